Source: an optimization exercise on an open RTL-to-GDS flow (aim: small area, a short achievable clock period and few clock cycles). Production flows keep margins and buffers that such runs may drop.
The RTL was checked by simulation tests, not by an equivalence proof against the original design.
The runs stand in the order in which they began. Some may have run side by side, so a run need not build on the results above it, and the first need not be the original design.
Some runs may be left out. An edit can pass the tests and still lose a function that they never use.
No activity file was given, so power comes from the tool's default toggle rates.

**design/flow/config.mk**
```make
export PLATFORM = sky130hd
export DESIGN_NAME = mem_subsys
export DESIGN_NICKNAME = mem_subsys
export VERILOG_FILES = /design/flow/design.v
export SDC_FILE = /design/flow/constraint.sdc
export NUM_CORES = 4
export LEC_CHECK = 0
export CAP_MARGIN = 20
export CORE_MARGIN = 2
export CORE_UTILIZATION = 40
export PLACE_DENSITY = 0.42
export SLEW_MARGIN = 20
```
**design/flow/constraint.sdc**
```tcl
create_clock -name core_clock -period 7.0 [get_ports {clk_in}]
set_input_delay 1.4000 -clock core_clock [delete_from_list [all_inputs] [get_ports {clk_in}]]
set_output_delay 1.4000 -clock core_clock [all_outputs]
set_load 0.01 [all_outputs]
```
**design/flow/design.v**
```verilog
package mem_subsys_pkg;
  localparam int ADDR_W = 32;
  localparam int DATA_W = 32;
  localparam int BYTE_W = 8;
  typedef enum logic [1:0] {
    LEN_BYTE = 2'd0,
    LEN_HALF = 2'd1,
    LEN_WORD = 2'd2
  } mem_len_t;
  localparam logic [1:0] IO_SEL = 2'b11;
  localparam int unsigned MEM_BYTES = 131072;
endpackage
`timescale 1ns/100ps
module byte_sequencer (
  input  logic                                clk_in,
  input  logic                                reset,
  input  logic                                rdy_in,
  input  logic                                seq_start,
  input  logic [mem_subsys_pkg::ADDR_W-1:0]   seq_addr,
  input  mem_subsys_pkg::mem_len_t            seq_len,
  input  logic                                seq_write,
  input  logic [mem_subsys_pkg::DATA_W-1:0]   seq_wdata,
  input  logic [mem_subsys_pkg::BYTE_W-1:0]   mem_din,
  output logic                                seq_busy,
  output logic                                seq_done,
  output logic [mem_subsys_pkg::DATA_W-1:0]   seq_rdata,
  output logic [mem_subsys_pkg::ADDR_W-1:0]   mem_a,
  output logic [mem_subsys_pkg::BYTE_W-1:0]   mem_dout,
  output logic                                mem_wr
);
  localparam int BW = mem_subsys_pkg::BYTE_W;
  logic                               busy_q;
  logic [2:0]                         step_q;
  logic [2:0]                         nbytes_q;
  logic                               write_q;
  logic [mem_subsys_pkg::DATA_W-1:0]  wdata_q;
  logic [mem_subsys_pkg::DATA_W-1:0]  rdata_q;
  logic [2:0]                         start_bytes;
  logic [2:0]                         rd_idx;
  logic [2:0]                         last_idx;
  always_comb begin
    case (seq_len)
      mem_subsys_pkg::LEN_BYTE: start_bytes = 3'd1;
      mem_subsys_pkg::LEN_HALF: start_bytes = 3'd2;
      default:                  start_bytes = 3'd4;
    endcase
  end
  assign rd_idx   = step_q - 3'd2;
  assign last_idx = nbytes_q - 3'd1;
  assign seq_busy = busy_q;
  assign seq_done = rdy_in && busy_q &&
                    (write_q ? (step_q == nbytes_q) : (step_q == nbytes_q + 3'd1));
  always_comb begin
    seq_rdata = rdata_q;
    seq_rdata[last_idx[1:0]*BW +: BW] = mem_din;
  end
  always_ff @(posedge clk_in) begin
    if (reset) begin
      busy_q <= 1'b0;
      step_q <= 3'd0;
      mem_a  <= '0;
      mem_wr <= 1'b0;
    end else if (rdy_in) begin
      if (seq_start) begin
        busy_q   <= 1'b1;
        step_q   <= 3'd1;
        nbytes_q <= start_bytes;
        write_q  <= seq_write;
        mem_a    <= seq_addr;
        mem_wr   <= seq_write;
        mem_dout <= seq_wdata[BW-1:0];
        wdata_q  <= seq_wdata >> BW;
        rdata_q  <= '0;
      end else if (busy_q) begin
        if (seq_done) begin
          busy_q <= 1'b0;
          step_q <= 3'd0;
          mem_wr <= 1'b0;
        end else begin
          step_q <= step_q + 3'd1;
          if (step_q < nbytes_q) begin
            mem_a    <= mem_a + 1'b1;
            mem_dout <= wdata_q[BW-1:0];
            wdata_q  <= wdata_q >> BW;
          end else begin
            mem_wr <= 1'b0;
          end
          if (!write_q && step_q >= 3'd2) begin
            rdata_q[rd_idx[1:0]*BW +: BW] <= mem_din;
          end
        end
      end
    end
  end
endmodule
`timescale 1ns/100ps
module mem_ctrl (
  input  logic                                clk_in,
  input  logic                                reset,
  input  logic                                rdy_in,
  input  logic                                ic_req,
  input  logic [mem_subsys_pkg::ADDR_W-1:0]   ic_addr,
  input  logic                                ls_read,
  input  logic                                ls_write,
  input  logic [mem_subsys_pkg::ADDR_W-1:0]   ls_addr,
  input  mem_subsys_pkg::mem_len_t            ls_len,
  input  logic [mem_subsys_pkg::DATA_W-1:0]   ls_wdata,
  input  logic                                io_buffer_full,
  input  logic                                seq_busy,
  input  logic                                seq_done,
  input  logic [mem_subsys_pkg::DATA_W-1:0]   seq_rdata,
  output logic                                ic_done,
  output logic [mem_subsys_pkg::DATA_W-1:0]   ic_word,
  output logic                                ls_done,
  output logic [mem_subsys_pkg::DATA_W-1:0]   ls_rdata,
  output logic                                seq_start,
  output logic [mem_subsys_pkg::ADDR_W-1:0]   seq_addr,
  output mem_subsys_pkg::mem_len_t            seq_len,
  output logic                                seq_write,
  output logic [mem_subsys_pkg::DATA_W-1:0]   seq_wdata
);
  logic                               ls_pend_q;
  logic                               ls_wr_q;
  logic [mem_subsys_pkg::ADDR_W-1:0]  ls_addr_q;
  mem_subsys_pkg::mem_len_t           ls_len_q;
  logic [mem_subsys_pkg::DATA_W-1:0]  ls_wdata_q;
  logic                               own_ls_q;
  logic                               ls_io;
  logic                               ls_hold;
  logic                               start_ls;
  logic                               start_ic;
  assign ls_io   = (ls_addr_q[17:16] == mem_subsys_pkg::IO_SEL);
  assign ls_hold = ls_wr_q && ls_io && io_buffer_full;
  assign start_ls = rdy_in && !seq_busy && ls_pend_q && !ls_hold;
  assign start_ic = rdy_in && !seq_busy && ic_req && !start_ls;
  assign seq_start = start_ls || start_ic;
  assign seq_addr  = start_ls ? ls_addr_q : ic_addr;
  assign seq_len   = start_ls ? ls_len_q : mem_subsys_pkg::LEN_WORD;
  assign seq_write = start_ls && ls_wr_q;
  assign seq_wdata = ls_wdata_q;
  assign ls_done  = seq_done && own_ls_q;
  assign ic_done  = seq_done && !own_ls_q;
  assign ls_rdata = seq_rdata;
  assign ic_word  = seq_rdata;
  always_ff @(posedge clk_in) begin
    if (reset) begin
      ls_pend_q <= 1'b0;
      own_ls_q  <= 1'b0;
    end else if (rdy_in) begin
      if (ls_read || ls_write) begin
        ls_pend_q  <= 1'b1;
        ls_wr_q    <= ls_write;
        ls_addr_q  <= ls_addr;
        ls_len_q   <= ls_len;
        ls_wdata_q <= ls_wdata;
      end else if (start_ls) begin
        ls_pend_q <= 1'b0;
      end
      if (seq_start) begin
        own_ls_q <= start_ls;
      end
    end
  end
endmodule
`timescale 1ns/100ps
module icache #(
  parameter int ICACHE_INDEX_BITS = 6
) (
  input  logic                                clk_in,
  input  logic                                reset,
  input  logic                                rdy_in,
  input  logic                                flush,
  input  logic                                fetch,
  input  logic [mem_subsys_pkg::ADDR_W-1:0]   fetch_pc,
  input  logic                                ic_done,
  input  logic [mem_subsys_pkg::DATA_W-1:0]   ic_word,
  output logic                                instr_valid,
  output logic [mem_subsys_pkg::DATA_W-1:0]   instr,
  output logic                                ic_req,
  output logic [mem_subsys_pkg::ADDR_W-1:0]   ic_addr
);
  localparam int LINES  = 1 << ICACHE_INDEX_BITS;
  localparam int IDX_HI = ICACHE_INDEX_BITS + 1;
  localparam int TAG_LO = ICACHE_INDEX_BITS + 2;
  localparam int TAG_W  = 18 - TAG_LO;
  logic [LINES-1:0]                   valid_q;
  logic [TAG_W-1:0]                   tag_q  [LINES];
  logic [mem_subsys_pkg::DATA_W-1:0]  data_q [LINES];
  logic                               instr_valid_q;
  logic [mem_subsys_pkg::DATA_W-1:0]  instr_q;
  logic                               ic_req_q;
  logic [mem_subsys_pkg::ADDR_W-1:0]  ic_addr_q;
  logic                               drop_q;
  logic                               pend_q;
  logic [mem_subsys_pkg::ADDR_W-1:0]  pend_pc_q;
  logic                               look_req;
  logic [mem_subsys_pkg::ADDR_W-1:0]  look_pc;
  logic [ICACHE_INDEX_BITS-1:0]       look_idx;
  logic                               hit;
  logic [ICACHE_INDEX_BITS-1:0]       fill_idx;
  assign look_req = !ic_req_q && (fetch || (pend_q && !flush));
  assign look_pc  = (pend_q && !fetch) ? pend_pc_q : fetch_pc;
  assign look_idx = look_pc[IDX_HI:2];
  assign hit      = valid_q[look_idx] && (tag_q[look_idx] == look_pc[17:TAG_LO]);
  assign fill_idx = ic_addr_q[IDX_HI:2];
  assign instr_valid = instr_valid_q && rdy_in;
  assign instr       = instr_q;
  assign ic_req      = ic_req_q;
  assign ic_addr     = ic_addr_q;
  always_ff @(posedge clk_in) begin
    if (reset) begin
      valid_q       <= '0;
      instr_valid_q <= 1'b0;
      ic_req_q      <= 1'b0;
      drop_q        <= 1'b0;
      pend_q        <= 1'b0;
    end else if (rdy_in) begin
      instr_valid_q <= 1'b0;
      if (look_req) begin
        pend_q <= 1'b0;
        if (hit) begin
          instr_valid_q <= 1'b1;
          instr_q       <= data_q[look_idx];
        end else begin
          ic_req_q  <= 1'b1;
          ic_addr_q <= {look_pc[mem_subsys_pkg::ADDR_W-1:2], 2'b00};
          drop_q    <= 1'b0;
        end
      end else if (ic_req_q) begin
        if (fetch) begin
          pend_q    <= 1'b1;
          pend_pc_q <= fetch_pc;
        end else if (flush) begin
          pend_q <= 1'b0;
        end
        if (flush) begin
          drop_q <= 1'b1;
        end
        if (ic_done) begin
          ic_req_q           <= 1'b0;
          valid_q[fill_idx]  <= 1'b1;
          tag_q[fill_idx]    <= ic_addr_q[17:TAG_LO];
          data_q[fill_idx]   <= ic_word;
          instr_valid_q      <= !(drop_q || flush);
          instr_q            <= ic_word;
        end
      end else if (flush) begin
        pend_q <= 1'b0;
      end
    end
  end
endmodule
`timescale 1ns/100ps
module mem_subsys #(
  parameter int ICACHE_INDEX_BITS = 6
) (
  input  logic                                clk_in,
  input  logic                                reset,
  input  logic                                rdy_in,
  input  logic                                flush,
  input  logic                                fetch,
  input  logic [mem_subsys_pkg::ADDR_W-1:0]   fetch_pc,
  output logic                                instr_valid,
  output logic [mem_subsys_pkg::DATA_W-1:0]   instr,
  input  logic                                ls_read,
  input  logic                                ls_write,
  input  logic [mem_subsys_pkg::ADDR_W-1:0]   ls_addr,
  input  logic [1:0]                          ls_len,
  input  logic [mem_subsys_pkg::DATA_W-1:0]   ls_wdata,
  output logic                                ls_done,
  output logic [mem_subsys_pkg::DATA_W-1:0]   ls_rdata,
  input  logic [mem_subsys_pkg::BYTE_W-1:0]   mem_din,
  output logic [mem_subsys_pkg::BYTE_W-1:0]   mem_dout,
  output logic [mem_subsys_pkg::ADDR_W-1:0]   mem_a,
  output logic                                mem_wr,
  input  logic                                io_buffer_full
);
  logic                               ic_req;
  logic [mem_subsys_pkg::ADDR_W-1:0]  ic_addr;
  logic                               ic_done;
  logic [mem_subsys_pkg::DATA_W-1:0]  ic_word;
  logic                               seq_start;
  logic [mem_subsys_pkg::ADDR_W-1:0]  seq_addr;
  mem_subsys_pkg::mem_len_t           seq_len;
  logic                               seq_write;
  logic [mem_subsys_pkg::DATA_W-1:0]  seq_wdata;
  logic                               seq_busy;
  logic                               seq_done;
  logic [mem_subsys_pkg::DATA_W-1:0]  seq_rdata;
  icache #(
    .ICACHE_INDEX_BITS (ICACHE_INDEX_BITS)
  ) icache0 (
    .clk_in      (clk_in),
    .reset       (reset),
    .rdy_in      (rdy_in),
    .flush       (flush),
    .fetch       (fetch),
    .fetch_pc    (fetch_pc),
    .ic_done     (ic_done),
    .ic_word     (ic_word),
    .instr_valid (instr_valid),
    .instr       (instr),
    .ic_req      (ic_req),
    .ic_addr     (ic_addr)
  );
  mem_ctrl mem_ctrl0 (
    .clk_in         (clk_in),
    .reset          (reset),
    .rdy_in         (rdy_in),
    .ic_req         (ic_req),
    .ic_addr        (ic_addr),
    .ls_read        (ls_read),
    .ls_write       (ls_write),
    .ls_addr        (ls_addr),
    .ls_len         (mem_subsys_pkg::mem_len_t'(ls_len)),
    .ls_wdata       (ls_wdata),
    .io_buffer_full (io_buffer_full),
    .seq_busy       (seq_busy),
    .seq_done       (seq_done),
    .seq_rdata      (seq_rdata),
    .ic_done        (ic_done),
    .ic_word        (ic_word),
    .ls_done        (ls_done),
    .ls_rdata       (ls_rdata),
    .seq_start      (seq_start),
    .seq_addr       (seq_addr),
    .seq_len        (seq_len),
    .seq_write      (seq_write),
    .seq_wdata      (seq_wdata)
  );
  byte_sequencer byte_sequencer0 (
    .clk_in    (clk_in),
    .reset     (reset),
    .rdy_in    (rdy_in),
    .seq_start (seq_start),
    .seq_addr  (seq_addr),
    .seq_len   (seq_len),
    .seq_write (seq_write),
    .seq_wdata (seq_wdata),
    .mem_din   (mem_din),
    .seq_busy  (seq_busy),
    .seq_done  (seq_done),
    .seq_rdata (seq_rdata),
    .mem_a     (mem_a),
    .mem_dout  (mem_dout),
    .mem_wr    (mem_wr)
  );
endmodule
```
**design/flow/run.sh**
```bash
#!/bin/bash
# synth_recipe.tcl (not shown) runs the flow's synth.tcl, then flattens the netlist and writes it again
# the make line also repeats each setting of config.mk as NAME=value (left out here)
make -C /OpenROAD-flow-scripts/flow DESIGN_CONFIG=/design/flow/config.mk WORK_HOME=/design/flow/orfs CLKGATE_MAP_FILE= SYNTH_SCRIPT=/design/flow/synth_recipe.tcl finish
```
==> summary.txt, run 1 <==
Floorplanning
  – Die Height: between 500 and 600 um
  – Initial core utilization: 0.4019
  – DIE AREA: approximately 0.31 mm^2
  – DIE WIDTH: 555.3 um
  – Core Area: ~0.3 mm^2
  – Cell row count: slightly above 200
  – # IOs: around 220

Worst setup path
  – Critical path buffers and inverters: 3
  – Slowest cell on crit path: o31ai_2
  – CP Cell Sequence: clkdlybuf4s50_1 -> nor2b_4 -> buf_4 -> a211oi_1 -> a21oi_1 -> o22ai_1 -> o21ai_0 -> nor4bb_1 -> xor2_1 -> nor4_1 -> mux2i_1 -> o31ai_2 -> and3_2 -> buf_12
  – Crit. Startpoint: fetch
  – CP endpoint kind: flop
  – Reg-to-reg slack, setup: ~0.75 ns
  – WS Path Type: input pin to flop
  – Reg2reg end: icache0.instr_q[8]$_DFFE_PP_
  – Crit-path leading delay family: simple AND/OR/NAND/NOR gates
  – Worst EP required: between 7 and 8 ns
  – Max Fanout on Critical Path: 69
  – CP Launch Type: input pin
  – CP Capture Point: icache0.instr_q[8]$_DFFE_PP_
  – Depth of the most critical reg-to-reg path: 13
  – Levels on crit path: 14
  – Worst EP arrival: just over 7 ns
  – Critical Path Max Stage Delay: slightly above 0.8 ns
  – Worst r2r src: icache0.pend_q$_SDFFE_PP0P_

Cells and area
  – Layout Cells excl Fill: 13850
  – Most common cell after layout, fill and taps aside: edfxtp_1
  – Area occupied by registers: around 0.09 mm^2
  – Share of layout cells above drive strength 1: 0.1026
  – Multi-input logic area: 0.02999 mm^2
  – Fill count: 26880
  – Fin util: 0.4675
  – Area growth syn-to-layout: 16.34%
  – Commonest non-fill, non-tap cells in the layout: edfxtp_1 (2915), nand2_1 (2530), nand3_1 (1131)
  – Nets: 9720

Power and ir drop
  – PD cells: 283.0 mW/mm^2
  – Static Leak: about 48 nW
  – Worst vdd ir: about 0.00021 V

Timing
  – Crit share post-route: 0.9343
  – Setup violations, final: 0
  – Max Slew Vio Count: 0
  – Worst Tran Pin Value: about 1.2 ns
  – Min Tclk post-route: 6.540 ns
  – RSZ-0062 raised after global routing: false
  – Skew final: 0.04172 ns
  – Final hold viol count: 0
  – Final hold slack: 0.4649 ns
  – Max transition margin: 0.1600
  – Fmax: about 0.15 GHz

Yosys
  – Top_reg_cell synth: edfxtp_1
  – Sequential fraction of the synthesis area: 0.7376
  – Synth Cell Area: approximately 0.12 mm^2
  – Flops & latches, synth: about 3000
  – EDFF count, synth: ~2900
  – Syn Area/Cell: between 10 and 15 um^2
  – Netlist cell types: 80
  – Ys Warns: 3
  – Mapped Cells: 9308
  – Asr flop ratio synth: 0

Status
  – Status: finished clean

Detailed routing
  – DRT Pass-1 Iters: 7
  – Starting DRT DRC Count: around 7600
  – Via-to-Cell Ratio: 5.721
  – Post-route ant nets: 0
  – DRC: 0
  – DRT Wirelength: 433.8 mm
  – Wire length per cell: about 31 um
  – Total number of vias: ~79000

Place
  – Final HPWL from detailed placement: between 200 and 250 mm
  – DP Cell Count: about 13000
  – # port buffers: between 200 and 250
  – Routability cong.: 0.7870

CTS
  – Setup bufs post-CTS: 0
  – CTS clk-pin slew, worst paths: 0.05 ns
  – TritonCTS buffer count: 343
  – CTS tree: done
  – Worst-case clock buffer depth: 4
  – Post-CTS sizing: 0
  – Clock Sinks: between 3000 and 4000
  – Cts hold-fix bufs: 0
  – H-tree Lvls: 5
  – Root Buffer: clkbuf_16
  – Worst skew pair latency: 0.93 ns

Global routing
  – Total track usage: 0.2756
  – Total gr overflow: 0
  – Largest net degree at the start of global routing: ~150
  – Vias in the first global route: ~75000
  – Global-route wire length before repair: ~600 mm
  – Initial antenna violation count: 25

Run
  – Max-cap violations: 0

Worst hold path
  – Hold Path Class: flop to flop
area by class of cell:
cell class | instances | share of cell area
clock inverters | 165 | 0.008554
inverters | 79 | 0.002318
clock buffers | 448 | 0.06542
well taps | 3978 | 0.03519
flip-flops and latches | 3022 | 0.6340
diodes | 11 | 0.0001946
multi-input cells | 5560 | 0.2120
repair buffers | 583 | 0.04232
worst min path at each step:
| stage | to | depth (start not counted) | start |
|---|---|---|---|
| global placement | icache0.valid_q[53]$_SDFFE_PP0P_ | 1 | icache0.valid_q[53]$_SDFFE_PP0P_ |
| detailed placement | icache0.valid_q[53]$_SDFFE_PP0P_ | 1 | icache0.valid_q[53]$_SDFFE_PP0P_ |
| global route | icache0.valid_q[54]$_SDFFE_PP0P_ | 1 | icache0.valid_q[54]$_SDFFE_PP0P_ |
| CTS | icache0.valid_q[53]$_SDFFE_PP0P_ | 1 | icache0.valid_q[53]$_SDFFE_PP0P_ |
| floorplan | icache0.valid_q[34]$_SDFFE_PP0P_ | 1 | icache0.valid_q[34]$_SDFFE_PP0P_ |
| finish | icache0.valid_q[55]$_SDFFE_PP0P_ | 1 | icache0.valid_q[55]$_SDFFE_PP0P_ |
flip-flops by register name (all words and copies together) (netlist names), 2 cells and up:
signal / cells
byte_sequencer0.mem_a: 32
byte_sequencer0.mem_dout: 8
byte_sequencer0.nbytes_q: 3
byte_sequencer0.rdata_q: 32
byte_sequencer0.step_q: 3
byte_sequencer0.wdata_q: 24
icache0.data_q: 2048
icache0.ic_addr_q: 30
icache0.instr_q: 32
icache0.pend_pc_q: 30
icache0.tag_q: 640
icache0.valid_q: 64
mem_ctrl0.ls_addr_q: 32
mem_ctrl0.ls_len_q: 2
mem_ctrl0.ls_wdata_q: 32
per-layer routing:
metal | vias to the layer above | wire [um] | GRT usage
met5 | - | 0 | 0
met4 | 0 | 9766 | 0.06577
met3 | 512 | 21860 | 0.02981
met2 | 2384 | 207700 | 0.4512
met1 | 41130 | 194500 | 0.3935
li1 | 35180 | - | -
cell families after synthesis:
group / after synthesis / synth area share
fa+ha+maj: 17 / 0.001750
compound gates: 1025 / 0.06380
buf+inv: 726 / 0.02457
xor+xnor: 27 / 0.001945
flops: 3022 / 0.7376
mux: 218 / 0.02028
simple gates: 4273 / 0.1500
power by group:
group	internal (mW)	switching [mW]
clock	9.89	7.32
sequential	19.9	0.0502
combinational	0.820	2.01
cell usage after synthesis, drive strengths merged (29+ instances only):
cell / n / area, um^2
nand3: 1131 / 5660
a211oi: 108 / 815.8
buf: 191 / 965.9
nor2: 304 / 1141
o21ai: 117 / 585.6
a32oi: 29 / 254.0
and3: 144 / 900.9
o22ai: 29 / 181.4
mux2i: 165 / 1655
nor2b: 34 / 212.7
a311oi: 294 / 2575
nor3: 31 / 155.2
inv: 77 / 291.5
nand2: 2532 / 9504
a31oi: 133 / 832.1
o2bb2ai: 31 / 271.5
nand4: 34 / 212.7
mux2: 34 / 382.9
dfxtp: 107 / 2142
a2bb2oi: 32 / 280.3
a21oi: 83 / 426.7
clkbuf: 456 / 1722
a311o: 64 / 640.6
edfxtp: 2915 / 87530
metrics by stage:
step	power, mW	setup slack, ns	cell area [um^2]	setup TNS (ns)
2_1_floorplan	21.94	1.676	121600	0
3_3_place_gp	23.18	-0.4262	130900	-16.40
3_5_place_dp	23.20	-0.4032	130900	-15.07
4_1_cts	40.37	0.5537	141400	0
5_1_grt	41.18	0.3779	141400	0
6_report	40.02	0.4596	141400	0
Testbench counts, summed over its fixed seeds: cycles 131,202.
==> run 2, diff against run 1 <==
==> design/flow/design.v (replaced) <==
package mem_subsys_pkg;
  localparam int ADDR_W = 32;
  localparam int DATA_W = 32;
  localparam int BYTE_W = 8;
  typedef enum logic [1:0] {
    LEN_BYTE = 2'd0,
    LEN_HALF = 2'd1,
    LEN_WORD = 2'd2
  } mem_len_t;
  localparam logic [1:0] IO_SEL = 2'b11;
  localparam int unsigned MEM_BYTES = 131072;
endpackage
`timescale 1ns/100ps
module mem_subsys #(
  parameter int ICACHE_INDEX_BITS = 6
) (
  input  logic                                clk_in,
  input  logic                                reset,
  input  logic                                rdy_in,
  input  logic                                flush,
  input  logic                                fetch,
  input  logic [mem_subsys_pkg::ADDR_W-1:0]   fetch_pc,
  output logic                                instr_valid,
  output logic [mem_subsys_pkg::DATA_W-1:0]   instr,
  input  logic                                ls_read,
  input  logic                                ls_write,
  input  logic [mem_subsys_pkg::ADDR_W-1:0]   ls_addr,
  input  logic [1:0]                          ls_len,
  input  logic [mem_subsys_pkg::DATA_W-1:0]   ls_wdata,
  output logic                                ls_done,
  output logic [mem_subsys_pkg::DATA_W-1:0]   ls_rdata,
  input  logic [mem_subsys_pkg::BYTE_W-1:0]   mem_din,
  output logic [mem_subsys_pkg::BYTE_W-1:0]   mem_dout,
  output logic [mem_subsys_pkg::ADDR_W-1:0]   mem_a,
  output logic                                mem_wr,
  input  logic                                io_buffer_full
);
  logic [17:2]  a_q;
  logic [1:0]   lo_q;
  logic         wr_q;
  logic [16:2]  pc_q;
  logic [7:0]   b0_q;
  logic [31:0]  sh_q;
  logic         f_pend_q;
  logic [1:0]   f_k_q;
  logic         op_f_q;
  logic         l_pend_q;
  logic         l_wr_q;
  logic [1:0]   l_len_q;
  logic         op_l_q;
  logic         spec_q;
  logic         c0_q;
  logic         iv_q;
  logic         ld_q;
  logic         hit;
  logic         f3;
  logic         f_job;
  logic [1:0]   f_k;
  logic [1:0]   l_mask;
  logic         l_last;
  logic         l_bus;
  logic [17:2]  a_d;
  logic [1:0]   lo_d;
  logic         wr_d;
  logic         op_f_d;
  logic         op_l_d;
  logic         spec_d;
  logic [1:0]   f_k_d;
  logic         ld_d;
  logic [1:0]   n_mask;
  logic         n_wr;
  logic         go;
  logic         shift_en;
  assign hit = spec_q && (fetch_pc[16:2] == a_q[16:2]);
  assign f3  = op_f_q && (lo_q == 2'd3);
  always_comb begin
    if (fetch) begin
      f_job = 1'b1;
      f_k   = {1'b0, hit};
    end else if (flush) begin
      f_job = 1'b0;
      f_k   = f_k_q;
    end else if (op_f_q) begin
      f_job = (lo_q != 2'd3);
      f_k   = lo_q + 2'd1;
    end else begin
      f_job = f_pend_q;
      f_k   = f_k_q;
    end
  end
  assign l_mask = {l_len_q[1], l_len_q[1] | l_len_q[0]};
  assign l_last = l_wr_q ? ((lo_q & l_mask) == l_mask) : ((lo_q & l_mask) == 2'd0);
  assign l_bus  = ls_read || ls_write || (l_pend_q && !(op_l_q && l_last));
  assign n_mask = {ls_len[1], ls_len[1] | ls_len[0]};
  always_comb begin
    a_d    = a_q;
    lo_d   = lo_q;
    wr_d   = 1'b0;
    op_f_d = 1'b0;
    op_l_d = 1'b0;
    spec_d = 1'b0;
    f_k_d  = f_k;
    ld_d   = op_l_q && !l_wr_q && l_last;
    n_wr   = l_wr_q;
    go     = 1'b1;
    if (l_bus) begin
      if (ls_read || ls_write) begin
        a_d  = ls_addr[17:2];
        lo_d = ls_write ? ls_addr[1:0] : (ls_addr[1:0] | n_mask);
        n_wr = ls_write;
      end else if (op_l_q) begin
        lo_d = l_wr_q ? lo_q + 2'd1 : lo_q - 2'd1;
      end
      go     = !(n_wr && a_d[17] && io_buffer_full);
      op_l_d = go;
      wr_d   = n_wr && go;
      if (ls_read || ls_write)
        ld_d = ls_write && go && ((ls_addr[1:0] & n_mask) == n_mask);
      else
        ld_d = ld_d || (l_wr_q && go && ((lo_d & l_mask) == l_mask));
      if (f_k[1]) f_k_d = 2'd1;
    end else if (f_job) begin
      a_d    = {1'b0, fetch ? fetch_pc[16:2] : pc_q};
      lo_d   = f_k;
      op_f_d = 1'b1;
    end else if (f3) begin
      a_d    = {1'b0, a_q[16:2] + 15'd1};
      lo_d   = 2'd0;
      spec_d = 1'b1;
    end else begin
      spec_d = spec_q;
    end
  end
  assign shift_en = !(l_pend_q && l_wr_q) || wr_q;
  always_ff @(posedge clk_in) begin
    if (reset) begin
      wr_q     <= 1'b0;
      f_pend_q <= 1'b0;
      op_f_q   <= 1'b0;
      l_pend_q <= 1'b0;
      op_l_q   <= 1'b0;
      spec_q   <= 1'b0;
      iv_q     <= 1'b0;
      ld_q     <= 1'b0;
    end else if (rdy_in) begin
      wr_q     <= wr_d;
      f_pend_q <= f_job;
      op_f_q   <= op_f_d;
      l_pend_q <= l_bus;
      op_l_q   <= op_l_d;
      spec_q   <= spec_d;
      iv_q     <= f3 && !flush;
      ld_q     <= ld_d;
    end
  end
  always_ff @(posedge clk_in) begin
    if (rdy_in) begin
      a_q   <= a_d;
      lo_q  <= lo_d;
      f_k_q <= f_k_d;
      c0_q  <= spec_q || (op_f_q && lo_q == 2'd0);
      if (fetch) pc_q <= fetch_pc[16:2];
      if (c0_q) b0_q <= mem_din;
      if (ls_read || ls_write) begin
        l_wr_q  <= ls_write;
        l_len_q <= ls_len;
      end
      if (ls_write) sh_q <= ls_wdata;
      else if (shift_en) sh_q <= {mem_din, sh_q[31:8]};
    end
  end
  assign mem_a    = {14'd0, a_q, lo_q};
  assign mem_wr   = wr_q;
  assign mem_dout = sh_q[7:0];
  assign instr_valid = iv_q && rdy_in;
  assign instr       = {mem_din, sh_q[31:16], b0_q};
  assign ls_done  = ld_q && rdy_in;
  assign ls_rdata = {l_len_q[1] ? sh_q[15:8]  : 8'd0,
                     l_len_q[1] ? sh_q[23:16] : 8'd0,
                     (l_len_q != 2'd0) ? sh_q[31:24] : 8'd0,
                     mem_din};
endmodule
==> summary.txt, run 2 <==
Status
  – Status: finished clean

Power and ir drop
  – Logic gate share of total power: 0.197 (+0.126)
  – Worst vdd ir: 0.0001332 V (-36%)
  – Clock Power Share: 0.354 (-0.076)
  – Sw Share: 0.2492 (+0.01485)
  – PD cells: 208.4 mW/mm^2 (-26%)
  – P_int: 1.084 mW (-96%)
  – Sequential share of power: 0.449 (-0.050)
  – Sw power: 0.3596 mW (-96%)
  – Static Leak: 2.478 nW (-95%)

Detailed routing
  – DRT Pass-1 Iters: 4 (-3)
  – Total number of vias: 3717 (-95%)
  – DRT Wirelength: 12.97 mm (-97%)
  – WL met1: 5.861 mm (-97%)
  – Starting DRT DRC Count: 206 (-97%)
  – Wire length per cell: 17.24 um (-45%)
  – DRC: 0 (unchanged)
  – Via-to-Cell Ratio: 4.943 (-14%)
  – Met3 routed WL: 768 um (-96%)
  – Post-route ant nets: 0 (unchanged)
  – DR top layer: met4
  – Wire length on met2: 6.189 mm (-97%)

Cells and area
  – Fin util: 0.5534 (+0.08585)
  – Largest registers: sh_q x32, a_q x16, pc_q x15
  – Area growth syn-to-layout: 36.62%
  – Nets: 693 (-93%)
  – Commonest non-fill, non-tap cells in the layout: clkdlybuf4s50_1 (174), edfxtp_1 (79), mux2_2 (47)
  – Reg with most FFs: sh_q
  – Antenna diodes: 0 (-11)
  – Share of layout cells above drive strength 1: 0.1328 (+0.03019)
  – Most common cell after layout, fill and taps aside: clkdlybuf4s50_1
  – Largest register FFs: 32 (-98%)

CTS
  – Clock Sinks: 87 (-97%)
  – TritonCTS buffer count: 9 (-97%)
  – Worst-case clock buffer depth: 2 (-2)
  – Root Buffer: clkbuf_16
  – Setup bufs post-CTS: 0 (unchanged)
  – CTS clk-pin slew, worst paths: 0.06 ns (about the same)
  – H-tree Lvls: 3 (-2)
  – Worst skew pair latency: 0.35 ns (-0.58 ns)
  – CTS tree: done
  – Cts hold-fix bufs: 0 (unchanged)
  – Post-CTS sizing: 0 (unchanged)

Worst setup path
  – Worst EP arrival: 2.96 ns (-4.14 ns)
  – CP Launch Type: input pin
  – CP endpoint kind: output pin
  – Max Fanout on Critical Path: 32 (-54%)
  – CP Cell Sequence: clkdlybuf4s50_1 -> buf_4 -> and2_1 -> clkdlybuf4s50_1
  – Critical Path Max Stage Delay: 0.52 ns (-0.29 ns)
  – WS Path Type: input pin to output pin
  – Worst EP required: 5.60 ns (-1.96 ns)
  – Crit-path most repeated cell: clkdlybuf4s50_1
  – Critical path buffers and inverters: 3 (unchanged)
  – Crit-path leading delay family: buffers and inverters
  – Slowest cell on crit path: clkdlybuf4s50_1

Floorplanning
  – Cell row count: 41 (-80%)
  – Core Area: 0.01252 mm^2 (-96%)
  – DIE AREA: 0.01359 mm^2 (-96%)
  – DIE WIDTH: 116.6 um (-79%)
  – Initial core utilization: 0.4050 (+0.003179)
  – Die Height: 116.6 um (-79%)
  – # IOs: 221 (unchanged)

Timing
  – Final hold slack: 0.4463 ns (-0.01855 ns)
  – Setup slack after layout: 2.640 ns (+2.181 ns)
  – Final hold viol count: 0 (unchanged)
  – Worst Tran Pin Value: 0.9957 ns (-0.2292 ns)
  – Max Slew Vio Count: 0 (unchanged)
  – Max transition margin: 0.3362 (+0.1762)
  – Fmax: 0.2294 GHz (+50%)
  – Skew final: 0.007984 ns (-0.03373 ns)
  – RSZ-0062 raised after global routing: false
  – Min Tclk post-route: 4.360 ns (-2.181 ns)
  – Setup violations, final: 0 (unchanged)
  – Crit share post-route: 0.6228 (-0.3115)
  – Fin Setup TNS: 0 ns (unchanged)

Global routing
  – Vias in the first global route: 3596 (-95%)
  – Largest net degree at the start of global routing: 38 (-75%)
  – Global-route wire length before repair: 19.64 mm (-97%)
  – Total gr overflow: 0 (unchanged)
  – Total track usage: 0.1941 (-0.08147)
  – Initial antenna violation count: 0 (-100%)

Yosys
  – Synth Cell Area: 0.005070 mm^2 (-96%)
  – Top-area cell type share of the netlist area: 0.4679 (-0.2521)
  – EDFF count, synth: 79 (-97%)
  – Sequential fraction of the synthesis area: 0.4995 (-0.2381)
  – Top_reg_cell synth: edfxtp_1
  – Count leader, synth: edfxtp_1
  – Syn Area/Cell: 11.29 um^2 (-14%)
  – Netlist cell types: 58 (-28%)
  – Ys Warns: 1 (-2)
  – Post-synth top area cell: edfxtp_1
  – Flops & latches, synth: 87 (-97%)
  – Mapped Cells: 449 (-95%)
  – Top cell types by occurrence after synthesis: edfxtp_1 (79), buf_4 (56), mux2_2 (47), nand2_1 (31), nor2_1 (27)
  – Asr flop ratio synth: 0 (unchanged)
  – Synth area leaders: edfxtp_1 (47%), mux2_2 (10%), buf_4 (8.3%)

Place
  – Pre-CTS setup slack: 2.638 ns (+3.041 ns)
  – # port buffers: 175 (-20%)
  – Routability cong.: 0.8082 (+2.7%)
  – Final HPWL from detailed placement: 9.455 mm (-96%)

Worst hold path
  – Hold Path Class: flop to flop

Run
  – Max-cap violations: 0 (unchanged)
-- run 2: changes by cell type in the layout (fill, tap and decap cells not counted), moves of 142 or more --
cell / delta
nand2_1: -2499
nor2_1: -205
nand3_1: -1125
clkbuf_16: -346
a311oi_1: -294
edfxtp_1: -2836
mux2i_1: -153
buf_4: -275
and3_1: -142
-- run 2: power by group through the flow --
stage / logic, mW / clock network, mW / registers (mW)
3_5_place_dp: 0.285 / 0 / 0.660
4_1_cts: 0.287 / 0.520 / 0.649
2_1_floorplan: 0.159 / 0 / 0.650
5_1_grt: 0.309 / 0.540 / 0.654
3_3_place_gp: 0.284 / 0 / 0.658
6_report: 0.284 / 0.511 / 0.648
-- run 2: area by class of cell --
cell class              count  area, um^2
clock buffers              11       232.7
clock inverters             4       71.32
fillers                  1120        5590
inverters                  12       45.04
multi-input cells         288        2061
flip-flops and latches     87        2532
well taps                 172       215.2
repair buffers            178        1769
-- run 2: kinds of logic (layout without fill, tap and decap cells) --
| group | Yosys count | count (layout) | synth area share |
|---|---|---|---|
| other | 1 | 14 | 0.0007397 |
| xor gates and xnor gates | 28 | 28 | 0.04837 |
| buffers and inverters | 87 | 205 | 0.1108 |
| muxes | 52 | 52 | 0.1143 |
| DFF | 87 | 87 | 0.4995 |
| adders and majority gates | 3 | 3 | 0.007405 |
| and+or+nand+nor | 121 | 121 | 0.1244 |
| AOI/OAI and AO/OA | 70 | 70 | 0.09452 |
-- run 2: per-layer routing --
metal	global-route usage	vias up
met5	0	-
met4	0.05882	0
met3	0.04826	9
met2	0.3124	146
met1	0.2603	1767
li1	-	1795
-- run 2: final timing paths --
check	start	to	slack [ns]	cells after the start
setup / recovery	rdy_in	ls_done	2.64	4
hold / removal	iv_q$_SDFFE_PP0P_	iv_q$_SDFFE_PP0P_	0.45	2
setup reg to reg	lo_q[0]$_DFFE_PP_	a_q[7]$_DFFE_PP_	3.76	5
hold reg to reg	iv_q$_SDFFE_PP0P_	iv_q$_SDFFE_PP0P_	0.45	2
-- run 2: metrics by stage --
stage,cells,power (mW),area [um^2]
2_1_floorplan,462,0.8091,5119
3_3_place_gp,737,0.9421,6623
3_5_place_dp,737,0.9452,6623
4_1_cts,752,1.456,6927
5_1_grt,752,1.502,6927
6_report,752,1.443,6927
-- run 2: worst min-delay path, delay by kind of cell, from the launching register on --
kind	cells	cell delay [ns]
flip-flops	1	0.30
AND/OR/NAND/NOR	1	0.05
AO/OA/AOI/OAI	1	0.05
Testbench counts for the RTL of run 2, summed over its fixed seeds: cycles 126,909.
==> run 3, diff against run 2 <==
--- a/design/flow/design.v
+++ b/design/flow/design.v
@@ -42,7 +42,7 @@
   logic [7:0]   b0_q;
   logic [31:0]  sh_q;
   logic         f_pend_q;
-  logic [1:0]   f_k_q;
+  logic         f0d_q;
   logic         op_f_q;
   logic         l_pend_q;
   logic         l_wr_q;
@@ -50,6 +50,7 @@
   logic         op_l_q;
   logic         spec_q;
   logic         c0_q;
+  logic         ldf_q;
   logic         iv_q;
   logic         ld_q;
   logic         hit;
@@ -65,7 +66,7 @@
   logic         op_f_d;
   logic         op_l_d;
   logic         spec_d;
-  logic [1:0]   f_k_d;
+  logic         f0d_d;
   logic         ld_d;
   logic [1:0]   n_mask;
   logic         n_wr;
@@ -79,13 +80,13 @@
       f_k   = {1'b0, hit};
     end else if (flush) begin
       f_job = 1'b0;
-      f_k   = f_k_q;
+      f_k   = {1'b0, f0d_q};
     end else if (op_f_q) begin
       f_job = (lo_q != 2'd3);
       f_k   = lo_q + 2'd1;
     end else begin
       f_job = f_pend_q;
-      f_k   = f_k_q;
+      f_k   = {1'b0, f0d_q};
     end
   end
   assign l_mask = {l_len_q[1], l_len_q[1] | l_len_q[0]};
@@ -99,7 +100,7 @@
     op_f_d = 1'b0;
     op_l_d = 1'b0;
     spec_d = 1'b0;
-    f_k_d  = f_k;
+    f0d_d  = f_k != 2'd0;
     ld_d   = op_l_q && !l_wr_q && l_last;
     n_wr   = l_wr_q;
     go     = 1'b1;
@@ -118,20 +119,19 @@
         ld_d = ls_write && go && ((ls_addr[1:0] & n_mask) == n_mask);
       else
         ld_d = ld_d || (l_wr_q && go && ((lo_d & l_mask) == l_mask));
-      if (f_k[1]) f_k_d = 2'd1;
-    end else if (f_job) begin
-      a_d    = {1'b0, fetch ? fetch_pc[16:2] : pc_q};
+    end else if (f_job && (!fetch || hit)) begin
+      a_d    = fetch ? a_q : {1'b0, pc_q};
       lo_d   = f_k;
       op_f_d = 1'b1;
     end else if (f3) begin
-      a_d    = {1'b0, a_q[16:2] + 15'd1};
+      a_d    = {1'b0, pc_q + 15'd1};
       lo_d   = 2'd0;
       spec_d = 1'b1;
     end else begin
       spec_d = spec_q;
     end
   end
-  assign shift_en = !(l_pend_q && l_wr_q) || wr_q;
+  assign shift_en = (!(l_pend_q && l_wr_q) || wr_q) && !ldf_q;
   always_ff @(posedge clk_in) begin
     if (reset) begin
       wr_q     <= 1'b0;
@@ -157,7 +157,8 @@
     if (rdy_in) begin
       a_q   <= a_d;
       lo_q  <= lo_d;
-      f_k_q <= f_k_d;
+      f0d_q <= f0d_d;
+      ldf_q <= ls_read;
       c0_q  <= spec_q || (op_f_q && lo_q == 2'd0);
       if (fetch) pc_q <= fetch_pc[16:2];
       if (c0_q) b0_q <= mem_din;
@@ -165,7 +166,7 @@
         l_wr_q  <= ls_write;
         l_len_q <= ls_len;
       end
-      if (ls_write) sh_q <= ls_wdata;
+      if (ls_read || ls_write) sh_q <= ls_write ? ls_wdata : 32'd0;
       else if (shift_en) sh_q <= {mem_din, sh_q[31:8]};
     end
   end
@@ -175,8 +176,5 @@
   assign instr_valid = iv_q && rdy_in;
   assign instr       = {mem_din, sh_q[31:16], b0_q};
   assign ls_done  = ld_q && rdy_in;
-  assign ls_rdata = {l_len_q[1] ? sh_q[15:8]  : 8'd0,
-                     l_len_q[1] ? sh_q[23:16] : 8'd0,
-                     (l_len_q != 2'd0) ? sh_q[31:24] : 8'd0,
-                     mem_din};
+  assign ls_rdata = {sh_q[15:8], sh_q[23:16], sh_q[31:24], mem_din};
 endmodule
==> design/flow/flow/run.sh (new file) <==
#!/bin/bash
# Standard ORFS layout with: plain buf_1 cells as the port buffers,
# resizing free to change cell footprints, and a clock tree of clkbuf_8
# without dummy loads. The make output goes to standard.log; ORFS keeps
# each step's log under orfs/logs/.
set -euo pipefail
bash standard.sh 'BUFFER_PORTS_ARGS=-buffer_cell sky130_fd_sc_hd__buf_1' MATCH_CELL_FOOTPRINT=0 \
  'CTS_ARGS=-sink_clustering_enable -repair_clock_nets -dont_use_dummy_load -buf_list sky130_fd_sc_hd__clkbuf_8' \
  finish > standard.log 2>&1
==> design/flow/standard.sh (new file) <==
#!/bin/bash
# synth_recipe.tcl (not shown) runs the flow's synth.tcl, then flattens the netlist and writes it again
# the make line also repeats each setting of config.mk as NAME=value (left out here)
make -C /OpenROAD-flow-scripts/flow DESIGN_CONFIG=/design/flow/config.mk WORK_HOME=/design/flow/orfs CLKGATE_MAP_FILE= SYNTH_SCRIPT=/design/flow/synth_recipe.tcl "${@:-finish}"
--- a/design/flow/config.mk
+++ b/design/flow/config.mk
@@ -9,4 +9,5 @@
 export CORE_MARGIN = 2
 export CORE_UTILIZATION = 40
 export PLACE_DENSITY = 0.42
+export SETUP_SLACK_MARGIN = 3.9
 export SLEW_MARGIN = 20
removed: design/flow/run.sh
==> summary.txt, run 3 <==
Status
  – Status: finished clean

Yosys
  – Mapped Cells: 442 (-1.6%)
  – Syn Area/Cell: 10.41 um^2 (-7.8%)
  – Sequential fraction of the synthesis area: 0.5503 (+0.05079)
  – Synth area leaders: edfxtp_1 (52%), buf_4 (7.5%), nand2_1 (5.4%)
  – Top_reg_cell synth: edfxtp_1
  – Netlist cell types: 46 (-21%)
  – Count leader, synth: edfxtp_1
  – Top cell types by occurrence after synthesis: edfxtp_1 (79), nand2_1 (66), o21ai_0 (49), buf_4 (46), nand2b_1 (34)
  – EDFF count, synth: 79 (unchanged)
  – Flops & latches, synth: 87 (unchanged)
  – Ys Warns: 1 (unchanged)
  – Asr flop ratio synth: 0 (unchanged)
  – Post-synth top area cell: edfxtp_1
  – Synth Cell Area: 0.004602 mm^2 (-9.2%)
  – Top-area cell type share of the netlist area: 0.5155 (+0.04758)

Worst setup path
  – CP Launch Type: input pin
  – Max Fanout on Critical Path: 5 (-84%)
  – WS Path Type: input pin to output pin
  – Worst EP arrival: 1.84 ns (-1.12 ns)
  – CP endpoint kind: output pin
  – Worst EP required: 5.60 ns (about the same)

Timing
  – Fin Setup TNS: 0 ns (unchanged)
  – Skew final: 0.03019 ns (+0.02220 ns)
  – Crit share post-route: 0.4632 (-0.1596)
  – Fmax: 0.3084 GHz (+34%)
  – Final hold slack: 0.4824 ns (+0.03606 ns)
  – Min Tclk post-route: 3.242 ns (-1.117 ns)
  – Worst Tran Pin Value: 0.9467 ns (-0.04897 ns)
  – Setup slack after layout: 3.758 ns (+1.117 ns)
  – Final hold viol count: 0 (unchanged)
  – Max transition margin: 0.3689 (+0.03265)
  – Setup violations, final: 0 (unchanged)
  – RSZ-0062 raised after global routing: true
  – Max Slew Vio Count: 0 (unchanged)

CTS
  – Worst skew pair latency: 0.35 ns (about the same)
  – Clock Sinks: 87 (unchanged)
  – Cts hold-fix bufs: 0 (unchanged)
  – CTS tree: done
  – Worst-case clock buffer depth: 2 (unchanged)
  – H-tree Lvls: 3 (unchanged)
  – Root Buffer: clkbuf_8
  – TritonCTS buffer count: 9 (unchanged)
  – CTS clk-pin slew, worst paths: 0.07 ns (about the same)

Cells and area
  – Largest registers: sh_q x32, a_q x16, pc_q x15
  – Most common cell after layout, fill and taps aside: buf_1
  – Share of layout cells above drive strength 1: 0.09677 (-0.03598)
  – Reg with most FFs: sh_q
  – Area growth syn-to-layout: 17.35%
  – Antenna diodes: 0 (unchanged)
  – Fill count: 1138 (+1.6%)
  – Fin util: 0.4770 (-0.07637)
  – Largest register FFs: 32 (unchanged)
  – Nets: 708 (+2.2%)
  – Commonest non-fill, non-tap cells in the layout: buf_1 (154), edfxtp_1 (79), nand2_1 (65)

Power and ir drop
  – PD cells: 201.0 mW/mm^2 (-3.5%)
  – Worst vdd ir: 0.0001272 V (-4.5%)
  – Static Leak: 1.899 nW (-23%)
  – Tot Pwr: 1.085 mW (-25%)

Place
  – Final HPWL from detailed placement: 7.934 mm (-16%)
  – Pre-CTS setup slack: 2.974 ns (+0.3359 ns)
  – Routability cong.: 0.7728 (-4.4%)
  – # port buffers: 175 (unchanged)

Floorplanning
  – Core Area: 0.01132 mm^2 (-9.6%)
  – DIE AREA: 0.01238 mm^2 (-8.9%)
  – # IOs: 221 (unchanged)
  – Cell row count: 39 (-4.9%)
  – Initial core utilization: 0.4065 (+0.001461)
  – Die Height: 111.3 um (-4.6%)
  – DIE WIDTH: 111.3 um (-4.6%)

Detailed routing
  – Wire length per cell: 16.03 um (-7.0%)
  – DRT Pass-1 Iters: 6 (+2)
  – DRC: 0 (unchanged)
  – Starting DRT DRC Count: 153 (-26%)
  – DRT Wirelength: 11.74 mm (-9.5%)
  – Via-to-Cell Ratio: 4.861 (-1.7%)
  – Total number of vias: 3558 (-4.3%)
  – Post-route ant nets: 0 (unchanged)

Global routing
  – Vias in the first global route: 3358 (-6.6%)
  – Total track usage: 0.1846 (-0.009505)
  – Largest net degree at the start of global routing: 71 (+87%)
  – Total gr overflow: 0 (unchanged)
  – Global-route wire length before repair: 17.76 mm (-9.6%)
  – Initial antenna violation count: 0 (unchanged)

Worst hold path
  – Hold Path Class: flop to flop

Run
  – Max-cap violations: 0 (unchanged)
[run 3: worst paths after layout]
path                     startpoint                end  slack, ns  cells past startpoint
setup / recovery             rdy_in        instr_valid       3.76                      4
hold / removal    ld_q$_SDFFE_PP0P_  ld_q$_SDFFE_PP0P_       0.48                      2
setup reg to reg  lo_q[0]$_DFFE_PP_   a_q[4]$_DFFE_PP_       4.36                      7
hold reg to reg   ld_q$_SDFFE_PP0P_  ld_q$_SDFFE_PP0P_       0.48                      2
[run 3: what timing repair did]
action	4_1_cts	5_1_grt
endpoints found under the setup margin	89	29
setup buffers	6	1
gates cloned	1	2
pin swaps	3	3
hold endpoints to repair	0	0
resized for setup	29	3
[run 3: kinds of logic (layout without fill, tap and decap cells)]
family | Yosys count | after routing | share of synthesized area
AND/OR/NAND/NOR | 162 | 163 | 0.1775
flip-flops | 87 | 87 | 0.5503
AO/OA/AOI/OAI | 81 | 82 | 0.1006
buffers and inverters | 75 | 207 | 0.09897
XOR/XNOR | 30 | 30 | 0.05710
adder cells (fa/ha/maj) | 3 | 3 | 0.008157
multiplexers | 3 | 3 | 0.006526
other | 1 | 14 | 0.0008149
[run 3: routing by layer]
layer	part of all wire	vias up	global-route usage
met5	0	-	0
met4	0.0064	0	0.04198
met3	0.055	8	0.04101
met2	0.47	136	0.2988
met1	0.47	1627	0.2548
li1	-	1787	-
[run 3: cell type report]
cell class | count | area, um^2 | area share
multi-input cells | 295 | 1717 | 0.3179
inverters | 11 | 41.29 | 0.007646
well taps | 143 | 178.9 | 0.03313
repair buffers | 187 | 807.0 | 0.1494
clock buffers | 9 | 123.9 | 0.02294
flip-flops and latches | 87 | 2532 | 0.4690
[run 3: through the flow]
| stage | instance area, um^2 | std cells |
|---|---|---|
| after floorplan | 4688 | 455 |
| after global placement | 5135 | 713 |
| after detailed placement | 5135 | 713 |
| after CTS | 5376 | 729 |
| after global routing | 5400 | 732 |
| final | 5400 | 732 |
[run 3: power breakdown]
group	leakage [nW]	total (mW)	internal (mW)	switching (mW)
Sequential	0.832	0.635	0.609	0.0258
Combinational	1.00	0.176	0.0673	0.109
Clock	0.0647	0.274	0.115	0.159
Total	1.90	1.09	0.792	0.293
[run 3: critical path, stage by stage]
cell    delay, ns
buf_1        0.08
buf_6        0.12
and2_4       0.13
buf_6        0.11
Testbench counts for the RTL of run 3, summed over its fixed seeds: cycles 127,405.
==> run 4, diff against run 3 <==
==> design/flow/flow/run.sh (replaced) <==
#!/bin/bash
# Standard ORFS layout with: plain buf_1 cells as the port buffers,
# resizing free to change cell footprints, a clock tree of clkbuf_8 without
# dummy loads, and after placement the rdy_in input buffer split so that
# the gates of instr_valid and ls_done have it to themselves (fix_rdy.tcl).
# Each tool's output goes to a log of its own here; ORFS keeps each step's
# log under orfs/logs/.
set -euo pipefail
ARGS=('BUFFER_PORTS_ARGS=-buffer_cell sky130_fd_sc_hd__buf_1' MATCH_CELL_FOOTPRINT=0
      'CTS_ARGS=-sink_clustering_enable -repair_clock_nets -dont_use_dummy_load -buf_list sky130_fd_sc_hd__clkbuf_8')
bash standard.sh "${ARGS[@]}" place > standard_place.log 2>&1
RES=$PWD/orfs/results/$FLOW_PLATFORM/mem_subsys/base openroad -no_init -exit flow/fix_rdy.tcl > fix_rdy.log 2>&1
bash standard.sh "${ARGS[@]}" finish > standard.log 2>&1
==> design/flow/flow/fix_rdy.tcl (new file) <==
# Post-placement touch-up of the rdy_in input: rdy_in gates instr_valid and
# ls_done directly (input to output), and also fans out to every register's
# enable. Give the AND gates of those two outputs the port's input buffer to
# themselves, sized up, and put every other load behind one more buffer.
set res $::env(RES)
read_liberty $::env(FLOW_HOME)/platforms/sky130hd/lib/sky130_fd_sc_hd__tt_025C_1v80.lib
read_db $res/3_place.odb
read_sdc $res/3_place.sdc
source $::env(FLOW_HOME)/platforms/sky130hd/setRC.tcl
set block [ord::get_db_block]

proc driver_of {net} {
  foreach it [$net getITerms] { if {[$it isOutputSignal]} { return $it } }
  return ""
}
proc is_buf {inst} { return [string match "sky130_fd_sc_hd__*buf_*" [[$inst getMaster] getName]] }

# the port's input buffer
set ibuf ""
foreach it [[$block findNet rdy_in] getITerms] { set ibuf [$it getInst] }
if {$ibuf eq "" || ![is_buf $ibuf]} { puts "fix_rdy: no input buffer on rdy_in"; exit 0 }
set root [[$ibuf findITerm X] getNet]

# nets of the buffer tree below the input buffer, and the buffers in it
set tree [list $root]
set bufs {}
set i 0
while {$i < [llength $tree]} {
  set n [lindex $tree $i]
  incr i
  foreach it [$n getITerms] {
    if {[$it isInputSignal] && [is_buf [$it getInst]]} {
      lappend bufs [$it getInst]
      lappend tree [[[$it getInst] findITerm X] getNet]
    }
  }
}
puts "fix_rdy: [llength $bufs] buffers below [$ibuf getName]"

# the gates that drive the output buffers of instr_valid and ls_done
set crit {}
foreach port {instr_valid ls_done} {
  set obuf [[driver_of [$block findNet $port]] getInst]
  set g [[driver_of [[$obuf findITerm A] getNet]] getInst]
  foreach it [$g getITerms] {
    if {[$it isInputSignal] && [lsearch -exact $tree [$it getNet]] >= 0} { lappend crit $it }
  }
}
if {[llength $crit] != 2} { puts "fix_rdy: found [llength $crit] gate pins, leaving it"; exit 0 }

# flatten the tree onto the input buffer, then split the non-critical loads off
if {[llength $bufs]} { remove_buffers [lmap b $bufs {$b getName}] }
set root [[$ibuf findITerm X] getNet]
replace_cell [$ibuf getName] sky130_fd_sc_hd__buf_4
set others {}
foreach it [$root getITerms] {
  if {[$it isInputSignal] && [lsearch -exact $crit $it] < 0} {
    lappend others "[[$it getInst] getName]/[[$it getMTerm] getName]"
  }
}
puts "fix_rdy: [llength $crit] critical loads, [llength $others] others"
set loc [[$ibuf getBBox] xMin]
insert_buffer -buffer_cell sky130_fd_sc_hd__buf_4 -net [$root getName] -load_pins [get_pins $others] -buffer_name rdy_tree
detailed_placement
check_placement
write_db $res/3_place.odb
==> summary.txt, run 4 <==
Status
  – Status: finished clean

Detailed routing
  – Post-route ant nets: 0 (unchanged)
  – Starting DRT DRC Count: 118 (-23%)
  – DRT Wirelength: 11.74 mm (about the same)
  – Wire length per cell: 16.08 um (+0.33%)
  – DRC: 0 (unchanged)
  – DRT Pass-1 Iters: 4 (-2)
  – Total number of vias: 3530 (-0.79%)
  – Via-to-Cell Ratio: 4.836 (-0.52%)

Worst setup path
  – Depth of the most critical reg-to-reg path: 7 (unchanged)
  – Reg-to-reg slack, setup: 4.39 ns (+0.03 ns)
  – Worst EP arrival: 1.74 ns (-0.10 ns)
  – CP Launch Type: input pin
  – Reg2reg end: a_q[13]$_DFFE_PP_
  – Max Fanout on Critical Path: 3 (-2)
  – Worst EP required: 5.60 ns (about the same)
  – WS Path Type: input pin to output pin
  – Worst r2r src: lo_q[0]$_DFFE_PP_
  – CP endpoint kind: output pin

CTS
  – Root Buffer: clkbuf_8
  – Clock Sinks: 87 (unchanged)
  – H-tree Lvls: 3 (unchanged)
  – CTS tree: done
  – Worst skew pair latency: 0.35 ns (about the same)
  – TritonCTS buffer count: 9 (unchanged)
  – CTS clk-pin slew, worst paths: 0.07 ns (about the same)
  – Cts hold-fix bufs: 0 (unchanged)
  – Worst-case clock buffer depth: 2 (unchanged)

Yosys
  – Count leader, synth: edfxtp_1
  – Top_reg_cell synth: edfxtp_1
  – Mapped Cells: 442 (unchanged)
  – Synth area leaders: edfxtp_1 (52%), buf_4 (7.5%), nand2_1 (5.4%)
  – Top-area cell type share of the netlist area: 0.5155 (unchanged)
  – Netlist cell types: 46 (unchanged)
  – Flops & latches, synth: 87 (unchanged)
  – Syn Area/Cell: 10.41 um^2 (unchanged)
  – Post-synth top area cell: edfxtp_1
  – Synth Cell Area: 0.004602 mm^2 (unchanged)
  – Sequential fraction of the synthesis area: 0.5503 (unchanged)
  – Ys Warns: 1 (unchanged)
  – EDFF count, synth: 79 (unchanged)
  – Top cell types by occurrence after synthesis: edfxtp_1 (79), nand2_1 (66), o21ai_0 (49), buf_4 (46), nand2b_1 (34)
  – Asr flop ratio synth: 0 (unchanged)

Power and ir drop
  – PD cells: 200.8 mW/mm^2 (-0.11%)
  – Tot Pwr: 1.084 mW (-0.11%)
  – Worst vdd ir: 0.0001224 V (-3.8%)
  – Static Leak: 1.896 nW (-0.16%)

Place
  – Routability cong.: 0.7728 (unchanged)
  – Final HPWL from detailed placement: 7.934 mm (unchanged)
  – Placed instance area: 0.005135 mm^2 (unchanged)
  – # port buffers: 175 (unchanged)
  – Pre-CTS setup slack: 2.974 ns (unchanged)

Cells and area
  – Fill count: 1143 (+0.44%)
  – Reg with most FFs: sh_q
  – Largest register FFs: 32 (unchanged)
  – Largest registers: sh_q x32, a_q x16, pc_q x15
  – Area growth syn-to-layout: 17.35% (unchanged)
  – Final Cell Area: 0.005400 mm^2 (unchanged)
  – Nets: 706 (-0.28%)
  – Commonest non-fill, non-tap cells in the layout: buf_1 (153), edfxtp_1 (79), nand2_1 (65)
  – Antenna diodes: 0 (unchanged)
  – Share of layout cells above drive strength 1: 0.09540 (-0.001374)
  – Most common cell after layout, fill and taps aside: buf_1

Global routing
  – Largest net degree at the start of global routing: 71 (unchanged)
  – Total gr overflow: 0 (unchanged)
  – Global-route wire length before repair: 17.82 mm (+0.31%)
  – Vias in the first global route: 3382 (+0.71%)
  – Initial antenna violation count: 0 (unchanged)
  – Total track usage: 0.1853 (+0.0006992)

Floorplanning
  – Initial core utilization: 0.4065 (unchanged)
  – DIE WIDTH: 111.3 um (unchanged)
  – DIE AREA: 0.01238 mm^2 (unchanged)
  – Die Height: 111.3 um (unchanged)
  – # IOs: 221 (unchanged)
  – Core Area: 0.01132 mm^2 (unchanged)
  – Cell row count: 39 (unchanged)

Timing
  – Crit share post-route: 0.4482 (-0.01500)
  – Skew final: 0.01625 ns (-0.01394 ns)
  – Setup violations, final: 0 (unchanged)
  – Fmax: 0.3187 GHz (+3.3%)
  – Fin Setup TNS: 0 ns (unchanged)
  – Min Tclk post-route: 3.137 ns (-0.1050 ns)
  – Worst Tran Pin Value: 0.7562 ns (-0.1905 ns)
  – Final hold viol count: 0 (unchanged)
  – Max Slew Vio Count: 0 (unchanged)
  – Setup slack after layout: 3.863 ns (+0.1050 ns)
  – RSZ-0062 raised after global routing: true
  – Max transition margin: 0.4959 (+0.1270)

Run
  – Max-cap violations: 0 (unchanged)

Worst hold path
  – Hold Path Cell Cnt: 2 (unchanged)
  – Hold Path Sink: ld_q$_SDFFE_PP0P_
  – Hold path startpoint: ld_q$_SDFFE_PP0P_
  – Hold Path Class: flop to flop
[run 4: worst max path at each step]
| stage | startpoint | to | slack [ns] | cells past startpoint |
|---|---|---|---|---|
| 4_1_cts | rdy_in | instr_valid | 3.86 | 3 |
| 5_1_grt | rdy_in | instr_valid | 3.86 | 3 |
| 6_report | rdy_in | instr_valid | 3.86 | 3 |
| 3_5_place_dp | ls_write | ld_q$_SDFFE_PP0P_ | 2.97 | 8 |
| 3_3_place_gp | ls_write | ld_q$_SDFFE_PP0P_ | 2.98 | 8 |
| 2_1_floorplan | fetch_pc[9] | a_q[10]$_DFFE_PP_ | 3.87 | 7 |
[run 4: logic make-up after synthesis]
group | count (synthesis) | share of synthesized area
other cells | 1 | 0.0008149
fa+ha+maj | 3 | 0.008157
xor+xnor | 30 | 0.05710
buf+inv | 75 | 0.09897
mux | 3 | 0.006526
flops | 87 | 0.5503
compound gates | 81 | 0.1006
simple gates | 162 | 0.1775
[run 4: layout make-up]
type,count,area (um^2),area share
Timing Repair Buffer,185,799.5,0.1481
Tap cell,143,178.9,0.03313
Sequential cell,87,2532,0.4690
Clock buffer,9,123.9,0.02294
Multi-Input combinational cell,295,1724,0.3193
Inverter,11,41.29,0.007646
[run 4: per-layer routing]
| metal | track usage | routed length (um) |
|---|---|---|
| met5 | 0 | 0 |
| met4 | 0.04691 | 146 |
| met3 | 0.03991 | 702 |
| met2 | 0.3041 | 5561 |
| met1 | 0.2510 | 5332 |
[run 4: where the power goes]
group,switching (mW),internal [mW]
combinational,0.109,0.0673
sequential,0.0260,0.609
clock,0.157,0.115
[run 4: stage by stage]
step	hold slack (ns)	utilization	cells
after floorplan	0.4556	-	455
after global placement	0.4682	0.4536	713
after detailed placement	0.4758	0.4536	713
after CTS	0.4865	0.4749	728
after global routing	0.4960	0.4770	730
final	0.4828	0.4770	730
[run 4: timing repair]
| action | in CTS | in global routing |
|---|---|---|
| setup buffers | 5 | 0 |
| hold endpoints to repair | 0 | 0 |
| resized for setup | 28 | 6 |
| pin swaps | 3 | 3 |
| setup endpoints to repair | 90 | 30 |
| gates cloned | 1 | 2 |
[run 4: worst max-delay path: stages]
cell    delay (ns)
buf_8         0.10
and2_4        0.13
buf_6         0.11
==> run 5, diff against run 4 <==
--- a/design/flow/design.v
+++ b/design/flow/design.v
@@ -68,6 +68,7 @@
   logic         spec_d;
   logic         f0d_d;
   logic         ld_d;
+  assign ld_d = op_l_q && l_last;
   logic [1:0]   n_mask;
   logic         n_wr;
   logic         go;
@@ -101,7 +102,6 @@
     op_l_d = 1'b0;
     spec_d = 1'b0;
     f0d_d  = f_k != 2'd0;
-    ld_d   = op_l_q && !l_wr_q && l_last;
     n_wr   = l_wr_q;
     go     = 1'b1;
     if (l_bus) begin
@@ -115,10 +115,6 @@
       go     = !(n_wr && a_d[17] && io_buffer_full);
       op_l_d = go;
       wr_d   = n_wr && go;
-      if (ls_read || ls_write)
-        ld_d = ls_write && go && ((ls_addr[1:0] & n_mask) == n_mask);
-      else
-        ld_d = ld_d || (l_wr_q && go && ((lo_d & l_mask) == l_mask));
     end else if (f_job && (!fetch || hit)) begin
       a_d    = fetch ? a_q : {1'b0, pc_q};
       lo_d   = f_k;
--- a/design/flow/config.mk
+++ b/design/flow/config.mk
@@ -9,5 +9,5 @@
 export CORE_MARGIN = 2
 export CORE_UTILIZATION = 40
 export PLACE_DENSITY = 0.42
-export SETUP_SLACK_MARGIN = 3.9
+export SETUP_SLACK_MARGIN = 3.8
 export SLEW_MARGIN = 20
==> summary.txt, run 5 <==
Status
  – Status: finished clean

Cells and area
  – Most common cell after layout, fill and taps aside: buf_1
  – Antenna diodes: 0 (unchanged)
  – Largest register FFs: 32 (unchanged)
  – Fin util: 0.4715 (-0.005501)
  – Largest registers: sh_q x32, a_q x16, pc_q x15
  – Area growth syn-to-layout: 13.56%
  – Reg with most FFs: sh_q
  – Final Cell Area: 0.005156 mm^2 (-4.5%)
  – Commonest non-fill, non-tap cells in the layout: buf_1 (173), edfxtp_1 (79), nand2_1 (58)
  – Layout Cells excl Fill: 703 (-3.7%)
  – Nets: 682 (-3.4%)
  – Share of layout cells above drive strength 1: 0.03908 (-0.05632)

Yosys
  – Count leader, synth: edfxtp_1
  – Post-synthesis compound-gate area fraction: 0.09837 (-0.002224)
  – Mapped Cells: 429 (-2.9%)
  – Top cell types by occurrence after synthesis: edfxtp_1 (79), nand2_1 (58), buf_4 (47), o21ai_0 (43), nand2b_1 (38)
  – EDFF count, synth: 79 (unchanged)
  – Simple-Gate Fraction of Synth Area: 0.1711 (-0.006421)
  – Synth Cell Area: 0.004541 mm^2 (-1.3%)
  – Mux share of post-synthesis cell area: 0.004409 (-0.002116)
  – Top_reg_cell synth: edfxtp_1
  – Sequential fraction of the synthesis area: 0.5577 (+0.007430)
  – Flops & latches, synth: 87 (unchanged)
  – Ys Warns: 1 (unchanged)
  – Main combinational cell family by area after synthesis: simple AND/OR/NAND/NOR gates
  – Netlist cell types: 41 (-11%)
  – Synth area leaders: edfxtp_1 (52%), buf_4 (7.8%), xor2_1 (5.6%)
  – Syn Area/Cell: 10.58 um^2 (+1.7%)
  – Asr flop ratio synth: 0 (unchanged)
  – Adder-cell share of the synthesized area: 0.008267 (+0.0001101)
  – Top-area cell type share of the netlist area: 0.5225 (+0.006960)
  – Post-synth top area cell: edfxtp_1
  – Xor and xnor fraction of the mapped netlist area: 0.05787 (+0.0007709)

CTS
  – Worst skew pair latency: 0.35 ns (about the same)
  – Worst-case clock buffer depth: 2 (unchanged)
  – CTS clk-pin slew, worst paths: 0.06 ns (about the same)
  – Cts hold-fix bufs: 0 (unchanged)
  – Root Buffer: clkbuf_8
  – TritonCTS buffer count: 9 (unchanged)
  – Clock Sinks: 87 (unchanged)
  – CTS tree: done
  – H-tree Lvls: 3 (unchanged)

Floorplanning
  – Initial core utilization: 0.4152 (+0.008719)
  – Cell row count: 38 (-2.6%)
  – Die Height: 110.5 um (-0.64%)
  – Core Area: 0.01094 mm^2 (-3.4%)
  – # IOs: 221 (unchanged)
  – DIE WIDTH: 110.5 um (-0.64%)
  – DIE AREA: 0.01222 mm^2 (-1.3%)

Timing
  – Min Tclk post-route: 3.175 ns (+0.03725 ns)
  – Final hold viol count: 0 (unchanged)
  – Crit share post-route: 0.4535 (+0.005321)
  – Skew final: 0.01561 ns (-0.0006394 ns)
  – Worst Tran Pin Value: 0.7710 ns (+0.01482 ns)
  – Setup slack after layout: 3.825 ns (-0.03725 ns)
  – Fin Setup TNS: 0 ns (unchanged)
  – Fmax: 0.3150 GHz (-1.2%)
  – Setup violations, final: 0 (unchanged)
  – Max Slew Vio Count: 0 (unchanged)
  – Max transition margin: 0.4860 (-0.009880)
  – Final hold slack: 0.4569 ns (-0.02588 ns)
  – RSZ-0062 raised after global routing: false

Worst setup path
  – Crit. Startpoint: rdy_in
  – Critical Path Max Stage Delay: 0.13 ns (about the same)
  – Critical path buffers and inverters: 2 (unchanged)
  – CP Cell Sequence: buf_4 -> and2_1 -> buf_1
  – WS Path Type: input pin to output pin
  – CP Launch Type: input pin
  – CP endpoint kind: output pin
  – Worst r2r src: lo_q[0]$_DFFE_PP_
  – Max Fanout on Critical Path: 3 (unchanged)
  – Worst EP required: 5.60 ns (about the same)
  – Crit-path leading delay family: buffers and inverters
  – Slowest cell on crit path: and2_1
  – Worst EP arrival: 1.77 ns (+0.03 ns)

Run
  – Max-cap violations: 0 (unchanged)

Detailed routing
  – Wire length per cell: 15.31 um (-4.8%)
  – Total number of vias: 3396 (-3.8%)
  – DRT Wirelength: 10.76 mm (-8.4%)
  – DRC: 0 (unchanged)
  – DRT Pass-1 Iters: 4 (unchanged)
  – Post-route ant nets: 0 (unchanged)
  – Starting DRT DRC Count: 168 (+42%)
  – Via-to-Cell Ratio: 4.831 (-0.10%)

Power and ir drop
  – Sw Share: 0.2676 (-0.002024)
  – Static Leak: 1.828 nW (-3.6%)
  – Clock Power Share: 0.260 (+0.008)
  – P_int: 0.7812 mW (-1.4%)
  – Worst vdd ir: 0.00007611 V (-38%)
  – Logic gate share of total power: 0.147 (-0.015)
  – Tot Pwr: 1.067 mW (-1.6%)
  – Sw power: 0.2854 mW (-2.4%)
  – Sequential share of power: 0.593 (+0.007)
  – PD cells: 206.9 mW/mm^2 (+3.0%)

Global routing
  – Vias in the first global route: 3205 (-5.2%)
  – Initial antenna violation count: 0 (unchanged)
  – Global-route wire length before repair: 17.09 mm (-4.1%)
  – Largest net degree at the start of global routing: 70 (-1.4%)
  – Total track usage: 0.1751 (-0.01015)
  – Total gr overflow: 0 (unchanged)

Place
  – # port buffers: 175 (unchanged)
  – Final HPWL from detailed placement: 7.496 mm (-5.5%)
  – Routability cong.: 0.7564 (-2.1%)
  – DP Cell Count: 693 (-2.8%)
  – Pre-CTS setup slack: 3.180 ns (+0.2068 ns)
  – Placed instance area: 0.005009 mm^2 (-2.5%)

Worst hold path
  – Hold Path Class: flop to flop
  – Hold path startpoint: f_pend_q$_SDFFE_PP0P_
run 5: area by class of cell:
class	count	area [um^2]
Tap cell	140	175.2
Multi-Input combinational cell	282	1610
Sequential cell	87	2532
Timing Repair Buffer	179	691.9
Fill cell	1108	5779
Inverter	6	22.52
Clock buffer	9	123.9
run 5: what timing repair did:
item,CTS,global route
setup buffers,1,0
setup endpoints to repair,51,27
pin swaps,1,0
hold endpoints to repair,0,0
resized for setup,2,2
run 5: logic make-up after synthesis:
group	Yosys count
AO/OA/AOI/OAI	80
XOR/XNOR	30
adder cells (fa/ha/maj)	3
buffers and inverters	73
flip-flops	87
multiplexers	2
other	1
AND/OR/NAND/NOR	153
run 5: worst register-to-register path, delay by kind of cell, from the launching register on:
kind / cells / cell delay [ns]
AOI/OAI and AO/OA: 2 / 0.60
adders and majority gates: 1 / 0.29
DFF: 1 / 0.53
and+or+nand+nor: 3 / 0.65
run 5: power by group through the flow:
stage               clock [mW]  combinational (mW)  sequential [mW]
global route             0.309               0.177            0.637
floorplan                    0               0.103            0.650
detailed placement           0               0.157            0.645
CTS                      0.289               0.159            0.633
global placement             0               0.157            0.644
finish                   0.277               0.157            0.632
run 5: path summary, 6_finish.rpt:
check | depth (start not counted) | slack, ns | end
setup reg to reg | 6 | 4.58 | a_q[4]$_DFFE_PP_
hold / removal | 2 | 0.46 | f_pend_q$_SDFFE_PP0P_
setup / recovery | 3 | 3.83 | instr_valid
hold reg to reg | 2 | 0.46 | f_pend_q$_SDFFE_PP0P_
run 5: routing by layer:
layer	up-vias	wire, um	global-route usage
met2	122	4844	0.2622
met3	7	607	0.04007
met5	-	0	0
met1	1569	5209	0.2520
met4	0	99	0.05667
li1	1698	-	-
Testbench counts for the RTL of run 5, summed over its fixed seeds: cycles 127,406.
==> run 6, diff against run 5 <==
--- a/design/flow/design.v
+++ b/design/flow/design.v
@@ -39,8 +39,8 @@
   logic [1:0]   lo_q;
   logic         wr_q;
   logic [16:2]  pc_q;
-  logic [7:0]   b0_q;
   logic [31:0]  sh_q;
+  logic         wf_q;
   logic         f_pend_q;
   logic         f0d_q;
   logic         op_f_q;
@@ -73,6 +73,7 @@
   logic         n_wr;
   logic         go;
   logic         shift_en;
+  logic         lose_b0;
   assign hit = spec_q && (fetch_pc[16:2] == a_q[16:2]);
   assign f3  = op_f_q && (lo_q == 2'd3);
   always_comb begin
@@ -101,7 +102,7 @@
     op_f_d = 1'b0;
     op_l_d = 1'b0;
     spec_d = 1'b0;
-    f0d_d  = f_k != 2'd0;
+    f0d_d  = (f_k != 2'd0) && !lose_b0;
     n_wr   = l_wr_q;
     go     = 1'b1;
     if (l_bus) begin
@@ -127,7 +128,8 @@
       spec_d = spec_q;
     end
   end
-  assign shift_en = (!(l_pend_q && l_wr_q) || wr_q) && !ldf_q;
+  assign lose_b0 = ls_write && (c0_q || (ls_addr[17] && io_buffer_full));
+  assign shift_en = (!(l_pend_q && l_wr_q) || (wr_q && !wf_q)) && !ldf_q;
   always_ff @(posedge clk_in) begin
     if (reset) begin
       wr_q     <= 1'b0;
@@ -138,7 +140,10 @@
       spec_q   <= 1'b0;
       iv_q     <= 1'b0;
       ld_q     <= 1'b0;
+      wf_q     <= 1'b0;
     end else if (rdy_in) begin
+      if (ls_write) wf_q <= 1'b1;
+      else if (wr_q) wf_q <= 1'b0;
       wr_q     <= wr_d;
       f_pend_q <= f_job;
       op_f_q   <= op_f_d;
@@ -157,20 +162,21 @@
       ldf_q <= ls_read;
       c0_q  <= spec_q || (op_f_q && lo_q == 2'd0);
       if (fetch) pc_q <= fetch_pc[16:2];
-      if (c0_q) b0_q <= mem_din;
       if (ls_read || ls_write) begin
         l_wr_q  <= ls_write;
         l_len_q <= ls_len;
       end
-      if (ls_read || ls_write) sh_q <= ls_write ? ls_wdata : 32'd0;
-      else if (shift_en) sh_q <= {mem_din, sh_q[31:8]};
+      if (ls_write) sh_q[7:0] <= ls_wdata[7:0];
+      else if (c0_q && !(wf_q && !wr_q)) sh_q[7:0] <= mem_din;
+      if (ls_read || ls_write) sh_q[31:8] <= ls_write ? ls_wdata[31:8] : 24'd0;
+      else if (shift_en) sh_q[31:8] <= {mem_din, sh_q[31:16]};
     end
   end
   assign mem_a    = {14'd0, a_q, lo_q};
   assign mem_wr   = wr_q;
-  assign mem_dout = sh_q[7:0];
+  assign mem_dout = wf_q ? sh_q[7:0] : sh_q[15:8];
   assign instr_valid = iv_q && rdy_in;
-  assign instr       = {mem_din, sh_q[31:16], b0_q};
+  assign instr       = {mem_din, sh_q[31:16], sh_q[7:0]};
   assign ls_done  = ld_q && rdy_in;
   assign ls_rdata = {sh_q[15:8], sh_q[23:16], sh_q[31:24], mem_din};
 endmodule
==> summary.txt, run 6 <==
Detailed routing
  – Total number of vias: 3455 (+1.7%)
  – Wire length per cell: 15.54 um (+1.6%)
  – Post-route ant nets: 0 (unchanged)
  – DRC: 0 (unchanged)
  – Via-to-Cell Ratio: 4.825 (-0.11%)
  – Starting DRT DRC Count: 162 (-3.6%)
  – DRT Wirelength: 11.13 mm (+3.4%)
  – DRT Pass-1 Iters: 4 (unchanged)

CTS
  – Worst-case clock buffer depth: 2 (unchanged)
  – Cts hold-fix bufs: 0 (unchanged)
  – CTS tree: done
  – TritonCTS buffer count: 9 (unchanged)
  – Worst skew pair latency: 0.35 ns (about the same)
  – H-tree Lvls: 3 (unchanged)
  – Clock Sinks: 80 (-8.0%)
  – Root Buffer: clkbuf_8
  – CTS clk-pin slew, worst paths: 0.07 ns (about the same)

Floorplanning
  – Initial core utilization: 0.4099 (-0.005294)
  – DIE WIDTH: 109.2 um (-1.2%)
  – DIE AREA: 0.01192 mm^2 (-2.5%)
  – Cell row count: 38 (unchanged)
  – Die Height: 109.2 um (-1.2%)
  – # IOs: 221 (unchanged)
  – Core Area: 0.01079 mm^2 (-1.3%)

Global routing
  – Total gr overflow: 0 (unchanged)
  – Largest net degree at the start of global routing: 64 (-8.6%)
  – Global-route wire length before repair: 16.60 mm (-2.9%)
  – Total track usage: 0.1888 (+0.01367)
  – Initial antenna violation count: 0 (unchanged)
  – Vias in the first global route: 3202 (-0.094%)

Worst hold path
  – Hold Path Class: flop to flop

Power and ir drop
  – Static Leak: 1.846 nW (+0.99%)
  – PD cells: 201.0 mW/mm^2 (-2.8%)
  – Worst vdd ir: 0.00008110 V (+6.6%)
  – Tot Pwr: 1.020 mW (-4.4%)

Yosys
  – Xor and xnor fraction of the mapped netlist area: 0.05939 (+0.001522)
  – Mapped Cells: 437 (+1.9%)
  – EDFF count, synth: 71 (-10%)
  – Top_reg_cell synth: edfxtp_1
  – Sequential fraction of the synthesis area: 0.5226 (-0.03510)
  – Synth area leaders: edfxtp_1 (48%), buf_4 (7.8%), nand2_1 (6.0%)
  – Simple-Gate Fraction of Synth Area: 0.1878 (+0.01666)
  – Synth Cell Area: 0.004424 mm^2 (-2.6%)
  – Netlist cell types: 44 (+7.3%)
  – Top cell types by occurrence after synthesis: edfxtp_1 (71), nand2_1 (71), buf_4 (46), o21ai_0 (43), nand2b_1 (31)
  – Adder-cell share of the synthesized area: 0.008484 (+0.0002174)
  – Main combinational cell family by area after synthesis: simple AND/OR/NAND/NOR gates
  – Post-synthesis compound-gate area fraction: 0.09304 (-0.005331)
  – Syn Area/Cell: 10.12 um^2 (-4.3%)
  – Ys Warns: 1 (unchanged)
  – Asr flop ratio synth: 0 (unchanged)
  – Flops & latches, synth: 80 (-8.0%)
  – Top-area cell type share of the netlist area: 0.4819 (-0.04056)
  – Mux share of post-synthesis cell area: 0.02489 (+0.02048)
  – Post-synth top area cell: edfxtp_1

Worst setup path
  – WS Path Type: input pin to output pin
  – CP Launch Type: input pin
  – Worst EP arrival: 1.77 ns (about the same)
  – Worst EP required: 5.60 ns (about the same)
  – Max Fanout on Critical Path: 3 (unchanged)
  – CP endpoint kind: output pin

Place
  – Routability cong.: 0.7913 (+4.6%)
  – # port buffers: 175 (unchanged)
  – Final HPWL from detailed placement: 8.089 mm (+7.9%)

Timing
  – Max transition margin: 0.4574 (-0.02860)
  – Crit share post-route: 0.4532 (about the same)
  – Min Tclk post-route: 3.172 ns (-0.002350 ns)
  – Skew final: 0.01735 ns (+0.001737 ns)
  – Worst Tran Pin Value: 0.8109 ns (+0.03990 ns)
  – Max Slew Vio Count: 0 (unchanged)
  – Fmax: 0.3152 GHz (about the same)
  – RSZ-0062 raised after global routing: false
  – Setup violations, final: 0 (unchanged)
  – Fin Setup TNS: 0 ns (unchanged)
  – Final hold viol count: 0 (unchanged)

Status
  – Status: finished clean

Cells and area
  – Largest registers: sh_q x32, a_q x16, pc_q x15
  – Commonest non-fill, non-tap cells in the layout: buf_1 (172), nand2_1 (71), edfxtp_1 (71)
  – Most common cell after layout, fill and taps aside: buf_1
  – Area growth syn-to-layout: 14.71%
  – Nets: 695 (+1.9%)
  – Antenna diodes: 0 (unchanged)
  – Reg with most FFs: sh_q
  – Largest register FFs: 32 (unchanged)
  – Share of layout cells above drive strength 1: 0.06424 (+0.02516)

Run
  – Max-cap violations: 0 (unchanged)
run 6: cell types whose count changed in the layout (fill, tap and decap cells not counted), sizes merged, moves of 7 or more:
cell / previous run / this run
mux2: 0 / 8
o21ai: 53 / 43
nand2: 58 / 71
nand2b: 38 / 31
edfxtp: 79 / 71
nor2: 13 / 20
run 6: stage by stage:
stage	area (um^2)	hold slack [ns]	utilization	worst slack [ns]	instances
2_1_floorplan	4478	0.4319	-	3.875	450
3_3_place_gp	4918	0.4454	0.4557	3.159	704
3_5_place_dp	4918	0.4599	0.4557	3.140	704
4_1_cts	5070	0.4677	0.4697	3.801	716
5_1_grt	5075	0.4953	0.4702	3.817	716
6_report	5075	0.4683	0.4702	3.828	716
run 6: metal layers:
metal  global-route usage  part of all wire  up-vias
met4              0.07324             0.015        0
li1                     -                 -     1728
met3              0.03885             0.061       11
met1               0.2439              0.44     1598
met2               0.3110              0.48      118
met5                    0                 0        -
run 6: logic make-up (layout without fill, tap and decap cells):
logic type / count (synthesis) / in the layout
AND/OR/NAND/NOR: 166 / 166
flip-flops: 80 / 80
AO/OA/AOI/OAI: 74 / 74
buffers and inverters: 73 / 199
XOR/XNOR: 30 / 30
multiplexers: 10 / 10
adder cells (fa/ha/maj): 3 / 3
other: 1 / 14
run 6: path summary, 6_finish.rpt:
check / startpoint / to / slack [ns] / depth (start not counted)
max: rdy_in / instr_valid / 3.83 / 3
min: f_pend_q$_SDFFE_PP0P_ / f_pend_q$_SDFFE_PP0P_ / 0.47 / 2
max reg2reg: lo_q[0]$_DFFE_PP_ / a_q[5]$_DFFE_PP_ / 4.45 / 7
min reg2reg: f_pend_q$_SDFFE_PP0P_ / f_pend_q$_SDFFE_PP0P_ / 0.47 / 2
run 6: layout make-up:
type / instances / area (um^2)
multi-input combinational: 297 / 1710
fill: 1072 / 5718
clock buffer: 9 / 123.9
sequential: 80 / 2312
inverter: 7 / 26.28
tap: 140 / 175.2
timing repair buffer: 183 / 726.9
run 6: critical path: stages:
cell,delay (ns)
buf_6,0.10
and2_1,0.14
buf_2,0.13
run 6: repair_timing:
action / CTS / global route
setup buffers: 3 / 0
gates cloned: 0 / 0
pin swaps: 1 / 0
endpoints found under the setup margin: 20 / 1
resized for setup: 1 / 3
run 6: report_power, final:
group | internal [mW] | total (mW) | switching, mW
sequential | 0.560 | 0.585 | 0.0253
combinational | 0.0639 | 0.169 | 0.105
clock | 0.115 | 0.266 | 0.151
Testbench counts for the RTL of run 6, summed over its fixed seeds: cycles 127,406.
==> run 7, diff against run 6 <==
--- a/design/flow/design.v
+++ b/design/flow/design.v
@@ -40,7 +40,6 @@
   logic         wr_q;
   logic [16:2]  pc_q;
   logic [31:0]  sh_q;
-  logic         wf_q;
   logic         f_pend_q;
   logic         f0d_q;
   logic         op_f_q;
@@ -129,7 +128,7 @@
     end
   end
   assign lose_b0 = ls_write && (c0_q || (ls_addr[17] && io_buffer_full));
-  assign shift_en = (!(l_pend_q && l_wr_q) || (wr_q && !wf_q)) && !ldf_q;
+  assign shift_en = (!(l_pend_q && l_wr_q) || wr_q) && !ldf_q;
   always_ff @(posedge clk_in) begin
     if (reset) begin
       wr_q     <= 1'b0;
@@ -140,10 +139,7 @@
       spec_q   <= 1'b0;
       iv_q     <= 1'b0;
       ld_q     <= 1'b0;
-      wf_q     <= 1'b0;
     end else if (rdy_in) begin
-      if (ls_write) wf_q <= 1'b1;
-      else if (wr_q) wf_q <= 1'b0;
       wr_q     <= wr_d;
       f_pend_q <= f_job;
       op_f_q   <= op_f_d;
@@ -166,15 +162,17 @@
         l_wr_q  <= ls_write;
         l_len_q <= ls_len;
       end
-      if (ls_write) sh_q[7:0] <= ls_wdata[7:0];
-      else if (c0_q && !(wf_q && !wr_q)) sh_q[7:0] <= mem_din;
-      if (ls_read || ls_write) sh_q[31:8] <= ls_write ? ls_wdata[31:8] : 24'd0;
-      else if (shift_en) sh_q[31:8] <= {mem_din, sh_q[31:16]};
+      if (ls_write) sh_q[7:0] <= ls_wdata[31:24];
+      else if (c0_q && !(l_pend_q && l_wr_q && !wr_q)) sh_q[7:0] <= mem_din;
+      if (ls_read || ls_write)
+        sh_q[31:8] <= ls_write ? {ls_wdata[23:16], ls_wdata[15:8], ls_wdata[7:0]} : 24'd0;
+      else if (shift_en)
+        sh_q[31:8] <= {(l_pend_q && l_wr_q) ? sh_q[7:0] : mem_din, sh_q[31:16]};
     end
   end
   assign mem_a    = {14'd0, a_q, lo_q};
   assign mem_wr   = wr_q;
-  assign mem_dout = wf_q ? sh_q[7:0] : sh_q[15:8];
+  assign mem_dout = sh_q[15:8];
   assign instr_valid = iv_q && rdy_in;
   assign instr       = {mem_din, sh_q[31:16], sh_q[7:0]};
   assign ls_done  = ld_q && rdy_in;
--- a/design/flow/config.mk
+++ b/design/flow/config.mk
@@ -9,5 +9,5 @@
 export CORE_MARGIN = 2
 export CORE_UTILIZATION = 40
 export PLACE_DENSITY = 0.42
-export SETUP_SLACK_MARGIN = 3.8
+export SETUP_SLACK_MARGIN = 3.85
 export SLEW_MARGIN = 20
==> summary.txt, run 7 <==
Detailed routing
  – Via-to-Cell Ratio: 4.845 (+0.40%)
  – DRT Pass-1 Iters: 4 (unchanged)
  – DRC: 0 (unchanged)
  – Starting DRT DRC Count: 140 (-14%)
  – DRT Wirelength: 10.75 mm (-3.5%)
  – Wire length per cell: 15.57 um (+0.18%)
  – Total number of vias: 3343 (-3.2%)
  – Post-route ant nets: 0 (unchanged)

Yosys
  – Post-synth top area cell: edfxtp_1
  – Synth area leaders: edfxtp_1 (49%), buf_4 (9.3%), nand2_1 (6.5%)
  – Synth Cell Area: 0.004352 mm^2 (-1.6%)
  – Asr flop ratio synth: 0 (unchanged)
  – Mapped Cells: 418 (-4.3%)
  – Netlist cell types: 45 (+2.3%)
  – Syn Area/Cell: 10.41 um^2 (+2.8%)
  – Count leader, synth: nand2_1
  – Top cell types by occurrence after synthesis: nand2_1 (75), edfxtp_1 (71), buf_4 (54), o21ai_0 (28), xor2_1 (28)
  – Flops & latches, synth: 79 (-1.3%)
  – EDFF count, synth: 71 (unchanged)
  – Top_reg_cell synth: edfxtp_1
  – Sequential fraction of the synthesis area: 0.5267 (+0.004115)
  – Ys Warns: 1 (unchanged)
  – Top-area cell type share of the netlist area: 0.4899 (+0.008036)

Floorplanning
  – DIE AREA: 0.01173 mm^2 (-1.6%)
  – Core Area: 0.01075 mm^2 (-0.44%)
  – Initial core utilization: 0.4050 (-0.004940)
  – Die Height: 108.3 um (-0.79%)
  – Cell row count: 38 (unchanged)
  – # IOs: 221 (unchanged)
  – DIE WIDTH: 108.3 um (-0.79%)

Worst setup path
  – CP endpoint kind: output pin
  – Worst EP required: 5.60 ns (about the same)
  – CP Launch Type: input pin
  – Max Fanout on Critical Path: 3 (unchanged)
  – WS Path Type: input pin to output pin
  – Worst EP arrival: 1.73 ns (-0.04 ns)
  – Reg-to-reg slack, setup: 4.48 ns (+0.03 ns)

Cells and area
  – Nets: 669 (-3.7%)
  – Share of layout cells above drive strength 1: 0.09273 (+0.02849)
  – Layout Cells excl Fill: 690 (-3.6%)
  – Largest register FFs: 32 (unchanged)
  – Fin util: 0.4672 (-0.003043)
  – Area growth syn-to-layout: 15.35%
  – Largest registers: sh_q x32, a_q x16, pc_q x15
  – Most common cell after layout, fill and taps aside: buf_1
  – Antenna diodes: 0 (unchanged)
  – Final Cell Area: 0.005020 mm^2 (-1.1%)
  – Reg with most FFs: sh_q
  – Commonest non-fill, non-tap cells in the layout: buf_1 (167), nand2_1 (75), edfxtp_1 (71)

CTS
  – Worst-case clock buffer depth: 2 (unchanged)
  – CTS clk-pin slew, worst paths: 0.08 ns (about the same)
  – Root Buffer: clkbuf_8
  – Worst skew pair latency: 0.34 ns (about the same)
  – Clock Sinks: 79 (-1.3%)
  – TritonCTS buffer count: 9 (unchanged)
  – H-tree Lvls: 3 (unchanged)
  – CTS tree: done
  – Cts hold-fix bufs: 0 (unchanged)

Status
  – Status: finished clean

Timing
  – Skew final: 0.01169 ns (-0.005652 ns)
  – Setup slack after layout: 3.866 ns (+0.03824 ns)
  – Setup violations, final: 0 (unchanged)
  – Final hold viol count: 0 (unchanged)
  – Max Slew Vio Count: 0 (unchanged)
  – Final hold slack: 0.4571 ns (-0.01114 ns)
  – Worst Tran Pin Value: 1.046 ns (+0.2353 ns)
  – Crit share post-route: 0.4477 (-0.005463)
  – Max transition margin: 0.2994 (-0.1579)
  – Fmax: 0.3191 GHz (+1.2%)
  – Fin Setup TNS: 0 ns (unchanged)
  – RSZ-0062 raised after global routing: false
  – Min Tclk post-route: 3.134 ns (-0.03824 ns)

Global routing
  – Total track usage: 0.1835 (-0.005276)
  – Global-route wire length before repair: 16.03 mm (-3.5%)
  – Vias in the first global route: 3089 (-3.5%)
  – Total gr overflow: 0 (unchanged)
  – Largest net degree at the start of global routing: 38 (-41%)
  – Initial antenna violation count: 0 (unchanged)

Worst hold path
  – Hold Path Class: flop to flop

Place
  – Placed instance area: 0.004766 mm^2 (-3.1%)
  – # port buffers: 175 (unchanged)
  – Final HPWL from detailed placement: 7.700 mm (-4.8%)
  – Pre-CTS setup slack: 2.760 ns (-0.3797 ns)
  – DP Cell Count: 675 (-4.1%)
  – Routability cong.: 0.8157 (+3.1%)

Power and ir drop
  – PD cells: 200.9 mW/mm^2 (about the same)
  – Tot Pwr: 1.008 mW (-1.1%)
  – Static Leak: 1.838 nW (-0.42%)
  – Worst vdd ir: 0.00009331 V (+15%)

Run
  – Max-cap violations: 0 (unchanged)
==> run 7: worst max-delay path, stage by stage <==
cell,delay [ns]
buf_8,0.10
and2_4,0.12
buf_6,0.11
==> run 7: what timing repair did <==
item                                    4_1_cts  5_1_grt
setup buffers                                 1        4
endpoints found under the setup margin       47       24
gates resized for setup                      13       10
pin swaps                                     1        2
==> run 7: report_power, final <==
group / switching [mW] / internal, mW
Sequential: 0.0234 / 0.554
Combinational: 0.106 / 0.0622
Clock: 0.148 / 0.115
Total: 0.277 / 0.731
==> run 7: worst paths after layout <==
kind | from | to | depth (start not counted)
min | f_pend_q$_SDFFE_PP0P_ | f_pend_q$_SDFFE_PP0P_ | 2
max reg2reg | lo_q[0]$_DFFE_PP_ | a_q[16]$_DFFE_PP_ | 7
min reg2reg | f_pend_q$_SDFFE_PP0P_ | f_pend_q$_SDFFE_PP0P_ | 2
max | rdy_in | ls_done | 3
==> run 7: layout make-up <==
type | instances | area, um^2
Fill cell | 1092 | 5725
Clock buffer | 9 | 123.9
Multi-Input combinational cell | 273 | 1638
Sequential cell | 79 | 2292
Tap cell | 140 | 175.2
Timing Repair Buffer | 183 | 764.5
Inverter | 6 | 26.28
==> run 7: logic make-up after synthesis <==
logic type	share of synthesized area
AND/OR/NAND/NOR	0.1452
flip-flops	0.5267
buffers and inverters	0.1179
AO/OA/AOI/OAI	0.09661
XOR/XNOR	0.06038
multiplexers	0.04371
adder cells (fa/ha/maj)	0.008627
other	0.0008617
==> run 7: routing by layer <==
metal	track usage	vias up	wire length (um)
met5	0	-	0
met4	0.06593	0	116
met3	0.03677	10	802
met2	0.2898	142	5052
met1	0.2512	1539	4774
li1	-	1652	-
Testbench counts for the RTL of run 7, summed over its fixed seeds: cycles 127,406.
==> run 8, diff against run 7 <==
--- a/design/flow/flow/fix_rdy.tcl
+++ b/design/flow/flow/fix_rdy.tcl
@@ -2,6 +2,7 @@
 # ls_done directly (input to output), and also fans out to every register's
 # enable. Give the AND gates of those two outputs the port's input buffer to
 # themselves, sized up, and put every other load behind one more buffer.
+# Also let one tie cell drive all the constant outputs.
 set res $::env(RES)
 read_liberty $::env(FLOW_HOME)/platforms/sky130hd/lib/sky130_fd_sc_hd__tt_025C_1v80.lib
 read_db $res/3_place.odb
@@ -61,6 +62,27 @@
 puts "fix_rdy: [llength $crit] critical loads, [llength $others] others"
 set loc [[$ibuf getBBox] xMin]
 insert_buffer -buffer_cell sky130_fd_sc_hd__buf_4 -net [$root getName] -load_pins [get_pins $others] -buffer_name rdy_tree
+
+# Constant outputs: the floorplan gave each of them a tie cell of its own;
+# one tie cell drives them all (far below its maximum load).
+set keep ""
+set merged 0
+foreach inst [$block getInsts] {
+  if {[[$inst getMaster] getName] ne "sky130_fd_sc_hd__conb_1"} { continue }
+  set lo [$inst findITerm LO]
+  set hi [$inst findITerm HI]
+  if {[$hi getNet] ne "NULL" || [$lo getNet] eq "NULL"} { continue }
+  set n [$lo getNet]
+  # only nets that feed output ports and nothing else
+  if {[llength [$n getITerms]] != 1 || [llength [$n getBTerms]] == 0} { continue }
+  if {$keep eq ""} { set keep $n; continue }
+  foreach bt [$n getBTerms] { $bt disconnect; $bt connect $keep }
+  odb::dbInst_destroy $inst
+  odb::dbNet_destroy $n
+  incr merged
+}
+puts "fix_rdy: merged $merged tie cells"
+
 detailed_placement
 check_placement
 write_db $res/3_place.odb
==> summary.txt, run 8 <==
Status
  – Status: finished clean

CTS
  – CTS clk-pin slew, worst paths: 0.08 ns (about the same)
  – Clock Sinks: 79 (unchanged)
  – Worst-case clock buffer depth: 2 (unchanged)
  – TritonCTS buffer count: 9 (unchanged)
  – Root Buffer: clkbuf_8
  – Worst skew pair latency: 0.34 ns (about the same)
  – CTS tree: done
  – Cts hold-fix bufs: 0 (unchanged)
  – H-tree Lvls: 3 (unchanged)

Detailed routing
  – Starting DRT DRC Count: 142 (+1.4%)
  – Post-route ant nets: 0 (unchanged)
  – Wire length per cell: 16.24 um (+4.3%)
  – DRC: 0 (unchanged)
  – DR top layer: met4
  – Via-to-Cell Ratio: 4.907 (+1.3%)
  – Wire length on met2: 5.141 mm (+1.8%)
  – DRT Wirelength: 11.00 mm (+2.3%)
  – Met3 routed WL: 913 um (+14%)
  – Total number of vias: 3322 (-0.63%)
  – DRT Pass-1 Iters: 4 (unchanged)
  – WL met1: 4.800 mm (+0.54%)

Cells and area
  – Nets: 656 (-1.9%)
  – Largest register FFs: 32 (unchanged)
  – Antenna diodes: 0 (unchanged)
  – Largest registers: sh_q x32, a_q x16, pc_q x15
  – Area growth syn-to-layout: 14.23%
  – Share of layout cells above drive strength 1: 0.09497 (+0.002245)
  – Most common cell after layout, fill and taps aside: buf_1
  – Final Cell Area: 0.004971 mm^2 (-0.97%)
  – Reg with most FFs: sh_q
  – Commonest non-fill, non-tap cells in the layout: buf_1 (167), nand2_1 (75), edfxtp_1 (71)

Run
  – Max-cap violations: 0 (unchanged)

Worst setup path
  – Critical Path Max Stage Delay: 0.12 ns (about the same)
  – Slowest cell on crit path: and2_4
  – CP endpoint kind: output pin
  – WS Path Type: input pin to output pin
  – Worst EP arrival: 1.73 ns (about the same)
  – Critical path buffers and inverters: 2 (unchanged)
  – Crit-path leading delay family: buffers and inverters
  – CP Cell Sequence: buf_8 -> and2_4 -> buf_6
  – CP Launch Type: input pin
  – Worst EP required: 5.60 ns (about the same)
  – Max Fanout on Critical Path: 3 (unchanged)

Yosys
  – Asr flop ratio synth: 0 (unchanged)
  – Top cell types by occurrence after synthesis: nand2_1 (75), edfxtp_1 (71), buf_4 (54), o21ai_0 (28), xor2_1 (28)
  – Count leader, synth: nand2_1
  – Top-area cell type share of the netlist area: 0.4899 (unchanged)
  – Syn Area/Cell: 10.41 um^2 (unchanged)
  – Ys Warns: 1 (unchanged)
  – Sequential fraction of the synthesis area: 0.5267 (unchanged)
  – Top_reg_cell synth: edfxtp_1
  – Synth Cell Area: 0.004352 mm^2 (unchanged)
  – Flops & latches, synth: 79 (unchanged)
  – Post-synth top area cell: edfxtp_1
  – EDFF count, synth: 71 (unchanged)
  – Synth area leaders: edfxtp_1 (49%), buf_4 (9.3%), nand2_1 (6.5%)
  – Netlist cell types: 45 (unchanged)
  – Mapped Cells: 418 (unchanged)

Timing
  – Fin Setup TNS: 0 ns (unchanged)
  – Final hold slack: 0.4559 ns (-0.001266 ns)
  – Max transition margin: 0.2742 (-0.02521)
  – Max Slew Vio Count: 0 (unchanged)
  – Final hold viol count: 0 (unchanged)
  – Crit share post-route: 0.4478 (about the same)
  – Worst Tran Pin Value: 1.084 ns (+0.03764 ns)
  – Skew final: 0.01223 ns (+0.0005368 ns)
  – Setup violations, final: 0 (unchanged)
  – Min Tclk post-route: 3.134 ns (+0.0001600 ns)
  – RSZ-0062 raised after global routing: false
  – Fmax: 0.3191 GHz (about the same)

Place
  – Routability cong.: 0.8157 (unchanged)
  – Placed instance area: 0.004766 mm^2 (unchanged)
  – # port buffers: 175 (unchanged)
  – Final HPWL from detailed placement: 7.700 mm (unchanged)

Power and ir drop
  – PD cells: 202.8 mW/mm^2 (+0.96%)
  – Static Leak: 1.796 nW (-2.3%)
  – Worst vdd ir: 0.00009329 V (about the same)
  – Tot Pwr: 1.008 mW (about the same)

Worst hold path
  – Hold Path Class: flop to flop

Floorplanning
  – DIE WIDTH: 108.3 um (unchanged)
  – Die Height: 108.3 um (unchanged)
  – Initial core utilization: 0.4050 (unchanged)
  – Core Area: 0.01075 mm^2 (unchanged)
  – # IOs: 221 (unchanged)
  – DIE AREA: 0.01173 mm^2 (unchanged)
  – Cell row count: 38 (unchanged)

Global routing
  – Initial antenna violation count: 0 (unchanged)
  – Total track usage: 0.1884 (+0.004867)
  – Vias in the first global route: 3093 (+0.13%)
  – Largest net degree at the start of global routing: 38 (unchanged)
  – Total gr overflow: 0 (unchanged)
  – Global-route wire length before repair: 16.32 mm (+1.8%)
## run 8: cell counts after synthesis
No cell type changed its count.
## run 8: what timing repair did
item                                    4_1_cts  5_1_grt
pin swaps                                     1        2
endpoints found under the setup margin       47       24
setup buffers                                 1        4
resized for setup                            13       10
hold endpoints to repair                      0        0
## run 8: path summary, 6_finish.rpt
kind / start / to / slack, ns / cells past startpoint
worst max-delay path: rdy_in / ls_done / 3.87 / 3
worst min-delay path: f_pend_q$_SDFFE_PP0P_ / f_pend_q$_SDFFE_PP0P_ / 0.46 / 2
worst max register to register: lo_q[0]$_DFFE_PP_ / a_q[16]$_DFFE_PP_ / 4.46 / 7
worst min register to register: f_pend_q$_SDFFE_PP0P_ / f_pend_q$_SDFFE_PP0P_ / 0.46 / 2
## run 8: routing by layer
| metal | GRT usage | vias up |
|---|---|---|
| met5 | 0 | - |
| met4 | 0.06593 | 0 |
| met3 | 0.05244 | 14 |
| met2 | 0.2951 | 137 |
| met1 | 0.2512 | 1532 |
| li1 | - | 1639 |
## run 8: layout make-up
class / count / area [um^2]
fill: 1093 / 5774
sequential: 79 / 2292
multi-input combinational: 260 / 1589
timing repair buffer: 183 / 764.5
tap: 140 / 175.2
clock buffer: 9 / 123.9
inverter: 6 / 26.28
## run 8: cell families (layout without fill, tap and decap cells)
kind of cell    count (synthesis)  count (layout)  synth area share
simple gates                  132             132            0.1452
xor+xnor                       30              30           0.06038
fa+ha+maj                       3               3          0.008627
compound gates                 76              76           0.09661
other cells                     1               1         0.0008617
buf+inv                        79             198            0.1179
mux                            18              18           0.04371
flops                          79              79            0.5267
## run 8: through the flow
stage / utilization / setup slack [ns] / instances
6_report: 0.4626 / 3.866 / 677
5_1_grt: 0.4626 / 3.855 / 677
4_1_cts: 0.4565 / 3.849 / 673
3_5_place_dp: 0.4435 / 2.760 / 675
3_3_place_gp: 0.4435 / 2.747 / 675
2_1_floorplan: - / 3.875 / 431
## run 8: power by group
group          internal (mW)  switching (mW)
clock network          0.115           0.147
registers              0.554          0.0235
logic                 0.0622           0.107
total                  0.731           0.277
## run 8: worst reg2reg max path, delay by kind of cell, from the launching register on
| family | cells | cell delay (ns) |
|---|---|---|
| AO/OA/AOI/OAI | 2 | 0.54 |
| XOR/XNOR | 1 | 0.16 |
| adder cells (fa/ha/maj) | 1 | 0.29 |
| flip-flops | 1 | 0.49 |
| AND/OR/NAND/NOR | 3 | 0.80 |

## afterwards: timing with drivers on the ports
Ports are ideal in the flow. The routed layouts listed here were re-timed in OpenROAD. Step 1 (the two cells are an assumption about what drives the block):
set clk [get_ports {clk_in}]
set_driving_cell -lib_cell sky130_fd_sc_hd__clkbuf_16 $clk
set_driving_cell -lib_cell sky130_fd_sc_hd__buf_2 [delete_from_list [all_inputs] $clk]
Step 2, shift: input delay + t, output delay - t, t = (earliest + latest rising clock arrival at the registers) / 2. This alone moves slack from input paths to output paths. Slacks: ideal ports / drivers / drivers and shift; pairs: ideal ports / drivers.
run	t, ns	setup slack, ns	worst setup path after step 2	worst slew at a driven data input, ns	pins driven straight from the clock port
run 1	1.015	0.460 / 0.547 / -0.468	input to register	0.31	1
run 2	0.383	2.640 / 2.617 / 2.617	input to output	0.05	1
run 3	0.370	3.758 / 3.731 / 3.667	input to register	0.04	1
run 4	0.379	3.863 / 3.820 / 3.664	input to register	0.05	1
run 5	0.377	3.825 / 3.804 / 3.672	input to register	0.06	1
run 6	0.376	3.828 / 3.796 / 3.576	input to register	0.05	1
run 7	0.371	3.866 / 3.826 / 3.673	input to register	0.05	1
run 8	0.370	3.866 / 3.826 / 3.660	input to register	0.05	1
With both steps, setup timing fails in run 1, where it was met with ideal ports. For run 1, which loses most, drivers alone change the setup slack by +0.087 ns; drivers and shift together by -0.928 ns.
